From an optimization exercise on the open Yosys and OpenROAD flow, aimed at small area; shortcuts taken in it are not production practice. Only simulation tests tie the RTL to the original design; equivalence was not proved. Runs are listed by start time; runs that overlapped did not see each other's results, and the first one shown may already differ from the original design. The series may have gaps, and a smaller design here may also do less where the tests do not look. Power and IR drop assume default switching activity.

==> design/flow/design.v <==
package fbfl_pkg;
    localparam int POOL_BLOCKS = 256;
    localparam int BLOCK_BYTES = 64;
    localparam int POOL_BASE   = 4096;
    localparam int ADDR_W = 32;
    localparam int SIZE_W = 32;
    localparam int ERR_W  = 32;
    localparam int IDX_W  = $clog2(POOL_BLOCKS);
    localparam int CNT_W  = $clog2(POOL_BLOCKS + 1);
    localparam int OFFS_W = $clog2(BLOCK_BYTES);
    localparam int STAT_W = 3;
    localparam logic [STAT_W-1:0] ST_OK        = 3'd0;
    localparam logic [STAT_W-1:0] ST_TOO_LARGE = 3'd1;
    localparam logic [STAT_W-1:0] ST_EMPTY     = 3'd2;
    localparam logic [STAT_W-1:0] ST_FULL      = 3'd3;
    localparam logic [STAT_W-1:0] ST_NULL      = 3'd4;
    localparam logic [STAT_W-1:0] ST_BAD_ADDR  = 3'd5;
    localparam logic KIND_ALLOC = 1'b0;
    localparam logic KIND_FREE  = 1'b1;
endpackage
import fbfl_pkg::*;
module fbfl_ring (
    input  logic             i_clk,
    input  logic             i_wr_en,
    input  logic [IDX_W-1:0] i_wr_idx,
    input  logic [IDX_W-1:0] i_wr_data,
    input  logic [IDX_W-1:0] i_rd_idx,
    output logic [IDX_W-1:0] o_rd_data
);
    logic [IDX_W-1:0] r_mem [0:POOL_BLOCKS-1];
    always_ff @(posedge i_clk) begin
        if (i_wr_en) begin
            r_mem[i_wr_idx] <= i_wr_data;
        end
    end
    assign o_rd_data = r_mem[i_rd_idx];
endmodule
import fbfl_pkg::*;
module fbfl_ctrl (
    input  logic              i_clk,
    input  logic              i_rst_n,
    input  logic              i_accept,
    input  logic              i_kind,
    input  logic [SIZE_W-1:0] i_request_size,
    input  logic [ADDR_W-1:0] i_free_address,
    output logic              o_ring_wr_en,
    output logic [IDX_W-1:0]  o_ring_wr_idx,
    output logic [IDX_W-1:0]  o_ring_wr_data,
    output logic [IDX_W-1:0]  o_ring_rd_idx,
    input  logic [IDX_W-1:0]  i_ring_data,
    output logic              o_done,
    output logic [STAT_W-1:0] o_status,
    output logic [ADDR_W-1:0] o_block_address,
    output logic [ERR_W-1:0]  o_error_total,
    output logic [CNT_W-1:0]  o_outstanding_blocks
);
    logic [CNT_W-1:0]  r_head;
    logic [CNT_W-1:0]  r_tail;
    logic              r_wrapped;
    logic [ERR_W-1:0]  r_fail;
    logic              r_done;
    logic [STAT_W-1:0] r_status, n_status;
    logic              r_pop;
    logic [IDX_W-1:0]  r_slot;
    logic              empty, full;
    logic              too_large, in_pool;
    logic              pop, push, fail;
    logic              stored;
    logic [IDX_W-1:0]  blk;
    assign empty = (r_head == r_tail);
    assign full  = (r_head[IDX_W-1:0] == r_tail[IDX_W-1:0]) && (r_head[IDX_W] != r_tail[IDX_W]);
    assign too_large = (i_request_size > BLOCK_BYTES);
    assign in_pool = (i_free_address[ADDR_W-1:15] == '0) &&
                     (i_free_address[14:12] >= 3'd1) && (i_free_address[14:12] <= 3'd4) &&
                     (i_free_address[OFFS_W-1:0] == '0);
    always_comb begin
        pop  = 1'b0;
        push = 1'b0;
        fail = 1'b0;
        n_status = ST_OK;
        if (i_kind == KIND_ALLOC) begin
            if (too_large) begin
                n_status = ST_TOO_LARGE;
                fail     = 1'b1;
            end else if (empty) begin
                n_status = ST_EMPTY;
                fail     = 1'b1;
            end else begin
                pop = 1'b1;
            end
        end else begin
            if (full) begin
                n_status = ST_FULL;
            end else if (i_free_address == '0) begin
                n_status = ST_NULL;
            end else if (!in_pool) begin
                n_status = ST_BAD_ADDR;
            end else begin
                push = 1'b1;
            end
        end
    end
    assign o_ring_wr_en   = i_accept && push;
    assign o_ring_wr_idx  = r_tail[IDX_W-1:0];
    assign o_ring_wr_data = i_free_address[13:6];
    assign o_ring_rd_idx  = r_slot;
    always_ff @(posedge i_clk) begin
        if (!i_rst_n) begin
            r_head    <= '0;
            r_tail    <= 9'h100;
            r_wrapped <= 1'b0;
            r_fail    <= '0;
            r_done    <= 1'b0;
        end else begin
            r_done <= i_accept;
            if (i_accept && pop) begin
                r_head <= r_head + 1'b1;
            end
            if (i_accept && push) begin
                r_tail <= r_tail + 1'b1;
                if (r_tail[IDX_W-1:0] == '1) begin
                    r_wrapped <= 1'b1;
                end
            end
            if (i_accept && fail) begin
                r_fail <= r_fail + 1'b1;
            end
        end
    end
    always_ff @(posedge i_clk) begin
        r_status <= n_status;
        r_pop    <= (i_kind == KIND_ALLOC) && !too_large && !empty;
        r_slot   <= r_head[IDX_W-1:0];
    end
    assign stored = r_wrapped || (r_slot < r_tail[IDX_W-1:0]);
    assign blk    = stored ? i_ring_data : (r_slot + 8'd64);
    assign o_done               = r_done;
    assign o_status             = r_status;
    assign o_error_total        = r_fail;
    assign o_block_address      = r_pop ? {17'd0, (blk[7:6] == 2'b00), blk, 6'd0} : '0;
    assign o_outstanding_blocks = (r_head - r_tail) ^ 9'h100;
endmodule
import fbfl_pkg::*;
module fixed_block_free_list_allocator (
    input  logic               i_clk,
    input  logic               i_rst_n,
    input  logic               start,
    output logic               busy,
    input  logic               i_kind,
    input  logic [SIZE_W-1:0]  i_request_size,
    input  logic [ADDR_W-1:0]  i_free_address,
    output logic               o_done,
    output logic [STAT_W-1:0]  o_status,
    output logic [ADDR_W-1:0]  o_block_address,
    output logic [ERR_W-1:0]   o_error_total,
    output logic [CNT_W-1:0]   o_outstanding_blocks
);
    logic             ring_wr_en;
    logic [IDX_W-1:0] ring_wr_idx;
    logic [IDX_W-1:0] ring_wr_data;
    logic [IDX_W-1:0] ring_rd_idx;
    logic [IDX_W-1:0] ring_data;
    logic             accept;
    assign busy   = ~i_rst_n;
    assign accept = start && !busy;
    fbfl_ring u_ring (
        .i_clk     (i_clk),
        .i_wr_en   (ring_wr_en),
        .i_wr_idx  (ring_wr_idx),
        .i_wr_data (ring_wr_data),
        .i_rd_idx  (ring_rd_idx),
        .o_rd_data (ring_data)
    );
    fbfl_ctrl u_ctrl (
        .i_clk                (i_clk),
        .i_rst_n              (i_rst_n),
        .i_accept             (accept),
        .i_kind               (i_kind),
        .i_request_size       (i_request_size),
        .i_free_address       (i_free_address),
        .o_ring_wr_en         (ring_wr_en),
        .o_ring_wr_idx        (ring_wr_idx),
        .o_ring_wr_data       (ring_wr_data),
        .o_ring_rd_idx        (ring_rd_idx),
        .i_ring_data          (ring_data),
        .o_done               (o_done),
        .o_status             (o_status),
        .o_block_address      (o_block_address),
        .o_error_total        (o_error_total),
        .o_outstanding_blocks (o_outstanding_blocks)
    );
endmodule
==> design/flow/run.sh <==
#!/bin/bash
# synth_recipe.tcl (not shown) runs the flow's synth.tcl, then flattens the netlist and writes it again
# the make line also repeats each setting of config.mk as NAME=value (left out here)
make -C /OpenROAD-flow-scripts/flow DESIGN_CONFIG=/design/flow/config.mk WORK_HOME=/design/flow/orfs CLKGATE_MAP_FILE= SYNTH_SCRIPT=/design/flow/synth_recipe.tcl finish
==> design/flow/config.mk <==
export PLATFORM = sky130hd
export DESIGN_NAME = fixed_block_free_list_allocator
export DESIGN_NICKNAME = fixed_block_free_list_allocator
export VERILOG_FILES = /design/flow/design.v
export SDC_FILE = /design/flow/constraint.sdc
export NUM_CORES = 4
export LEC_CHECK = 0
export CAP_MARGIN = 20
export CORE_MARGIN = 2
export CORE_UTILIZATION = 45
export SLEW_MARGIN = 20
export SYNTH_MEMORY_MAX_BITS = 16384
==> design/flow/constraint.sdc <==
create_clock -name core_clock -period 10.0 [get_ports {i_clk}]
set_input_delay 2.0000 -clock core_clock [delete_from_list [all_inputs] [get_ports {i_clk}]]
set_output_delay 2.0000 -clock core_clock [all_outputs]
set_load 0.01 [all_outputs]
==> impl_metrics.csv, run 1 <==
group,metric,value,unit
status,status,"no timing/DRC/antenna violations",
global_route,antenna_found_initial,13,
cts,h-tree-depth,4,
global_route,grt_overflow,0,
sta,hold_violations,0,
worst_setup_path,critPathMaxFanout,36,
synth,ys_seq_elements,2112,
synth,synth-edff-count,2048,
routing,wl_per_cell,33.6,um
global_route,first_global_vias,42400,
synth,syn-mean-instance-area,20.0,sq um
worst_setup_path,ff2ff_setup_slack,5.27,ns
worst_setup_path,path_class,"reg -> out",
global_route,grt_max_degree,174,
cts,cts_tree,"built",
routing,drc_errors,0,
worst_setup_path,crit_top_cell,"a2111oi_0",
pwr,power_density,189,nW/um^2
place,gp_congestion,0.867,
worst_setup_path,cpPeakStageDelay,0.98,ns
global_route,grt_usage,25.0,%
routing,via_per_inst,6.19,
sta,tns,0,ns
routing,num_vias,43300,
sta,slew_viol_final,0,
sta,fin_worst_skew,0.0457,ns
die,io_pins,146,
layout,area_delta_synth_final,12.9,%
routing,drt_iter0_markers,6315,
worst_setup_path,slowest_stage,"dfxtp_4",
die,fp.dieW,434,um
layout,layout-drive-gt1-share,20.1,%
cts,clkSlewWorstSetupHoldPaths,0.06,ns
worst_setup_path,worstPathRequired,8.00,ns
worst_setup_path,crit_path_end_kind,"output pin",
cts,cts_setup_buffers,0,
cts,cts_buffers,209,
cts,hold_buffers,0,
layout,final_common_cell,"edfxtp_1",
die,rows,157,
routing,ant_nets,0,
synth,synthCells,4164,
synth,syn_area,83100,sq um
sta,finalSetupViolCount,0,
die,die_area,188000,sq um
cts,clock_path_buffers,3,
layout,fin_util,51.2,%
layout,fin_nets,4444,
sta,fin_crit,8.32,ns
job,cap_violations,0,
pwr,power.leakage,28.1,nW
pwr,ir_worst_vdd,0.000188,V
worst_setup_path,critPathBufInv,2,
cts,clk_latency,0.86,ns
global_route,grt_pass1_wl,329,mm
cts,ctsResizeCount,0,
worst_setup_path,critPathArrivalTime,6.32,ns
die,die_y,434,um
sta,rsz0062_at_grt,"false",
layout,fillCellCount,14600,
sta,worstMarginPinSlew,1.32,ns
routing,first_pass_iters,6,
die,core,183000,sq um
routing,wirelength,235,mm
synth,ys.flop_type,"edfxtp_1",
synth,yosysUniqueCellTypes,75,
cts,cts.sinks,2112,
synth,ys_seq_area_share,75.6,%
worst_setup_path,crit_chain,"buf_4 -> nor2b_2 -> a2111oi_0 -> nor4_1 -> a2111oi_0 -> a21oi_1 -> nor4bb_1 -> clkdlybuf4s50_1",
cts,cts-root-buf,"clkbuf_16",
worst_setup_path,path_delay_family,"simple AND/OR/NAND/NOR gates",
die,initial_utilization,45.3,%
place,dp.final_hpwl,142,mm
sta,max_freq,0.120,GHz
sta,fin_crit_sh,83.2,%
synth,ys_warn_count,2,
synth,async_flop_share,0,%
min_path,worstHoldPathType,"reg -> reg",
sta,slew_headroom,11.4,%
layout,layout_common_cells,"edfxtp_1, mux4_2, nor2_1",
place,portBuffers,122,
worst_setup_path,worst_setup_path_start_kind,"register",
[where the power goes]
group / switching (mW) / internal, mW / total, mW
clock network: 3.39 / 4.43 / 7.82
logic: 0.160 / 0.0340 / 0.194
registers: 0.000470 / 9.70 / 9.70
total: 3.55 / 14.2 / 17.7
[area by class of cell]
class / instances / area (sq um) / share of cell area, %
multi-input cells: 1791 / 18900 / 20.1
diodes: 3 / 7.51 / 0.00800
inverters: 26 / 100 / 0.107
repair buffers: 214 / 2150 / 2.29
well taps: 2464 / 3080 / 3.29
clock buffers: 263 / 5480 / 5.84
clock inverters: 130 / 1290 / 1.37
flip-flops and latches: 2112 / 62800 / 67.0
[routing by layer]
metal / wire length (um) / track usage (%) / vias up
li1: - / - / 17500
met1: 94800 / 36.3 / 22900
met2: 108000 / 37.8 / 2523
met3: 23100 / 5.05 / 421
met4: 9050 / 9.07 / 4
met5: 21 / 0 / -
[cells in the mapped netlist (18+ instances only)]
| master | instances | area [sq um] |
|---|---|---|
| inv_1 | 24 | 90.1 |
| buf_2 | 76 | 380 |
| xnor2_1 | 22 | 193 |
| buf_4 | 51 | 383 |
| mux2i_1 | 117 | 1170 |
| mux4_2 | 476 | 10700 |
| a221oi_1 | 21 | 184 |
| ha_1 | 21 | 263 |
| a22oi_1 | 80 | 601 |
| and2_1 | 18 | 113 |
| nand2_1 | 162 | 608 |
| nand4_1 | 26 | 163 |
| dfxtp_1 | 64 | 1280 |
| and3_1 | 25 | 156 |
| a21oi_1 | 67 | 335 |
| nor2_1 | 350 | 1310 |
| clkbuf_1 | 91 | 342 |
| xor2_1 | 22 | 193 |
| edfxtp_1 | 2048 | 61500 |
| nand3_1 | 58 | 290 |
| o21ai_0 | 56 | 280 |
| nor3_1 | 20 | 100 |
| buf_6 | 29 | 327 |
[per-stage QoR]
step / setup slack, ns / hold slack (ns) / power, mW / area (sq um) / cells
final: 1.68 / 0.407 / 17.7 / 93800 / 7003
after global routing: 1.37 / 0.422 / 18.1 / 93800 / 7002
after CTS: 1.55 / 0.399 / 17.8 / 93700 / 6998
after detailed placement: 2.49 / 0.395 / 10.1 / 87000 / 6605
after global placement: 2.52 / 0.390 / 10.1 / 87000 / 6605
after floorplan: 5.39 / 0.371 / 9.90 / 83200 / 4186
[final timing paths]
path / from / to / cells past startpoint
max reg2reg: u_ctrl.r_tail[4] / u_ring.r_mem[181][6] / 9
min reg2reg: u_ctrl.r_head[6] / u_ctrl.r_slot[6] / 0
min: u_ctrl.r_head[6] / u_ctrl.r_slot[6] / 0
max: u_ctrl.r_slot[0] / o_block_address[14] / 8
[cells by family (layout without fill, tap and decap cells)]
family	count (synthesis)	after routing	share of synthesized area, %
flip-flops	2112	2112	75.6
adder cells (fa/ha/maj)	22	22	0.340
AND/OR/NAND/NOR	727	727	3.84
AO/OA/AOI/OAI	352	352	2.91
multiplexers	623	623	15.0
buffers and inverters	283	633	1.90
XOR/XNOR	44	44	0.464
other	1	26	0.00451
[registers in the layout (all words and copies together) (netlist names)]
register and flops:
ring_rd_idx 1, u_ctrl.r_done 1, u_ctrl.r_fail 32, u_ctrl.r_head 9
u_ctrl.r_pop 1, u_ctrl.r_slot 7, u_ctrl.r_status 3, u_ctrl.r_tail 9
u_ctrl.r_wrapped 1, u_ring.r_mem 2048
[worst reg2reg max path: cells and delay by family (launching register included)]
family | cells | cell delay [ns]
simple gates | 5 | 2.82
flops | 1 | 0.51
buf+inv | 2 | 0.46
fa+ha+maj | 1 | 0.40
compound gates | 1 | 0.16
==> inputs of run 2 (changes only) <==
--- a/design/flow/design.v
+++ b/design/flow/design.v
@@ -19,21 +19,99 @@
     localparam logic KIND_FREE  = 1'b1;
 endpackage
 import fbfl_pkg::*;
+module fbfl_dec256 (
+    input  logic                   i_en,
+    input  logic [IDX_W-1:0]       i_idx,
+    output logic [POOL_BLOCKS-1:0] o_sel
+);
+    logic [15:0] lo, hi;
+    for (genvar j = 0; j < 16; j++) begin : g_pre
+        assign lo[j] = i_en && (i_idx[3:0] == j);
+        assign hi[j] = (i_idx[7:4] == j);
+    end
+    for (genvar k = 0; k < POOL_BLOCKS; k++) begin : g_sel
+        assign o_sel[k] = lo[k % 16] & hi[k / 16];
+    end
+endmodule
+module fbfl_store (
+    input  logic                         i_clk,
+    input  logic [POOL_BLOCKS-1:0]       i_we,
+    input  logic [IDX_W-1:0]             i_wd,
+    output logic [POOL_BLOCKS*IDX_W-1:0] o_q
+);
+    logic [POOL_BLOCKS*IDX_W-1:0] r_q;
+    for (genvar k = 0; k < POOL_BLOCKS; k++) begin : g_slot
+        always_ff @(posedge i_clk) begin
+            if (i_we[k]) begin
+                r_q[k*IDX_W +: IDX_W] <= i_wd;
+            end
+        end
+    end
+    assign o_q = r_q;
+endmodule
+module fbfl_aoi3 (
+    input  logic [2:0]         i_sel,
+    input  logic [3*IDX_W-1:0] i_d,
+    output logic [IDX_W-1:0]   o_n
+);
+    assign o_n = ~(({IDX_W{i_sel[0]}} & i_d[0 +: IDX_W]) |
+                   ({IDX_W{i_sel[1]}} & i_d[IDX_W +: IDX_W]) |
+                   ({IDX_W{i_sel[2]}} & i_d[2*IDX_W +: IDX_W]));
+endmodule
+module fbfl_aoi2 (
+    input  logic [1:0]         i_sel,
+    input  logic [2*IDX_W-1:0] i_d,
+    output logic [IDX_W-1:0]   o_n
+);
+    assign o_n = ~(({IDX_W{i_sel[0]}} & i_d[0 +: IDX_W]) |
+                   ({IDX_W{i_sel[1]}} & i_d[IDX_W +: IDX_W]));
+endmodule
+module fbfl_any_low #(
+    parameter int N = 86
+) (
+    input  logic [N-1:0] i_n,
+    output logic         o_any
+);
+    assign o_any = ~&i_n;
+endmodule
 module fbfl_ring (
     input  logic             i_clk,
     input  logic             i_wr_en,
     input  logic [IDX_W-1:0] i_wr_idx,
     input  logic [IDX_W-1:0] i_wr_data,
+    input  logic             i_rd_en,
     input  logic [IDX_W-1:0] i_rd_idx,
     output logic [IDX_W-1:0] o_rd_data
 );
-    logic [IDX_W-1:0] r_mem [0:POOL_BLOCKS-1];
-    always_ff @(posedge i_clk) begin
-        if (i_wr_en) begin
-            r_mem[i_wr_idx] <= i_wr_data;
-        end
-    end
-    assign o_rd_data = r_mem[i_rd_idx];
+    localparam int N3 = 84;              
+    localparam int NG = N3 + 2;          
+    logic [POOL_BLOCKS-1:0]       we, rs;
+    logic [POOL_BLOCKS*IDX_W-1:0] q;
+    logic [IDX_W-1:0]             grp_n [0:NG-1];
+    logic [NG-1:0]                col_n [0:IDX_W-1];
+    fbfl_dec256 u_wdec (.i_en(i_wr_en), .i_idx(i_wr_idx), .o_sel(we));
+    fbfl_dec256 u_rdec (.i_en(i_rd_en),    .i_idx(i_rd_idx), .o_sel(rs));
+    fbfl_store u_store (.i_clk(i_clk), .i_we(we), .i_wd(i_wr_data), .o_q(q));
+    for (genvar g = 0; g < N3; g++) begin : g_aoi3
+        fbfl_aoi3 u_aoi (
+            .i_sel (rs[3*g +: 3]),
+            .i_d   (q[3*g*IDX_W +: 3*IDX_W]),
+            .o_n   (grp_n[g])
+        );
+    end
+    for (genvar g = 0; g < 2; g++) begin : g_aoi2
+        fbfl_aoi2 u_aoi (
+            .i_sel (rs[3*N3 + 2*g +: 2]),
+            .i_d   (q[(3*N3 + 2*g)*IDX_W +: 2*IDX_W]),
+            .o_n   (grp_n[N3 + g])
+        );
+    end
+    for (genvar b = 0; b < IDX_W; b++) begin : g_bit
+        for (genvar g = 0; g < NG; g++) begin : g_col
+            assign col_n[b][g] = grp_n[g][b];
+        end
+        fbfl_any_low #(.N(NG)) u_or (.i_n(col_n[b]), .o_any(o_rd_data[b]));
+    end
 endmodule
 import fbfl_pkg::*;
 module fbfl_ctrl (
@@ -46,6 +124,7 @@
     output logic              o_ring_wr_en,
     output logic [IDX_W-1:0]  o_ring_wr_idx,
     output logic [IDX_W-1:0]  o_ring_wr_data,
+    output logic              o_ring_rd_en,
     output logic [IDX_W-1:0]  o_ring_rd_idx,
     input  logic [IDX_W-1:0]  i_ring_data,
     output logic              o_done,
@@ -103,6 +182,7 @@
     assign o_ring_wr_en   = i_accept && push;
     assign o_ring_wr_idx  = r_tail[IDX_W-1:0];
     assign o_ring_wr_data = i_free_address[13:6];
+    assign o_ring_rd_en   = stored;
     assign o_ring_rd_idx  = r_slot;
     always_ff @(posedge i_clk) begin
         if (!i_rst_n) begin
@@ -133,7 +213,7 @@
         r_slot   <= r_head[IDX_W-1:0];
     end
     assign stored = r_wrapped || (r_slot < r_tail[IDX_W-1:0]);
-    assign blk    = stored ? i_ring_data : (r_slot + 8'd64);
+    assign blk    = i_ring_data | (stored ? 8'd0 : (r_slot + 8'd64));
     assign o_done               = r_done;
     assign o_status             = r_status;
     assign o_error_total        = r_fail;
@@ -158,6 +238,7 @@
     logic             ring_wr_en;
     logic [IDX_W-1:0] ring_wr_idx;
     logic [IDX_W-1:0] ring_wr_data;
+    logic             ring_rd_en;
     logic [IDX_W-1:0] ring_rd_idx;
     logic [IDX_W-1:0] ring_data;
     logic             accept;
@@ -168,6 +249,7 @@
         .i_wr_en   (ring_wr_en),
         .i_wr_idx  (ring_wr_idx),
         .i_wr_data (ring_wr_data),
+        .i_rd_en   (ring_rd_en),
         .i_rd_idx  (ring_rd_idx),
         .o_rd_data (ring_data)
     );
@@ -181,6 +263,7 @@
         .o_ring_wr_en         (ring_wr_en),
         .o_ring_wr_idx        (ring_wr_idx),
         .o_ring_wr_data       (ring_wr_data),
+        .o_ring_rd_en         (ring_rd_en),
         .o_ring_rd_idx        (ring_rd_idx),
         .i_ring_data          (ring_data),
         .o_done               (o_done),
==> design/flow/flow/run.sh (new file) <==
#!/bin/bash
# Own layout flow: the standard ORFS flow, with two changes:
#  - clock tree: no dummy loads, chosen buffer cell and sink clustering
#  - port buffers: the smallest buffer cell rather than the tool's default choice
# Each tool's full output goes to a log file in the folder this runs in.
set -euo pipefail
CTS_SIZE=30; CTS_DIAM=60
CTS="-sink_clustering_enable -repair_clock_nets -dont_use_dummy_load"
CTS="$CTS -buf_list ${CTS_BUF:-sky130_fd_sc_hd__clkbuf_16}"
if [[ -n "${CTS_SIZE:-}" ]]; then
  CTS="$CTS -sink_clustering_size $CTS_SIZE -sink_clustering_max_diameter $CTS_DIAM"
fi
export CTS_ARGS="$CTS"
export BUFFER_PORTS_ARGS="-buffer_cell sky130_fd_sc_hd__buf_1"
bash standard.sh "CTS_ARGS=$CTS_ARGS" "BUFFER_PORTS_ARGS=$BUFFER_PORTS_ARGS" finish > flow_make.log 2>&1
==> design/flow/standard.sh (new file) <==
#!/bin/bash
# synth_recipe.tcl (not shown) runs the flow's synth.tcl, then flattens the netlist and writes it again
# the make line also repeats each setting of config.mk as NAME=value (left out here)
make -C /OpenROAD-flow-scripts/flow DESIGN_CONFIG=/design/flow/config.mk WORK_HOME=/design/flow/orfs CLKGATE_MAP_FILE= SYNTH_SCRIPT=/design/flow/synth_recipe.tcl "${@:-finish}"
--- a/design/flow/config.mk
+++ b/design/flow/config.mk
@@ -9,4 +9,5 @@
 export CORE_MARGIN = 2
 export CORE_UTILIZATION = 45
 export SLEW_MARGIN = 20
+export SYNTH_HIERARCHICAL = 1
 export SYNTH_MEMORY_MAX_BITS = 16384
removed: design/flow/run.sh
==> run 2 against run 1 <==
Against the previous run:
- worst hold slack got worse by 0.0049 ns
- setup slack got worse by 1.4 ns
- area after synthesis fell by 5.3%
- utilization fell by 1.7 points
- final area fell by 8.3%
- synthesized cell count rose by 5.0%
- flip-flop and latch count did not move
- die area fell by 5.3%
- global-route usage fell by 1.2 points
- critical path depth rose by 7
- final cell count fell by 3.7%
- register-to-register slack improved by 0.14 ns
==> impl_metrics.csv, run 2 <==
group,metric,value,unit
layout,fin_cells,6747,
die,die_area,178000,sq um
worst_setup_path,path_class,"reg -> out",
sta,finalHoldWorstSlack,0.402,ns
layout,fin_nets,4508,
sta,worstMarginPinSlew,1.34,ns
die,fp.dieW,422,um
layout,fillCellCount,14200,
layout,regMostFlops,"u_ring.u_store.r_q",
synth,synth_top_cell_by_area,"edfxtp_1",
cts,hold_buffers,0,
synth,synth.most_common_cell,"edfxtp_1",
global_route,first_global_vias,44000,
worst_setup_path,worstPathRequired,8.00,ns
layout,reg_top3,"u_ring.u_store.r_q: 2048 flops, u_ctrl.r_fail: 32 flops",
cts,cts-root-buf,"clkbuf_16",
place,pre_cts_slack,1.06,ns
worst_setup_path,worst_setup_path_start_kind,"register",
synth,synth_common_cells,"edfxtp_1, a222oi_1, nor3_1",
cts,cts_buffers,133,
synth,ys_warn_count,12,
sta,tns,0,ns
routing,drc_errors,0,
sta,fin_crit_sh,97.5,%
layout,area_delta_synth_final,9.36,%
pwr,ir_worst_vdd,0.000174,V
routing,wirelength,219,mm
synth,synth-edff-count,2048,
place,dp_cells,6600,
synth,syn_area,78700,sq um
pwr,power.leakage,25.0,nW
die,die_y,422,um
routing,first_pass_iters,13,
layout,fin_util,49.5,%
place,dp.final_hpwl,133,mm
sta,finalSetupViolCount,0,
global_route,grt_max_degree,203,
synth,ys_seq_elements,2112,
synth,netlist.area_leader.share,78.2,%
synth,ys_top_cells_by_area,"edfxtp_1, a222oi_1, nor3_1",
synth,syn-mean-instance-area,18.0,sq um
synth,synthCells,4371,
place,dpl_cell_area,81900,sq um
die,rows,153,
global_route,grt_overflow,0,
die,core,174000,sq um
die,io_pins,146,
pwr,finalPower,14.9,mW
sta,slew_viol_final,0,
status,status,"no timing/DRC/antenna violations",
synth,async_flop_share,0,%
synth,ys_seq_area_share,79.8,%
job,cap_violations,0,
layout,layout_common_cells,"edfxtp_1, a222oi_1, nor3_1",
sta,slew_headroom,11.0,%
cts,clk_latency,0.77,ns
die,initial_utilization,45.3,%
cts,cts.sinks,2112,
cts,h-tree-depth,4,
worst_setup_path,crit_path_end_kind,"output pin",
sta,fin_crit,9.75,ns
routing,num_vias,46100,
routing,drt_iter0_markers,9297,
sta,fin_worst_skew,0.0772,ns
place,portBuffers,122,
layout,largest_register_ffs,2048,
worst_setup_path,critPathMaxFanout,40,
min_path,worstHoldPathType,"reg -> reg",
global_route,antenna_found_initial,9,
synth,ys.flop_type,"edfxtp_1",
cts,clock_path_buffers,3,
place,gp_congestion,0.921,
global_route,grt_pass1_wl,312,mm
sta,setup_ws,0.254,ns
layout,fin_area,86000,sq um
routing,via_per_inst,6.83,
sta,rsz0062_at_grt,"false",
global_route,grt_usage,23.8,%
worst_setup_path,critPathArrivalTime,7.75,ns
layout,final_common_cell,"edfxtp_1",
pwr,power_density,173,nW/um^2
routing,ant_nets,0,
layout,layout-drive-gt1-share,13.1,%
cts,cts_tree,"built",
synth,yosysUniqueCellTypes,63,
sta,max_freq,0.103,GHz
cts,clkSlewWorstSetupHoldPaths,0.06,ns
routing,wl_per_cell,32.4,um
sta,hold_violations,0,
==> run 2: cells by family after synthesis <==
logic type               count (synthesis)  synth area share (%)
multiplexers                            21                 0.269
AO/OA/AOI/OAI                          776                  9.64
adder cells (fa/ha/maj)                 19                 0.312
other                                    1               0.00477
buffers and inverters                  425                  2.62
XOR/XNOR                                11                 0.122
flip-flops                            2112                  79.8
AND/OR/NAND/NOR                       1006                  7.24
==> run 2: timing repair <==
action                                  4_1_cts  5_1_grt
resized for setup                             0        2
setup buffers                                 0        4
hold endpoints to repair                      0        0
endpoints found under the setup margin        0        1
==> run 2: Yosys stat by module (local to each module, per instance), a selection <==
module                           cells  flip-flops and latches  area (sq um)
fbfl_aoi2                           10                       0           128
fbfl_aoi3                           10                       0          90.1
fbfl_ctrl                          499                      64          4110
fbfl_dec256                        365                       0          1890
fbfl_store                        2048                    2048         61500
fixed_block_free_list_allocator      2                       0          10.0
==> run 2: worst max-delay path: stages, from the launching register on <==
cell and delay [ns]:
dfxtp_1 0.94, ha_1 0.39, and3_1 0.18, a221oi_1 0.28, nor2_1 0.08, a41oi_2 1.03, nand3_4 1.05, nor3_1 1.26
a222oi_1 0.39, nand4_1 0.35, nor4_2 0.14, nand4_1 0.21, or4_1 0.16, nand2_1 0.05, o21ai_0 0.22, buf_1 0.20
==> run 2: per-layer routing <==
layer,vias to the layer above,track usage (%),wire [um],part of all wire [%]
met3,383,4.69,24200,11
li1,19100,-,-,-
met5,-,0,41,0.019
met2,3087,36.8,101000,46
met1,23500,33.9,86000,39
met4,6,8.41,7350,3.4
==> run 2: path summary, 6_finish.rpt <==
path                             endpoint              from  cells after the start  slack (ns)
hold reg to reg          u_ctrl.r_slot[0]  u_ctrl.r_head[0]                      0        0.40
setup reg to reg  u_ring.u_store.r_q[669]  u_ctrl.r_tail[5]                      9        5.41
hold / removal           u_ctrl.r_slot[0]  u_ctrl.r_head[0]                      0        0.40
setup / recovery       o_block_address[8]  u_ctrl.r_slot[6]                     15        0.25
==> run 2: area by class of cell <==
class / count / area, sq um / area share, %
Clock buffer: 133 / 3330 / 3.87
Tap cell: 2325 / 2910 / 3.38
Multi-Input combinational cell: 1857 / 15000 / 17.4
Inverter: 24 / 90.1 / 0.105
Antenna cell: 3 / 7.51 / 0.00873
Timing Repair Buffer: 293 / 1920 / 2.23
Sequential cell: 2112 / 62800 / 73.0
==> run 2: report_power, final <==
group          internal (mW)  leakage (nW)  switching (mW)
Sequential              9.69          18.9        0.000452
Combinational         0.0200          4.41           0.174
Clock                   2.36          1.64            2.66
==> inputs of run 3 (changes only) <==
--- a/design/flow/design.v
+++ b/design/flow/design.v
@@ -19,18 +19,32 @@
     localparam logic KIND_FREE  = 1'b1;
 endpackage
 import fbfl_pkg::*;
+module fbfl_dec16n (
+    input  logic        i_en,
+    input  logic [3:0]  i_idx,
+    output logic [15:0] o_sel_n
+);
+    for (genvar j = 0; j < 16; j++) begin : g_pre
+        assign o_sel_n[j] = !(i_en && (i_idx == j));
+    end
+endmodule
+module fbfl_sel (
+    input  logic i_lo_n,
+    input  logic i_hi_n,
+    output logic o_sel
+);
+    assign o_sel = !(i_lo_n || i_hi_n);
+endmodule
 module fbfl_dec256 (
     input  logic                   i_en,
     input  logic [IDX_W-1:0]       i_idx,
     output logic [POOL_BLOCKS-1:0] o_sel
 );
-    logic [15:0] lo, hi;
-    for (genvar j = 0; j < 16; j++) begin : g_pre
-        assign lo[j] = i_en && (i_idx[3:0] == j);
-        assign hi[j] = (i_idx[7:4] == j);
-    end
+    logic [15:0] lo_n, hi_n;
+    fbfl_dec16n u_lo (.i_en(i_en), .i_idx(i_idx[3:0]), .o_sel_n(lo_n));
+    fbfl_dec16n u_hi (.i_en(1'b1), .i_idx(i_idx[7:4]), .o_sel_n(hi_n));
     for (genvar k = 0; k < POOL_BLOCKS; k++) begin : g_sel
-        assign o_sel[k] = lo[k % 16] & hi[k / 16];
+        fbfl_sel u_sel (.i_lo_n(lo_n[k % 16]), .i_hi_n(hi_n[k / 16]), .o_sel(o_sel[k]));
     end
 endmodule
 module fbfl_store (
--- a/design/flow/config.mk
+++ b/design/flow/config.mk
@@ -7,7 +7,7 @@
 export LEC_CHECK = 0
 export CAP_MARGIN = 20
 export CORE_MARGIN = 2
-export CORE_UTILIZATION = 45
+export CORE_UTILIZATION = 60
 export SLEW_MARGIN = 20
 export SYNTH_HIERARCHICAL = 1
 export SYNTH_MEMORY_MAX_BITS = 16384
==> run 3 against run 2 <==
Against the previous run:
- global-route usage is 8.9 points higher
- wire length is 0.77% lower
- critical endpoint is now o_block_address[9]
- highest routed layer unchanged
- clock skew is 0.020 ns lower
- largest cell class unchanged
- register-to-register slack hardly changed
- setup slack better by 0.092 ns
- sequential share of layout area is 2.5 points higher
==> impl_metrics.csv, run 3 <==
group,metric,value,unit
layout,reg_top3,"u_ring.u_store.r_q: 2048 flops, u_ctrl.r_fail: 32 flops",
global_route,grt_max_degree,194,
worst_setup_path,cpPeakStageDelay,0.90,ns
routing,drc_errors,0,
min_path,worstHoldPathType,"reg -> reg",
synth,synth_top_cell_by_area,"edfxtp_1",
synth,synth_common_cells,"edfxtp_1, a222oi_1, nor2_1",
worst_setup_path,critPathArrivalTime,7.65,ns
die,core,128000,sq um
die,die_area,132000,sq um
synth,ys_seq_elements,2112,
layout,layout-drive-gt1-share,7.34,%
synth,synth-edff-count,2048,
sta,fin_crit,9.65,ns
synth,netlist.area_leader.share,79.5,%
synth,synth.most_common_cell,"edfxtp_1",
layout,area_delta_synth_final,7.59,%
cts,clk_latency,0.81,ns
worst_setup_path,slowest_stage,"nor4_1",
global_route,grt_overflow,0,
synth,ys_warn_count,12,
place,dp.final_hpwl,136,mm
worst_setup_path,critPathMaxFanout,13,
routing,wl_per_cell,35.8,um
die,fp.dieW,363,um
synth,synthCells,4247,
cts,cts-root-buf,"clkbuf_16",
die,initial_utilization,60.5,%
worst_setup_path,ff2ff_setup_slack,5.40,ns
cts,cts_buffers,143,
routing,via_per_inst,7.39,
sta,setup_ws,0.346,ns
synth,async_flop_share,0,%
sta,slew_headroom,17.5,%
worst_setup_path,worstPathRequired,8.00,ns
pwr,ir_worst_vdd,0.000175,V
layout,fin_area,83200,sq um
layout,largest_register_ffs,2048,
layout,final_common_cell,"edfxtp_1",
pwr,finalPower,15.1,mW
sta,rsz0062_at_grt,"false",
pwr,power_density,181,nW/um^2
sta,fin_crit_sh,96.5,%
place,portBuffers,122,
cts,cts_tree,"built",
cts,hold_buffers,0,
routing,wirelength,217,mm
layout,layout_common_cells,"edfxtp_1, a222oi_1, nor2_1",
place,dpl_cell_area,79600,sq um
worst_setup_path,worst_setup_path_start_kind,"register",
sta,slew_viol_final,0,
cts,h-tree-depth,4,
cts,ctsResizeCount,0,
synth,ys_seq_area_share,81.2,%
synth,syn_area,77300,sq um
worst_setup_path,crit_path_end_kind,"output pin",
sta,hold_violations,0,
sta,tns,0,ns
die,io_pins,146,
die,die_y,363,um
sta,fin_worst_skew,0.0575,ns
die,rows,131,
layout,fillCellCount,8708,
layout,regMostFlops,"u_ring.u_store.r_q",
routing,num_vias,44800,
place,gp_congestion,0.879,
synth,ys_top_cells_by_area,"edfxtp_1, a222oi_1, nor2_1",
synth,yosysUniqueCellTypes,61,
global_route,first_global_vias,42500,
cts,cts.sinks,2112,
cts,clkSlewWorstSetupHoldPaths,0.07,ns
sta,worstMarginPinSlew,1.23,ns
routing,ant_nets,0,
synth,syn-mean-instance-area,18.2,sq um
worst_setup_path,crit_chain,"inv_1 -> ha_1 -> a21oi_1 -> o21ai_0 -> a41oi_2 -> and3b_1 -> nand2_1 -> buf_4 -> nor2_1 -> a222oi_1 -> nand4_1 -> nor4_1 -> nand4_1 -> or4_1 -> nand2_1 -> o21ai_0 -> buf_1",
status,status,"no timing/DRC/antenna violations",
sta,max_freq,0.104,GHz
sta,finalSetupViolCount,0,
place,pre_cts_slack,1.14,ns
cts,cts_setup_buffers,0,
global_route,antenna_found_initial,9,
global_route,grt_usage,32.8,%
pwr,power.leakage,24.8,nW
routing,drt_iter0_markers,9363,
cts,clock_path_buffers,3,
layout,fin_nets,4488,
synth,ys.flop_type,"edfxtp_1",
global_route,grt_pass1_wl,306,mm
worst_setup_path,path_class,"reg -> out",
job,cap_violations,0,
routing,first_pass_iters,11,
[run 3: per-module statistics from Yosys (local to each module, per instance), a selection]
module	area [sq um]	flip-flops and latches	times used
fbfl_aoi2	128	0	2
fbfl_aoi3	90.1	0	84
fbfl_ctrl	4110	64	1
fbfl_dec16n	123	0	4
fbfl_dec256	3.75	0	2
fbfl_sel	3.75	0	512
fbfl_store	61500	2048	1
fixed_block_free_list_allocator	10.0	0	1
[run 3: area by class of cell]
class	instances	area (sq um)	area share, %
sequential	2112	62800	75.5
multi-input combinational	1908	13400	16.1
clock buffer	143	3580	4.30
tap	1662	2080	2.50
timing repair buffer	212	1230	1.48
inverter	24	90.1	0.108
antenna	4	10.0	0.0120
[run 3: per-stage QoR]
| stage | util (%) | std cells | hold slack (ns) |
|---|---|---|---|
| 6_report | 65.1 | 6065 | 0.395 |
| 5_1_grt | 65.1 | 6061 | 0.396 |
| 4_1_cts | 65.1 | 6060 | 0.392 |
| 3_5_place_dp | 62.3 | 5917 | 0.397 |
| 3_3_place_gp | 62.3 | 5914 | 0.391 |
| 2_1_floorplan | - | 4275 | 0.371 |
[run 3: final timing paths]
kind                     from                        to  cells past startpoint
max reg2reg  u_ctrl.r_tail[5]  u_ring.u_store.r_q[2006]                      8
max          u_ctrl.r_tail[1]        o_block_address[9]                     17
min          u_ctrl.r_head[0]          u_ctrl.r_slot[0]                      0
min reg2reg  u_ctrl.r_head[0]          u_ctrl.r_slot[0]                      0
[run 3: routing by layer]
layer / vias to the layer above / share of wire (%) / track usage, %
li1: 18500 / - / -
met1: 22900 / 39 / 47.9
met2: 3003 / 46 / 49.4
met3: 368 / 11 / 6.28
met4: 2 / 4.3 / 13.0
met5: - / 0.0060 / 0
[run 3: kinds of logic (layout without fill, tap and decap cells)]
family / count (synthesis) / count (layout) / share of synthesized area (%)
flip-flops: 2112 / 2112 / 81.2
AO/OA/AOI/OAI: 776 / 776 / 9.81
other: 3 / 35 / 0.0146
XOR/XNOR: 11 / 11 / 0.125
buffers and inverters: 255 / 379 / 1.76
adder cells (fa/ha/maj): 19 / 19 / 0.317
AND/OR/NAND/NOR: 1050 / 1050 / 6.50
multiplexers: 21 / 21 / 0.274
[run 3: power breakdown]
| group | switching, mW | internal, mW |
|---|---|---|
| clock | 2.66 | 2.53 |
| combinational | 0.174 | 0.0182 |
| sequential | 0.000555 | 9.69 |
| total | 2.84 | 12.2 |
[run 3: worst max-delay path, delay by kind of cell (launching register included)]
family	cells	cell delay (ns)
compound gates	5	1.62
fa+ha+maj	1	0.31
buf+inv	3	0.80
flops	1	0.64
simple gates	8	3.46
==> inputs of run 4 (changes only) <==
--- a/design/flow/design.v
+++ b/design/flow/design.v
@@ -155,6 +155,7 @@
     logic [STAT_W-1:0] r_status, n_status;
     logic              r_pop;
     logic [IDX_W-1:0]  r_slot;
+    logic              r_stored;
     logic              empty, full;
     logic              too_large, in_pool;
     logic              pop, push, fail;
@@ -225,8 +226,9 @@
         r_status <= n_status;
         r_pop    <= (i_kind == KIND_ALLOC) && !too_large && !empty;
         r_slot   <= r_head[IDX_W-1:0];
-    end
-    assign stored = r_wrapped || (r_slot < r_tail[IDX_W-1:0]);
+        r_stored <= r_wrapped || (r_head[IDX_W-1:0] < r_tail[IDX_W-1:0]);
+    end
+    assign stored = r_stored;
     assign blk    = i_ring_data | (stored ? 8'd0 : (r_slot + 8'd64));
     assign o_done               = r_done;
     assign o_status             = r_status;
==> run 4 against run 3 <==
Against the previous run:
- worst hold slack improved by 0.057 ns
- non-clock buffer count is 28 lower
- largest cell class unchanged
- sequential share of layout area increased by 0.38 points
- total power fell by 0.23%
- final cell count shrank 0.74%
- critical endpoint is now o_block_address[14]
- highest routed layer unchanged
- clock power down 0.8%
- still clean
- clock-buffer cell count decreased by 2
- area after synthesis shrank 0.21%
- via count fell by 0.59%
- flip-flop and latch count rose by 1
- register-to-register slack worse by 0.09 ns
==> impl_metrics.csv, run 4 <==
group,metric,value,unit
cts,cts_buffers,141,
worst_setup_path,crit_top_cell,"nand4_1",
synth,ys.flop_type,"edfxtp_1",
cts,clkSlewWorstSetupHoldPaths,0.06,ns
pwr,pwr-share-seq,64.5,%
sta,fin_crit,8.82,ns
worst_setup_path,crit_path_end_kind,"output pin",
cts,clock_path_buffers,3,
global_route,first_global_vias,41900,
cts,h-tree-depth,4,
synth,ys_top_cells_by_area,"edfxtp_1, a222oi_1, nor2_1",
worst_setup_path,slowest_stage,"nor4_1",
worst_setup_path,critPathMaxFanout,11,
synth,synth-simple-area-share,6.55,%
die,initial_utilization,60.5,%
layout,layout-drive-gt1-share,6.55,%
routing,num_vias,44500,
layout,fin_cells,6020,
synth,syn-mean-instance-area,18.3,sq um
sta,fin_worst_skew,0.0645,ns
layout,final_common_cell,"edfxtp_1",
global_route,grt_usage,32.7,%
synth,async_flop_share,0,%
sta,slew_headroom,16.7,%
die,die_y,363,um
worst_setup_path,worst_setup_path_start_kind,"register",
routing,wl_per_cell,35.9,um
layout,fin_nets,4433,
routing,drt_iter0_markers,9760,
cts,cts_setup_buffers,0,
pwr,p_sw,2.83,mW
global_route,grt_overflow,0,
pwr,combinationalPowerShare,1.3,%
worst_setup_path,worstPathRequired,8.00,ns
layout,regMostFlops,"u_ring.u_store.r_q",
pwr,clkPwrFrac,34.2,%
pwr,p_sw_share,18.8,%
synth,synth_common_cells,"edfxtp_1, a222oi_1, nor2_1",
min_path,min_from,"u_ctrl.r_wrapped",
worst_setup_path,ff2ff_setup_slack,5.31,ns
routing,drc_errors,0,
cts,cts-root-buf,"clkbuf_16",
worst_setup_path,r2r_start,"u_ctrl.r_tail[5]",
worst_setup_path,r2r_end,"u_ring.u_store.r_q[1669]",
worst_setup_path,path_delay_family,"simple AND/OR/NAND/NOR gates",
synth,muxShareOfSynthArea,0.272,%
synth,synthAdderAreaFrac,0.204,%
layout,area_delta_synth_final,7.32,%
pwr,power_density,182,nW/um^2
worst_setup_path,critPathArrivalTime,6.82,ns
synth,synth_top_cell_by_area,"edfxtp_1",
layout,fin_util,64.9,%
synth,synthCells,4225,
pwr,ir_worst_vdd,0.000174,V
synth,synth.most_common_cell,"edfxtp_1",
cts,clk_latency,0.81,ns
routing,via_per_inst,7.40,
synth,syn_area,77100,sq um
cts,ctsResizeCount,0,
sta,tns,0,ns
worst_setup_path,critPathBufInv,2,
layout,reg_top3,"u_ring.u_store.r_q: 2048 flops, u_ctrl.r_fail: 32 flops",
die,fp.dieW,363,um
sta,fin_crit_sh,88.2,%
worst_setup_path,path_class,"reg -> out",
synth,ys_seq_elements,2113,
worst_setup_path,rr_worst_depth,10,
sta,worstMarginPinSlew,1.24,ns
synth,netlist.area_leader.share,79.7,%
die,die_area,131000,sq um
layout,layout_common_cells,"edfxtp_1, a222oi_1, nor2_1",
die,io_pins,146,
min_path,min_path_cells,1,
layout,largest_register_ffs,2048,
pwr,power.leakage,24.6,nW
synth,yosysUniqueCellTypes,59,
cts,hold_buffers,0,
sta,rsz0062_at_grt,"false",
synth,synth_comb_area_leader,"compound AO/OA/AOI/OAI gates",
place,portBuffers,122,
cts,cts.sinks,2113,
worst_setup_path,crit_chain,"and2b_2 -> nand2_1 -> buf_4 -> nor2_1 -> a222oi_1 -> nand4_1 -> nor4_1 -> nand4_1 -> or4_1 -> nor4b_1 -> buf_1",
sta,finalSetupViolCount,0,
synth,ys_warn_count,12,
global_route,grt_max_degree,223,
min_path,hold_end,"u_ctrl.r_wrapped",
synth,ys_seq_area_share,81.4,%
worst_setup_path,cpPeakStageDelay,0.96,ns
pwr,p_int,12.2,mW
global_route,grt_pass1_wl,304,mm
routing,first_pass_iters,11,
routing,ant_nets,0,
synth,synth_xor_area_share,0.125,%
global_route,antenna_found_initial,14,
job,cap_violations,0,
die,core,128000,sq um
die,rows,131,
synth,synth_compound_area_share,9.70,%
synth,synth-edff-count,2048,
cts,cts_tree,"built",
sta,hold_violations,0,
place,dp.final_hpwl,132,mm
status,status,"no timing/DRC/antenna violations",
sta,max_freq,0.113,GHz
place,gp_congestion,0.929,
min_path,worstHoldPathType,"reg -> reg",
place,dp_cells,5867,
sta,slew_viol_final,0,
routing,wirelength,216,mm
## run 4: cell types whose count changed in the layout (fill, tap and decap cells not counted), moves of 6 or more
cell      change
a21oi_1      +10
a21oi_2       -6
buf_4        -29
ha_1          -7
nand2b_1      -6
nand3_1       -7
nor2b_1       +7
o21a_1       +12
o21ai_0       -7
o21ai_1       +9
o311ai_0      -6
o41ai_1       -6
or3_1         +8
or4_1         -7
## run 4: logic make-up after synthesis
group | Yosys count
DFF | 2113
muxes | 21
adders and majority gates | 12
buffers and inverters | 247
AOI/OAI and AO/OA | 769
other | 3
and+or+nand+nor | 1049
xor gates and xnor gates | 11
## run 4: modules after synthesis (local to each module, per instance), excerpt
module,cells inside,times used,area [sq um]
fixed_block_free_list_allocator,2,1,10.0
fbfl_aoi2,10,2,128
fbfl_aoi3,10,84,90.1
fbfl_dec16n,23,4,123
fbfl_dec256,1,2,3.75
fbfl_ctrl,477,1,3940
fbfl_store,2048,1,61500
fbfl_sel,1,512,3.75
## run 4: metal layers
| layer | share of wire [%] | global-route usage [%] | vias up |
|---|---|---|---|
| li1 | - | - | 18400 |
| met1 | 39 | 47.8 | 22600 |
| met2 | 45 | 48.7 | 3094 |
| met3 | 12 | 6.92 | 460 |
| met4 | 4.1 | 13.1 | 16 |
| met5 | 0.048 | 0 | - |
## run 4: area by class of cell
class / count / area (sq um)
Antenna cell: 7 / 17.5
Clock buffer: 141 / 3530
Fill cell: 8701 / 44700
Inverter: 20 / 75.1
Multi-Input combinational cell: 1893 / 13200
Sequential cell: 2113 / 62800
Tap cell: 1662 / 2080
Timing Repair Buffer: 184 / 1050
## run 4: through the flow
| stage | hold WS, ns | worst slack [ns] | instance area, sq um | power [mW] |
|---|---|---|---|---|
| finish | 0.452 | 1.18 | 82800 | 15.0 |
| global route | 0.474 | 1.06 | 82800 | 15.4 |
| CTS | 0.457 | 1.28 | 82700 | 15.1 |
| detailed placement | 0.447 | 2.13 | 79200 | 10.1 |
| global placement | 0.442 | 1.97 | 79100 | 10.1 |
| floorplan | 0.375 | 4.86 | 77300 | 9.98 |
## run 4: worst max path at each step
stage / from / end / depth (start not counted)
finish: u_ctrl.r_slot[1] / o_block_address[14] / 11
global placement: u_ctrl.r_slot[1] / o_block_address[14] / 10
floorplan: u_ctrl.r_slot[7] / o_block_address[14] / 9
CTS: u_ctrl.r_slot[1] / o_block_address[14] / 11
global route: u_ctrl.r_slot[1] / o_block_address[14] / 11
detailed placement: u_ctrl.r_slot[1] / o_block_address[14] / 11
## run 4: power groups by stage
stage | combinational (mW) | clock (mW) | sequential [mW]
floorplan | 0.0878 | 0 | 9.89
global placement | 0.194 | 0 | 9.89
detailed placement | 0.197 | 0 | 9.89
CTS | 0.197 | 5.22 | 9.69
global route | 0.213 | 5.53 | 9.69
finish | 0.195 | 5.15 | 9.69
==> inputs of run 5 (changes only) <==
--- a/design/flow/flow/run.sh
+++ b/design/flow/flow/run.sh
@@ -4,7 +4,7 @@
 #  - port buffers: the smallest buffer cell rather than the tool's default choice
 # Each tool's full output goes to a log file in the folder this runs in.
 set -euo pipefail
-CTS_SIZE=30; CTS_DIAM=60
+CTS_SIZE=35; CTS_DIAM=70
 CTS="-sink_clustering_enable -repair_clock_nets -dont_use_dummy_load"
 CTS="$CTS -buf_list ${CTS_BUF:-sky130_fd_sc_hd__clkbuf_16}"
 if [[ -n "${CTS_SIZE:-}" ]]; then
==> run 5 against run 4 <==
Against the previous run:
- combinational power barely moved
- synthesized cell count unchanged
- first-iteration DRC count shrank 2.0%
- clock skew grew 0.0043 ns
- maximum frequency grew 1.4%
- clock power is 11% lower
- sequential power about the same
- global-route usage is 0.17 points lower
- via count shrank 0.30%
- final cell count shrank 0.55%
- worst hold slack improved by 0.0015 ns
- total power is 3.9% lower
==> impl_metrics.csv, run 5 <==
group,metric,value,unit
layout,layout_common_cells,"edfxtp_1, a222oi_1, nor2_1",
routing,first_pass_iters,11,
synth,synth-edff-count,2048,
layout,final_common_cell,"edfxtp_1",
global_route,first_global_vias,41500,
pwr,ir_worst_vdd,0.000155,V
synth,syn-mean-instance-area,18.3,sq um
place,portBuffers,122,
cts,h-tree-depth,3,
cts,cts.sinks,2113,
pwr,finalPower,14.5,mW
worst_setup_path,crit_chain,"and2b_2 -> nand2_1 -> buf_4 -> nor2_1 -> a222oi_1 -> nand4_1 -> nor4_1 -> nand4_1 -> or4_1 -> nor4b_1 -> buf_1",
layout,fin_nets,4404,
die,io_pins,146,
place,dp_cells,5867,
worst_setup_path,critPathMaxFanout,11,
worst_setup_path,r2r_end,"u_ring.u_store.r_q[1666]",
sta,hold_violations,0,
global_route,grt_overflow,0,
pwr,power_density,176,nW/um^2
worst_setup_path,startpoint,"u_ctrl.r_slot[1]",
layout,fin_cells,5987,
cts,cts_buffers,113,
min_path,min_from,"u_ctrl.r_wrapped",
sta,slew_viol_final,0,
sta,rsz0062_at_grt,"false",
cts,cts_setup_buffers,0,
worst_setup_path,crit_path_end_kind,"output pin",
cts,cts_tree,"built",
cts,clkSlewWorstSetupHoldPaths,0.07,ns
routing,num_vias,44400,
synth,ys_top_cells_by_area,"edfxtp_1, a222oi_1, nor2_1",
global_route,grt_usage,32.5,%
layout,layout-drive-gt1-share,5.92,%
status,status,"no timing/DRC/antenna violations",
worst_setup_path,rr_worst_depth,10,
sta,worstMarginPinSlew,1.24,ns
synth,ys.flop_type,"edfxtp_1",
worst_setup_path,ff2ff_setup_slack,5.30,ns
synth,ys_seq_area_share,81.4,%
routing,met1_length,83.7,mm
synth,synthCells,4225,
layout,largest_register_ffs,2048,
min_path,min_path_cells,1,
synth,async_flop_share,0,%
worst_setup_path,r2r_start,"u_ctrl.r_tail[5]",
layout,reg_top3,"u_ring.u_store.r_q: 2048 flops, u_ctrl.r_fail: 32 flops",
synth,yosysUniqueCellTypes,59,
layout,fin_area,82100,sq um
routing,wl_met2,97.4,mm
min_path,hold_end,"u_ctrl.r_wrapped",
worst_setup_path,worst_setup_path_start_kind,"register",
routing,wirelength,215,mm
die,rows,131,
worst_setup_path,path_delay_family,"simple AND/OR/NAND/NOR gates",
sta,fin_worst_skew,0.0688,ns
cts,clock_path_buffers,3,
worst_setup_path,critPathBufInv,2,
place,gp_congestion,0.929,
global_route,grt_pass1_wl,303,mm
die,fp.dieW,363,um
sta,max_freq,0.115,GHz
worst_setup_path,path_class,"reg -> out",
die,core,128000,sq um
layout,area_delta_synth_final,6.38,%
routing,drc_errors,0,
sta,finalSetupViolCount,0,
layout,regMostFlops,"u_ring.u_store.r_q",
worst_setup_path,worstPathRequired,8.00,ns
synth,synth.most_common_cell,"edfxtp_1",
layout,fillCellCount,8786,
worst_setup_path,critPathArrivalTime,6.70,ns
worst_setup_path,slowest_stage,"nor4_1",
sta,slew_headroom,17.3,%
routing,drt_iter0_markers,9563,
sta,tns,0,ns
place,dpl_cell_area,79200,sq um
worst_setup_path,cpPeakStageDelay,0.94,ns
synth,netlist.area_leader.share,79.7,%
global_route,grt_max_degree,223,
sta,fin_crit_sh,87.0,%
synth,synth_top_cell_by_area,"edfxtp_1",
cts,clk_latency,0.79,ns
place,dp.final_hpwl,132,mm
synth,ys_warn_count,12,
routing,ant_nets,0,
synth,synth_common_cells,"edfxtp_1, a222oi_1, nor2_1",
place,pre_cts_slack,2.13,ns
synth,syn_area,77100,sq um
synth,ys_seq_elements,2113,
routing,maxUsedRoutingLayer,"met5",
worst_setup_path,crit_top_cell,"nand4_1",
die,die_y,363,um
sta,fin_crit,8.70,ns
cts,hold_buffers,0,
routing,dr_wl_met3,24.9,mm
job,cap_violations,0,
routing,via_per_inst,7.42,
die,initial_utilization,60.5,%
global_route,antenna_found_initial,13,
min_path,worstHoldPathType,"reg -> reg",
cts,cts-root-buf,"clkbuf_16",
pwr,power.leakage,24.3,nW
cts,ctsResizeCount,0,
sta,setup_ws,1.30,ns
routing,wl_per_cell,36.0,um
die,die_area,131000,sq um
## run 5: cell counts after synthesis
Identical to the previous run, type by type.
## run 5: how the worst max path moves through the flow
stage	end	depth (start not counted)
global route	o_block_address[14]	11
CTS	o_block_address[14]	11
floorplan	o_block_address[14]	9
finish	o_block_address[14]	11
detailed placement	o_block_address[14]	11
global placement	o_block_address[14]	10
## run 5: area by class of cell
cell class	count	area, sq um	share of cell area [%]
multi-input combinational	1893	13200	16.1
inverter	20	75.1	0.0915
sequential	2113	62800	76.5
clock buffer	113	2830	3.45
tap	1662	2080	2.53
timing repair buffer	183	1040	1.27
antenna	3	7.51	0.00915
## run 5: where the power goes
group | internal, mW | switching, mW
Sequential | 9.69 | 0.000470
Combinational | 0.0206 | 0.174
Clock | 2.00 | 2.57
Total | 11.7 | 2.74
## run 5: cells by family after synthesis
| group | Yosys count | share of synthesized area, % |
|---|---|---|
| muxes | 21 | 0.272 |
| adders and majority gates | 12 | 0.204 |
| AOI/OAI and AO/OA | 769 | 9.70 |
| xor gates and xnor gates | 11 | 0.125 |
| other | 3 | 0.0146 |
| buffers and inverters | 247 | 1.73 |
| DFF | 2113 | 81.4 |
| and+or+nand+nor | 1049 | 6.55 |
## run 5: per-layer routing
layer,track usage [%],vias to the layer above
li1,-,18300
met1,48.0,22500
met2,48.6,3113
met3,6.43,436
met4,12.4,4
met5,0,-
## run 5: modules after synthesis (local to each module, per instance), excerpt
module / cells / times used / flip-flops and latches
fbfl_aoi2: 10 / 2 / 0
fbfl_aoi3: 10 / 84 / 0
fbfl_ctrl: 477 / 1 / 65
fbfl_dec16n: 23 / 4 / 0
fbfl_dec256: 1 / 2 / 0
fbfl_sel: 1 / 512 / 0
fbfl_store: 2048 / 1 / 2048
fixed_block_free_list_allocator: 2 / 1 / 0
## run 5: through the flow
step | hold slack [ns] | util (%)
global placement | 0.442 | 62.1
CTS | 0.458 | 64.3
global route | 0.475 | 64.4
finish | 0.454 | 64.4
floorplan | 0.375 | -
detailed placement | 0.447 | 62.1
==> inputs of run 6 (changes only) <==
--- a/design/flow/design.v
+++ b/design/flow/design.v
@@ -72,13 +72,12 @@
                    ({IDX_W{i_sel[1]}} & i_d[IDX_W +: IDX_W]) |
                    ({IDX_W{i_sel[2]}} & i_d[2*IDX_W +: IDX_W]));
 endmodule
-module fbfl_aoi2 (
-    input  logic [1:0]         i_sel,
-    input  logic [2*IDX_W-1:0] i_d,
-    output logic [IDX_W-1:0]   o_n
-);
-    assign o_n = ~(({IDX_W{i_sel[0]}} & i_d[0 +: IDX_W]) |
-                   ({IDX_W{i_sel[1]}} & i_d[IDX_W +: IDX_W]));
+module fbfl_aoi1 (
+    input  logic             i_sel,
+    input  logic [IDX_W-1:0] i_d,
+    output logic [IDX_W-1:0] o_n
+);
+    assign o_n = ~({IDX_W{i_sel}} & i_d);
 endmodule
 module fbfl_any_low #(
     parameter int N = 86
@@ -97,14 +96,14 @@
     input  logic [IDX_W-1:0] i_rd_idx,
     output logic [IDX_W-1:0] o_rd_data
 );
-    localparam int N3 = 84;              
-    localparam int NG = N3 + 2;          
+    localparam int N3 = 85;              
+    localparam int NG = N3 + 1;          
     logic [POOL_BLOCKS-1:0]       we, rs;
     logic [POOL_BLOCKS*IDX_W-1:0] q;
     logic [IDX_W-1:0]             grp_n [0:NG-1];
     logic [NG-1:0]                col_n [0:IDX_W-1];
     fbfl_dec256 u_wdec (.i_en(i_wr_en), .i_idx(i_wr_idx), .o_sel(we));
-    fbfl_dec256 u_rdec (.i_en(i_rd_en),    .i_idx(i_rd_idx), .o_sel(rs));
+    fbfl_dec256 u_rdec (.i_en(i_rd_en), .i_idx(i_rd_idx), .o_sel(rs));
     fbfl_store u_store (.i_clk(i_clk), .i_we(we), .i_wd(i_wr_data), .o_q(q));
     for (genvar g = 0; g < N3; g++) begin : g_aoi3
         fbfl_aoi3 u_aoi (
@@ -113,13 +112,11 @@
             .o_n   (grp_n[g])
         );
     end
-    for (genvar g = 0; g < 2; g++) begin : g_aoi2
-        fbfl_aoi2 u_aoi (
-            .i_sel (rs[3*N3 + 2*g +: 2]),
-            .i_d   (q[(3*N3 + 2*g)*IDX_W +: 2*IDX_W]),
-            .o_n   (grp_n[N3 + g])
-        );
-    end
+    fbfl_aoi1 u_aoi1 (
+        .i_sel (rs[3*N3]),
+        .i_d   (q[3*N3*IDX_W +: IDX_W]),
+        .o_n   (grp_n[N3])
+    );
     for (genvar b = 0; b < IDX_W; b++) begin : g_bit
         for (genvar g = 0; g < NG; g++) begin : g_col
             assign col_n[b][g] = grp_n[g][b];
--- a/design/flow/flow/run.sh
+++ b/design/flow/flow/run.sh
@@ -4,7 +4,7 @@
 #  - port buffers: the smallest buffer cell rather than the tool's default choice
 # Each tool's full output goes to a log file in the folder this runs in.
 set -euo pipefail
-CTS_SIZE=35; CTS_DIAM=70
+CTS_SIZE=30; CTS_DIAM=60
 CTS="-sink_clustering_enable -repair_clock_nets -dont_use_dummy_load"
 CTS="$CTS -buf_list ${CTS_BUF:-sky130_fd_sc_hd__clkbuf_16}"
 if [[ -n "${CTS_SIZE:-}" ]]; then
==> run 6 against run 5 <==
Against the previous run:
- critical path type unchanged
- still clean
- first-iteration DRC count rose by 2.4%
- largest cell class unchanged
- largest power group unchanged
- highest routed layer unchanged
- sequential power barely moved
- die area fell by 0.17%
==> impl_metrics.csv, run 6 <==
group,metric,value,unit
status,status,"no timing/DRC/antenna violations",
cts,cts-root-buf,"clkbuf_16",
layout,regMostFlops,"u_ring.u_store.r_q",
pwr,p_int,12.2,mW
routing,drt_iter0_markers,9792,
place,portBuffers,122,
die,rows,131,
sta,fin_crit,8.92,ns
cts,cts_tree,"built",
global_route,antenna_found_initial,12,
global_route,grt_max_degree,198,
cts,cts_setup_buffers,0,
synth,synth.most_common_cell,"edfxtp_1",
die,core,128000,sq um
die,die_area,131000,sq um
layout,largest_register_ffs,2048,
cts,hold_buffers,0,
pwr,power_density,182,nW/um^2
pwr,ir_worst_vdd,0.000137,V
pwr,p_sw,2.82,mW
worst_setup_path,slowest_stage,"nor4_1",
worst_setup_path,crit_path_end_kind,"output pin",
synth,synth_common_cells,"edfxtp_1, a222oi_1, nor2_1",
pwr,clkPwrFrac,34.1,%
worst_setup_path,path_delay_family,"simple AND/OR/NAND/NOR gates",
layout,fin_nets,4426,
synth,ys_warn_count,12,
worst_setup_path,crit_chain,"and3b_1 -> nand2_1 -> nor2_1 -> a222oi_1 -> nand4_1 -> nor4_1 -> nand4_1 -> or4_1 -> nor4b_1 -> buf_1",
worst_setup_path,crit_top_cell,"nand4_1",
die,die_y,362,um
cts,ctsResizeCount,0,
routing,wirelength,218,mm
pwr,pwr-share-seq,64.7,%
routing,ant_nets,0,
layout,layout-drive-gt1-share,6.12,%
sta,worstMarginPinSlew,1.26,ns
routing,via_per_inst,7.45,
routing,num_vias,44700,
layout,fillCellCount,8842,
worst_setup_path,worstPathRequired,8.00,ns
pwr,combinationalPowerShare,1.3,%
place,gp_congestion,0.898,
synth,synth_top_cell_by_area,"edfxtp_1",
routing,wl_per_cell,36.3,um
layout,final_common_cell,"edfxtp_1",
layout,reg_top3,"u_ring.u_store.r_q: 2048 flops, u_ctrl.r_fail: 32 flops",
cts,clkSlewWorstSetupHoldPaths,0.10,ns
layout,num_antenna_cells,0,
sta,finalHoldWorstSlack,0.460,ns
synth,async_flop_share,0,%
min_path,worstHoldPathType,"reg -> reg",
cts,clock_path_buffers,3,
synth,synthCells,4224,
die,fp.dieW,362,um
worst_setup_path,critPathMaxFanout,16,
sta,max_freq,0.112,GHz
sta,fin_crit_sh,89.2,%
worst_setup_path,cpPeakStageDelay,0.99,ns
place,dp.final_hpwl,136,mm
routing,drc_errors,0,
worst_setup_path,critPathArrivalTime,6.92,ns
synth,syn-mean-instance-area,18.2,sq um
cts,cts_buffers,139,
synth,netlist.area_leader.share,79.9,%
global_route,grt_pass1_wl,305,mm
synth,synth-edff-count,2048,
worst_setup_path,path_class,"reg -> out",
synth,ys.flop_type,"edfxtp_1",
layout,layout_common_cells,"edfxtp_1, a222oi_1, nor2_1",
global_route,first_global_vias,41800,
cts,clk_latency,0.78,ns
synth,syn_area,77000,sq um
sta,tns,0,ns
sta,fin_worst_skew,0.0549,ns
global_route,grt_usage,33.0,%
die,io_pins,146,
worst_setup_path,worst_setup_path_start_kind,"register",
pwr,p_sw_share,18.8,%
sta,rsz0062_at_grt,"false",
synth,yosysUniqueCellTypes,57,
routing,first_pass_iters,15,
layout,area_delta_synth_final,7.17,%
global_route,grt_overflow,0,
sta,slew_headroom,15.9,%
sta,slew_viol_final,0,
synth,ys_seq_area_share,81.5,%
worst_setup_path,critPathBufInv,1,
cts,cts.sinks,2113,
cts,h-tree-depth,4,
sta,finalSetupViolCount,0,
sta,hold_violations,0,
job,cap_violations,0,
die,initial_utilization,60.4,%
pwr,power.leakage,24.5,nW
synth,ys_top_cells_by_area,"edfxtp_1, a222oi_1, nor2_1",
synth,ys_seq_elements,2113,
## run 6: cell families after synthesis
logic type	count (synthesis)	synth area share, %
other	3	0.0146
flip-flops	2113	81.5
adder cells (fa/ha/maj)	12	0.205
multiplexers	21	0.273
AO/OA/AOI/OAI	761	9.53
XOR/XNOR	11	0.125
AND/OR/NAND/NOR	1057	6.60
buffers and inverters	246	1.70
## run 6: worst register-to-register path, stage by stage, from the launching register on
cell and delay (ns):
dfxtp_1 0.70, inv_1 0.18, ha_1 0.42, nand4_2 0.19, nor3b_1 0.13, nand2b_1 0.20
nor3_1 0.19, and3_1 0.22, nor3b_2 0.41, nand2_2 0.80, nor2_1 1.11
## run 6: final timing paths
path / start / end / slack (ns) / depth (start not counted)
setup reg to reg: u_ctrl.r_tail[5] / u_ring.u_store.r_q[1024] / 5.06 / 10
setup / recovery: u_ctrl.r_slot[6] / o_block_address[14] / 1.08 / 10
hold reg to reg: u_ctrl.r_wrapped / u_ctrl.r_wrapped / 0.46 / 1
hold / removal: u_ctrl.r_wrapped / u_ctrl.r_wrapped / 0.46 / 1
## run 6: area by class of cell
cell class / count / area [sq um] / share of cell area [%]
multi-input combinational: 1893 / 13200 / 15.9
sequential: 2113 / 62800 / 76.1
timing repair buffer: 179 / 955 / 1.16
inverter: 20 / 75.1 / 0.0910
tap: 1662 / 2080 / 2.52
clock buffer: 139 / 3480 / 4.21
## run 6: modules after synthesis (local to each module, per instance), excerpt
module | flops+latches | cells inside
fbfl_aoi1 | 0 | 9
fbfl_dec256 | 0 | 1
fbfl_ctrl | 65 | 477
fbfl_store | 2048 | 2048
fbfl_sel | 0 | 1
fixed_block_free_list_allocator | 0 | 2
## run 6: power groups by stage
stage	Combinational, mW	Clock (mW)	Sequential (mW)
after CTS	0.193	5.16	9.69
final	0.189	5.11	9.69
after detailed placement	0.194	0	9.89
after global placement	0.189	0	9.89
after floorplan	0.0878	0	9.89
after global routing	0.206	5.46	9.69
## run 6: per-layer routing
metal  global-route usage [%]  vias to the layer above  wire length, um  part of all wire (%)
met2                     49.8                     3228            99700                    46
met1                     48.7                    22800            83900                    39
met5                        0                        -               74                 0.034
li1                         -                    18300                -                     -
met3                     6.61                      389            25800                    12
met4                     11.6                       10             8270                   3.8
## run 6: through the flow
step	instance area, sq um	total power, mW	cells	setup WS, ns	utilization (%)
finish	82500	15.0	6006	1.08	64.7
global route	82500	15.4	6006	1.15	64.7
CTS	82500	15.0	6006	1.25	64.7
detailed placement	79000	10.1	5867	2.12	62.0
global placement	79000	10.1	5867	1.86	62.0
floorplan	77100	9.98	4252	4.86	-
==> inputs of run 7 (changes only) <==
--- a/design/flow/flow/run.sh
+++ b/design/flow/flow/run.sh
@@ -4,7 +4,7 @@
 #  - port buffers: the smallest buffer cell rather than the tool's default choice
 # Each tool's full output goes to a log file in the folder this runs in.
 set -euo pipefail
-CTS_SIZE=30; CTS_DIAM=60
+CTS_SIZE=35; CTS_DIAM=70
 CTS="-sink_clustering_enable -repair_clock_nets -dont_use_dummy_load"
 CTS="$CTS -buf_list ${CTS_BUF:-sky130_fd_sc_hd__clkbuf_16}"
 if [[ -n "${CTS_SIZE:-}" ]]; then
==> run 7 against run 6 <==
Against the previous run:
- setup slack worse by 0.011 ns
- via count is 0.19% lower
- clock power is 11% lower
- non-clock buffer count is 1 higher
- die area stayed put
- maximum frequency is 0.13% lower
- clock skew is 0.014 ns higher
- flip-flop and latch count stayed put
- total power is 3.8% lower
- final cell count is 0.42% lower
- critical path type unchanged
- highest routed layer unchanged
==> impl_metrics.csv, run 7 <==
group,metric,value,unit
worst_setup_path,r2r_end,"u_ring.u_store.r_q[1026]",
cts,cts_tree,"built",
routing,wirelength,217,mm
sta,finalSetupViolCount,0,
layout,regMostFlops,"u_ring.u_store.r_q",
global_route,first_global_vias,41600,
synth,ys_seq_elements,2113,
layout,area_delta_synth_final,6.30,%
place,portBuffers,122,
pwr,p_sw,2.72,mW
die,initial_utilization,60.4,%
synth,ys_top_cells_by_area,"edfxtp_1, a222oi_1, nor2_1",
synth,synthCells,4224,
synth,synth.most_common_cell,"edfxtp_1",
layout,layout_common_cells,"edfxtp_1, a222oi_1, nor2_1",
routing,via_per_inst,7.46,
die,die_y,362,um
sta,fin_crit,8.93,ns
layout,fin_nets,4400,
sta,fin_crit_sh,89.3,%
synth,syn_area,77000,sq um
die,die_area,131000,sq um
cts,cts-root-buf,"clkbuf_16",
sta,max_freq,0.112,GHz
worst_setup_path,rr_worst_depth,10,
worst_setup_path,ff2ff_setup_slack,5.19,ns
worst_setup_path,path_class,"reg -> out",
sta,worstMarginPinSlew,1.23,ns
die,rows,131,
worst_setup_path,crit_path_end_kind,"output pin",
place,dp.final_hpwl,136,mm
sta,rsz0062_at_grt,"false",
synth,async_flop_share,0,%
die,fp.dieW,362,um
routing,drt_iter0_markers,10200,
cts,hold_buffers,0,
sta,tns,0,ns
sta,fin_worst_skew,0.0694,ns
cts,cts_setup_buffers,0,
worst_setup_path,startpoint,"u_ctrl.r_slot[6]",
cts,clk_latency,0.78,ns
synth,netlist.area_leader.share,79.9,%
synth,ys_warn_count,12,
pwr,pwr-share-seq,67.2,%
die,core,128000,sq um
synth,syn-mean-instance-area,18.2,sq um
job,cap_violations,0,
synth,synth_common_cells,"edfxtp_1, a222oi_1, nor2_1",
pwr,power_density,176,nW/um^2
status,status,"no timing/DRC/antenna violations",
global_route,grt_pass1_wl,304,mm
pwr,p_sw_share,18.9,%
cts,clkSlewWorstSetupHoldPaths,0.10,ns
sta,slew_headroom,17.5,%
sta,slew_viol_final,0,
die,io_pins,146,
min_path,worstHoldPathType,"reg -> reg",
routing,ant_nets,0,
pwr,combinationalPowerShare,1.3,%
layout,final_common_cell,"edfxtp_1",
routing,num_vias,44600,
worst_setup_path,cp-endpoint,"o_block_address[14]",
worst_setup_path,worst_setup_path_start_kind,"register",
cts,ctsResizeCount,0,
cts,cts.sinks,2113,
routing,drc_errors,0,
layout,fillCellCount,8919,
synth,ys_seq_area_share,81.5,%
synth,yosysUniqueCellTypes,57,
sta,hold_violations,0,
layout,multi_input_area,13100,sq um
pwr,ir_worst_vdd,0.000163,V
synth,synth_top_cell_by_area,"edfxtp_1",
global_route,grt_overflow,0,
global_route,grt_usage,32.8,%
layout,fin_util,64.2,%
routing,first_pass_iters,13,
worst_setup_path,worstPathRequired,8.00,ns
pwr,p_int,11.7,mW
pwr,clkPwrFrac,31.5,%
cts,h-tree-depth,3,
layout,regArea,62800,sq um
layout,largest_register_ffs,2048,
pwr,power.leakage,24.2,nW
layout,reg_top3,"u_ring.u_store.r_q: 2048 flops, u_ctrl.r_fail: 32 flops",
worst_setup_path,r2r_start,"u_ctrl.r_tail[5]",
cts,cts_buffers,112,
place,gp_congestion,0.898,
cts,clock_path_buffers,3,
synth,ys.flop_type,"edfxtp_1",
worst_setup_path,critPathMaxFanout,16,
layout,layout-drive-gt1-share,5.53,%
synth,synth-edff-count,2048,
routing,wl_per_cell,36.3,um
global_route,grt_max_degree,198,
global_route,antenna_found_initial,8,
worst_setup_path,critPathArrivalTime,6.93,ns
## run 7: cell types whose count changed in the layout (fill, tap and decap cells not counted)
cell / delta
diode_2: +1
nor4_2: -1
buf_2: +1
clkbuf_16: -27
nor4_1: +1
## run 7: worst min path at each step
stage,start,endpoint,slack (ns),depth (start not counted)
2_1_floorplan,u_ctrl.r_head[6],u_ctrl.r_slot[6],0.37,0
3_3_place_gp,u_ctrl.r_wrapped,u_ctrl.r_wrapped,0.44,1
6_report,u_ctrl.r_wrapped,u_ctrl.r_wrapped,0.46,1
3_5_place_dp,u_ctrl.r_wrapped,u_ctrl.r_wrapped,0.45,1
4_1_cts,u_ctrl.r_wrapped,u_ctrl.r_wrapped,0.46,1
5_1_grt,u_ctrl.r_fail[31],u_ctrl.r_fail[31],0.51,2
## run 7: cell families (layout without fill, tap and decap cells)
family	Yosys count	after routing	share of synthesized area [%]
fa+ha+maj	12	12	0.205
other cells	3	32	0.0146
mux	21	21	0.273
compound gates	761	761	9.53
simple gates	1057	1057	6.60
flops	2113	2113	81.5
xor+xnor	11	11	0.125
buf+inv	246	312	1.70
## run 7: power by group through the flow
stage / Sequential (mW) / Combinational (mW) / Clock, mW
2_1_floorplan: 9.89 / 0.0878 / 0
3_3_place_gp: 9.89 / 0.189 / 0
3_5_place_dp: 9.89 / 0.194 / 0
4_1_cts: 9.69 / 0.192 / 4.60
5_1_grt: 9.69 / 0.206 / 4.87
6_report: 9.69 / 0.189 / 4.53
## run 7: per-module statistics from Yosys (local to each module, per instance), excerpt
module	cell area, sq um	copies in the design	cells inside	flip-flops and latches
fbfl_sel	3.75	512	1	0
fbfl_aoi1	35.0	1	9	0
fixed_block_free_list_allocator	10.0	1	2	0
fbfl_store	61500	1	2048	2048
fbfl_dec16n	123	4	23	0
fbfl_aoi3	90.1	85	10	0
fbfl_ctrl	3940	1	477	65
fbfl_dec256	3.75	2	1	0
## run 7: cell type report
cell class	instances	area share (%)
antenna	1	0.00306
clock buffer	112	3.42
inverter	20	0.0917
multi-input combinational	1893	16.1
sequential	2113	76.7
tap	1662	2.54
timing repair buffer	180	1.17
## run 7: worst max-delay path: stages (launching register included)
cell	delay, ns
dfxtp_1	0.50
and3b_1	0.26
nand2_1	0.76
nor2_1	0.41
a222oi_1	0.67
nand4_1	0.37
nor4_1	1.00
nand4_1	0.51
or4_1	0.67
nor4b_1	0.77
buf_1	0.22
## run 7: metrics by stage
| step | hold WS [ns] | instances | setup slack (ns) | cell area [sq um] | power, mW |
|---|---|---|---|---|---|
| final | 0.460 | 5981 | 1.07 | 81900 | 14.4 |
| after global routing | 0.511 | 5980 | 1.16 | 81900 | 14.8 |
| after CTS | 0.464 | 5979 | 1.30 | 81800 | 14.5 |
| after detailed placement | 0.447 | 5867 | 2.12 | 79000 | 10.1 |
| after global placement | 0.444 | 5867 | 1.86 | 79000 | 10.1 |
| after floorplan | 0.375 | 4252 | 4.86 | 77100 | 9.98 |
## run 7: layer usage
layer  part of all wire [%]  up-vias  GRT usage, %
met1                     39    22800          48.7
li1                       -    18300             -
met2                     46     3174          49.7
met4                    4.1        2          11.4
met5                 0.0060        -             0
met3                     12      405          5.77
==> inputs of run 8 (changes only) <==
--- a/design/flow/config.mk
+++ b/design/flow/config.mk
@@ -7,7 +7,7 @@
 export LEC_CHECK = 0
 export CAP_MARGIN = 20
 export CORE_MARGIN = 2
-export CORE_UTILIZATION = 60
+export CORE_UTILIZATION = 70
 export SLEW_MARGIN = 20
 export SYNTH_HIERARCHICAL = 1
 export SYNTH_MEMORY_MAX_BITS = 16384
==> run 8 against run 7 <==
Against the previous run:
- maximum frequency is 7.7% higher
- worst hold slack worse by 0.019 ns
- combinational power is 2% lower
- total power fell by 2.6%
- register-to-register slack improved by 0.10 ns
- clock power fell by 7.9%
- area after synthesis unchanged
- final cell count down 4.3%
- synthesized cell count unchanged
- critical path depth decreased by 1
- critical path type unchanged
==> impl_metrics.csv, run 8 <==
group,metric,value,unit
status,status,"no timing/DRC/antenna violations",
worst_setup_path,worst_setup_path_start_kind,"register",
routing,num_vias,45100,
cts,cts_buffers,96,
synth,synth-edff-count,2048,
min_path,min_from,"u_ctrl.r_head[6]",
min_path,worstHoldPathType,"reg -> reg",
sta,fin_worst_skew,0.100,ns
cts,clock_path_buffers,3,
place,gp_congestion,0.959,
worst_setup_path,critPathMaxFanout,16,
routing,drt_iter0_markers,10500,
synth,synthCells,4224,
layout,reg_top3,"u_ring.u_store.r_q: 2048 flops, u_ctrl.r_fail: 32 flops",
worst_setup_path,rr_worst_depth,10,
layout,fillCellCount,6311,
worst_setup_path,r2r_end,"u_ring.u_store.r_q[1872]",
die,core,109000,sq um
sta,slew_headroom,17.5,%
synth,ys_seq_elements,2113,
routing,wirelength,209,mm
synth,syn-mean-instance-area,18.2,sq um
layout,fin_nets,4384,
die,die_area,113000,sq um
global_route,first_global_vias,41900,
die,die_y,336,um
layout,regArea,62800,sq um
die,initial_utilization,70.7,%
cts,cts.sinks,2113,
worst_setup_path,crit_top_cell,"or4_1",
routing,first_pass_iters,14,
layout,area_delta_synth_final,5.35,%
synth,ys.flop_type,"edfxtp_1",
sta,hold_violations,0,
pwr,ir_worst_vdd,0.000167,V
sta,finalSetupViolCount,0,
sta,finalHoldWorstSlack,0.441,ns
worst_setup_path,critPathBufInv,1,
cts,cts_setup_buffers,0,
cts,clkSlewWorstSetupHoldPaths,0.11,ns
min_path,min_path_cells,0,
routing,via_per_inst,7.89,
routing,drc_errors,0,
worst_setup_path,startpoint,"u_ctrl.r_slot[7]",
place,dp.final_hpwl,130,mm
sta,max_freq,0.121,GHz
cts,hold_buffers,0,
cts,ctsResizeCount,0,
sta,tns,0,ns
worst_setup_path,critPathArrivalTime,6.29,ns
min_path,hold_end,"u_ctrl.r_slot[6]",
routing,wl_per_cell,36.4,um
synth,synth_top_cell_by_area,"edfxtp_1",
sta,slew_viol_final,0,
cts,cts_tree,"built",
layout,regMostFlops,"u_ring.u_store.r_q",
worst_setup_path,cpPeakStageDelay,0.95,ns
cts,h-tree-depth,3,
worst_setup_path,slowest_stage,"nor4b_1",
synth,async_flop_share,0,%
pwr,power_density,173,nW/um^2
layout,layout_common_cells,"edfxtp_1, a222oi_1, nor2_1",
sta,fin_crit,8.29,ns
global_route,antenna_found_initial,11,
worst_setup_path,ff2ff_setup_slack,5.29,ns
worst_setup_path,path_class,"reg -> out",
pwr,power.leakage,24.0,nW
sta,rsz0062_at_grt,"false",
die,fp.dieW,336,um
die,io_pins,146,
layout,multi_input_area,13100,sq um
cts,cts-root-buf,"clkbuf_16",
layout,layout-drive-gt1-share,4.93,%
routing,ant_nets,0,
synth,netlist.area_leader.share,79.9,%
worst_setup_path,path_delay_family,"simple AND/OR/NAND/NOR gates",
worst_setup_path,worstPathRequired,8.00,ns
place,portBuffers,122,
synth,ys_warn_count,12,
global_route,grt_overflow,0,
worst_setup_path,crit_path_end_kind,"output pin",
synth,ys_top_cells_by_area,"edfxtp_1, a222oi_1, nor2_1",
layout,largest_register_ffs,2048,
sta,fin_crit_sh,82.9,%
synth,synth_common_cells,"edfxtp_1, a222oi_1, nor2_1",
sta,worstMarginPinSlew,1.23,ns
worst_setup_path,cp.depth,9,
die,rows,121,
cts,clk_latency,0.75,ns
worst_setup_path,crit_chain,"and2b_2 -> nand2_1 -> nor2_1 -> a222oi_1 -> nand4_1 -> or4_1 -> or4_1 -> nor4b_1 -> buf_1",
global_route,grt_pass1_wl,296,mm
layout,final_common_cell,"edfxtp_1",
global_route,grt_max_degree,203,
synth,syn_area,77000,sq um
global_route,grt_usage,37.1,%
synth,ys_seq_area_share,81.5,%
job,cap_violations,0,
synth,yosysUniqueCellTypes,57,
synth,synth.most_common_cell,"edfxtp_1",
worst_setup_path,r2r_start,"u_ctrl.r_tail[5]",
==> run 8: cell count changes in the layout (fill, tap and decap cells not counted) <==
cell / delta
clkbuf_16: -16
nand2_4: -1
nor2_2: +2
nand2_2: -9
nand3_1: +3
buf_8: +1
buf_2: -1
nor2_1: -2
diode_2: +6
nand2_1: +10
nand3_2: -3
==> run 8: area by class of cell <==
type	count	share of cell area (%)
Antenna cell	7	0.0216
Sequential cell	2113	77.4
Inverter	20	0.0925
Clock buffer	96	2.96
Timing Repair Buffer	180	1.20
Tap cell	1414	2.18
Multi-Input combinational cell	1893	16.2
==> run 8: routing by layer <==
metal	GRT usage (%)	vias to the layer above	share of wire [%]
met4	16.7	12	5.3
met3	7.87	526	14
met5	0	-	0.040
met1	54.5	22500	36
li1	-	18200	-
met2	54.9	3806	45
==> run 8: stage by stage <==
stage          setup slack (ns)  total power [mW]  area [sq um]  utilization (%)  cells
2_1_floorplan              4.86              9.98         77100                -   4252
3_3_place_gp               2.52              10.1         78600             72.1   5618
3_5_place_dp               2.68              10.1         78700             72.2   5620
4_1_cts                    1.90              14.1         81100             74.4   5716
5_1_grt                    1.72              14.3         81100             74.4   5717
6_report                   1.71              14.0         81100             74.4   5723
==> run 8: logic make-up after synthesis <==
| kind of cell | synth area share, % |
|---|---|
| AO/OA/AOI/OAI | 9.53 |
| other | 0.0146 |
| adder cells (fa/ha/maj) | 0.205 |
| XOR/XNOR | 0.125 |
| multiplexers | 0.273 |
| buffers and inverters | 1.70 |
| flip-flops | 81.5 |
| AND/OR/NAND/NOR | 6.60 |
==> run 8: worst max path at each step <==
stage                                      to
final                     o_block_address[14]
after global routing      o_block_address[14]
after floorplan           o_block_address[14]
after CTS                 o_block_address[14]
after detailed placement  o_block_address[14]
after global placement    o_block_address[14]
==> run 8: where the power goes <==
group / internal [mW] / total [mW] / switching, mW
logic: 0.0175 / 0.185 / 0.168
clock network: 1.71 / 4.17 / 2.45
registers: 9.69 / 9.69 / 0.000522
total: 11.4 / 14.0 / 2.62
==> run 8: per-module statistics from Yosys, one instance, submodules excluded, a selection <==
| module | cells inside | times used |
|---|---|---|
| fbfl_aoi3 | 10 | 85 |
| fbfl_aoi1 | 9 | 1 |
| fbfl_ctrl | 477 | 1 |
| fixed_block_free_list_allocator | 2 | 1 |
| fbfl_store | 2048 | 1 |
| fbfl_dec16n | 23 | 4 |
| fbfl_sel | 1 | 512 |
| fbfl_dec256 | 1 | 2 |
==> inputs of run 9 (changes only) <==
--- a/design/flow/config.mk
+++ b/design/flow/config.mk
@@ -7,7 +7,7 @@
 export LEC_CHECK = 0
 export CAP_MARGIN = 20
 export CORE_MARGIN = 2
-export CORE_UTILIZATION = 70
+export CORE_UTILIZATION = 65
 export SLEW_MARGIN = 20
 export SYNTH_HIERARCHICAL = 1
 export SYNTH_MEMORY_MAX_BITS = 16384
==> run 9 against run 8 <==
Against the previous run:
- wire length shrank 0.50%
- clock skew shrank 0.017 ns
- synthesized cell count is the same
- total power grew 1.3%
- utilization shrank 5.2 points
- via count shrank 2.2%
- critical endpoint unchanged
- largest cell class unchanged
==> impl_metrics.csv, run 9 <==
group,metric,value,unit
layout,fin_nets,4400,
sta,hold_violations,0,
min_path,worstHoldPathType,"reg -> reg",
sta,fin_crit,8.63,ns
die,fp.dieW,348,um
sta,finalHoldWorstSlack,0.474,ns
synth,ys_seq_area_share,81.5,%
synth,synthCells,4224,
sta,fin_crit_sh,86.3,%
worst_setup_path,crit_path_end_kind,"output pin",
place,portBuffers,122,
cts,cts_tree,"built",
worst_setup_path,worst_setup_path_start_kind,"register",
routing,ant_nets,0,
cts,cts_buffers,104,
layout,largest_register_ffs,2048,
place,gp_congestion,0.947,
synth,syn-mean-instance-area,18.2,sq um
pwr,power_density,174,nW/um^2
routing,drc_errors,0,
layout,final_common_cell,"edfxtp_1",
synth,synth_top_cell_by_area,"edfxtp_1",
synth,synth_common_cells,"edfxtp_1, a222oi_1, nor2_1",
die,die_area,121000,sq um
cts,hold_buffers,0,
layout,layout-drive-gt1-share,5.35,%
die,rows,126,
routing,via_per_inst,7.53,
die,io_pins,146,
synth,synth-edff-count,2048,
global_route,antenna_found_initial,9,
global_route,grt_usage,33.7,%
sta,slew_headroom,19.1,%
global_route,grt_max_degree,182,
pwr,power.leakage,24.1,nW
layout,area_delta_synth_final,5.93,%
cts,cts-root-buf,"clkbuf_16",
global_route,grt_overflow,0,
cts,h-tree-depth,3,
layout,layout_common_cells,"edfxtp_1, a222oi_1, nor2_1",
routing,wl_per_cell,35.4,um
pwr,ir_worst_vdd,0.000173,V
sta,tns,0,ns
cts,clkSlewWorstSetupHoldPaths,0.10,ns
worst_setup_path,critPathMaxFanout,9,
layout,reg_top3,"u_ring.u_store.r_q: 2048 flops, u_ctrl.r_fail: 32 flops",
die,core,118000,sq um
cts,cts.sinks,2113,
worst_setup_path,critPathArrivalTime,6.63,ns
place,dp.final_hpwl,129,mm
routing,wirelength,208,mm
synth,netlist.area_leader.share,79.9,%
synth,syn_area,77000,sq um
global_route,grt_pass1_wl,290,mm
global_route,first_global_vias,41100,
cts,ctsResizeCount,0,
synth,async_flop_share,0,%
routing,num_vias,44100,
job,cap_violations,0,
routing,first_pass_iters,13,
layout,regMostFlops,"u_ring.u_store.r_q",
synth,yosysUniqueCellTypes,57,
die,initial_utilization,65.4,%
cts,cts_setup_buffers,0,
sta,max_freq,0.116,GHz
worst_setup_path,path_class,"reg -> out",
sta,fin_worst_skew,0.0836,ns
routing,drt_iter0_markers,9483,
synth,ys_seq_elements,2113,
cts,clk_latency,0.78,ns
synth,synth.most_common_cell,"edfxtp_1",
status,status,"no timing/DRC/antenna violations",
synth,ys_warn_count,12,
synth,ys_top_cells_by_area,"edfxtp_1, a222oi_1, nor2_1",
worst_setup_path,worstPathRequired,8.00,ns
sta,slew_viol_final,0,
sta,worstMarginPinSlew,1.21,ns
synth,ys.flop_type,"edfxtp_1",
die,die_y,348,um
sta,rsz0062_at_grt,"false",
cts,clock_path_buffers,3,
sta,finalSetupViolCount,0,
[run 9: final timing paths]
path                     from                        to  slack [ns]  cells after the start
max          u_ctrl.r_slot[3]       o_block_address[14]        1.37                     11
min          u_ctrl.r_wrapped          u_ctrl.r_wrapped        0.47                      1
max reg2reg  u_ctrl.r_tail[5]  u_ring.u_store.r_q[1556]        5.56                     11
min reg2reg  u_ctrl.r_wrapped          u_ctrl.r_wrapped        0.47                      1
[run 9: routing by layer]
layer / vias up / global-route usage, % / part of all wire [%]
met5: - / 0 / 0.013
met4: 4 / 13.1 / 4.5
met3: 423 / 7.13 / 12
met2: 3106 / 50.7 / 46
met1: 22300 / 49.3 / 38
li1: 18300 / - / -
[run 9: area by class of cell]
class	instances	area (sq um)
Antenna cell	1	2.50
Fill cell	7550	36200
Sequential cell	2113	62800
Tap cell	1536	1920
Multi-Input combinational cell	1893	13100
Timing Repair Buffer	188	1060
Clock buffer	104	2600
Inverter	20	75.1
[run 9: cells by family (layout without fill, tap and decap cells)]
family	Yosys count	count (layout)	synth area share, %
compound gates	761	761	9.53
xor+xnor	11	11	0.125
fa+ha+maj	12	12	0.205
buf+inv	246	312	1.70
flops	2113	2113	81.5
mux	21	21	0.273
other cells	3	32	0.0146
simple gates	1057	1057	6.60
[run 9: power by group]
part           switching [mW]  internal [mW]
combinational           0.169         0.0193
sequential           0.000411           9.69
clock                    2.50           1.85
[run 9: critical path, stage by stage, from the launching register on]
cell and delay, ns:
dfxtp_1 0.52, and2b_2 0.29, nand2_1 0.58, buf_4 0.39, nor2_1 0.26, a222oi_1 0.65, nand4_1 0.29, nor4_1 0.85
nand4_1 0.41, or4_1 0.68, nor4b_2 0.75, buf_1 0.24
[run 9: per-module statistics from Yosys (local to each module, per instance), a selection]
module	times used	cell area, sq um	flops+latches	cells inside
fbfl_sel	512	3.75	0	1
fixed_block_free_list_allocator	1	10.0	0	2
fbfl_aoi1	1	35.0	0	9
fbfl_dec256	2	3.75	0	1
fbfl_aoi3	85	90.1	0	10
fbfl_store	1	61500	2048	2048
fbfl_ctrl	1	3940	65	477
fbfl_dec16n	4	123	0	23
[run 9: per-stage QoR]
| stage | power [mW] | instances | worst slack (ns) | utilization (%) | instance area (sq um) |
|---|---|---|---|---|---|
| after floorplan | 9.98 | 4252 | 4.86 | - | 77100 |
| after global placement | 10.1 | 5747 | 2.61 | 67.0 | 78900 |
| after detailed placement | 10.1 | 5747 | 2.57 | 67.0 | 78900 |
| after CTS | 14.3 | 5851 | 1.77 | 69.2 | 81500 |
| after global routing | 14.6 | 5854 | 1.61 | 69.3 | 81600 |
| final | 14.2 | 5855 | 1.37 | 69.3 | 81600 |

[static timing again, ports no longer ideal]
The flow's constraints put no driver on any port. The routed layouts listed below were extracted and timed again, unchanged, in two steps. Step 1 assumes that a clkbuf_16 drives the clock port and a buf_2 every other input. Step 2 adds t to the input delays and takes it off the output delays; t is the mean of the earliest and latest rising clock arrival at the registers after step 1. Input paths then give back, and output paths get back, about the clock's delay inside the block. a / b / c = no drivers / after step 1 / after step 2; a / b = the first two.
| run | shift t [ns] | setup slack, ns | hold slack, ns | pins driven straight from the clock port |
|---|---|---|---|---|
| run 1 | 0.926 | 1.682 / 1.598 / 2.525 | 0.407 / 0.407 / 0.407 | 1 |
| run 2 | 0.842 | 0.254 / 0.168 / 1.009 | 0.402 / 0.402 / 0.402 | 1 |
| run 3 | 0.844 | 0.346 / 0.270 / 1.114 | 0.395 / 0.395 / 0.395 | 1 |
| run 4 | 0.847 | 1.183 / 1.109 / 1.956 | 0.452 / 0.452 / 0.452 | 1 |
| run 5 | 0.822 | 1.305 / 1.231 / 2.053 | 0.454 / 0.454 / 0.454 | 1 |
| run 6 | 0.845 | 1.080 / 1.001 / 1.846 | 0.460 / 0.460 / 0.460 | 1 |
| run 7 | 0.815 | 1.069 / 0.991 / 1.806 | 0.460 / 0.460 / 0.460 | 1 |
| run 8 | 0.781 | 1.710 / 1.632 / 2.413 | 0.441 / 0.441 / 0.441 | 1 |
| run 9 | 0.799 | 1.368 / 1.295 / 2.094 | 0.474 / 0.474 / 0.474 | 1 |
After both steps setup and hold are still met in every run listed.
